What follows belongs to an exercise in optimizing a design on an open flow for a short achievable clock period and few clock cycles; a production flow would make more cautious choices. RTL that was checked went through simulation tests only; none was proved equivalent to the original. The runs stand in the order in which they began. Some may have run side by side, so a run need not build on the results above it, and the first need not be the original design. Some runs may be left out. An edit can pass the tests and still lose a function that they never use. The RTL of runs 2 to 4 was laid out without a check of its function. No activity file was given, so power comes from the tool's default toggle rates.

<file path="design.v">
package graph_pkg;
    typedef logic [10-1:0] node_idx_t;
    typedef logic [24-1:0] count_t;
    typedef logic [5-1:0] edge_cnt_t;
    typedef logic [$clog2(128)-1:0] queue_ptr_t;
    typedef enum logic [2:0] {
        IDLE  = 3'd0,
        SEED  = 3'd1,
        POP   = 3'd2,
        FETCH = 3'd3,
        DONE  = 3'd4
    } ctrl_state_t;
endpackage
`timescale 1ns/1ps
module path_ctrl (
    input  logic                 clk,
    input  logic                 rst_n,
    input  logic                 start,
    input  graph_pkg::node_idx_t start_idx,
    input  graph_pkg::node_idx_t end_idx,
    input  logic                 edge_valid,
    input  graph_pkg::node_idx_t next_node_idx,
    input  graph_pkg::edge_cnt_t next_node_counter,
    output graph_pkg::node_idx_t node_idx,
    output logic                 rd_next_node,
    output logic                 done,
    output logic                 load_cur,
    output logic                 add_end,
    output logic                 clear,
    output logic                 edge_ready,
    output logic                 q_seed,
    output logic                 q_offer,
    output graph_pkg::node_idx_t q_offer_idx,
    output logic                 q_pop,
    input  logic                 q_accept,
    input  graph_pkg::node_idx_t q_head_idx,
    input  logic                 q_empty
);
    graph_pkg::ctrl_state_t state;
    graph_pkg::ctrl_state_t state_nxt;
    graph_pkg::node_idx_t   start_reg;
    graph_pkg::node_idx_t   end_reg;
    logic                   run_go;
    logic                   is_end;
    logic                   xfer;
    logic                   last_edge;
    assign run_go = start & ((state == graph_pkg::IDLE) | (state == graph_pkg::DONE));
    assign is_end    = (next_node_idx == end_reg);
    assign last_edge = (next_node_counter == graph_pkg::edge_cnt_t'(1));
    assign edge_ready = (state == graph_pkg::FETCH) & rd_next_node & q_accept;
    assign xfer       = edge_ready & edge_valid;
    always_ff @(posedge clk) begin
        if (run_go) begin
            start_reg <= start_idx;
            end_reg   <= end_idx;
        end
    end
    always_ff @(posedge clk or negedge rst_n) begin
        if (!rst_n) begin
            state        <= graph_pkg::IDLE;
            node_idx     <= '0;
            rd_next_node <= 1'b0;
            done         <= 1'b0;
        end else begin
            state <= state_nxt;
            if (run_go) begin
                done <= 1'b0;
            end else if ((state == graph_pkg::POP) && q_empty) begin
                done <= 1'b1;
            end
            if ((state == graph_pkg::POP) && !q_empty) begin
                node_idx     <= q_head_idx;
                rd_next_node <= 1'b1;
            end else if (xfer && last_edge) begin
                rd_next_node <= 1'b0;
            end
        end
    end
    always_comb begin
        state_nxt   = state;
        q_seed      = 1'b0;
        q_offer     = 1'b0;
        q_pop       = 1'b0;
        q_offer_idx = next_node_idx;
        load_cur    = 1'b0;
        add_end     = 1'b0;
        clear       = 1'b0;
        case (state)
            graph_pkg::IDLE,
            graph_pkg::DONE: begin
                if (run_go) begin
                    clear     = 1'b1;
                    state_nxt = graph_pkg::SEED;
                end
            end
            graph_pkg::SEED: begin
                q_seed      = 1'b1;
                q_offer_idx = start_reg;
                state_nxt   = graph_pkg::POP;
            end
            graph_pkg::POP: begin
                if (q_empty) begin
                    state_nxt = graph_pkg::DONE;
                end else begin
                    q_pop     = 1'b1;
                    load_cur  = 1'b1;
                    state_nxt = graph_pkg::FETCH;
                end
            end
            graph_pkg::FETCH: begin
                if (xfer) begin
                    if (is_end) begin
                        add_end = 1'b1;
                    end else begin
                        q_offer = 1'b1;
                    end
                    if (last_edge) begin
                        state_nxt = graph_pkg::POP;
                    end
                end
            end
            default: begin
                state_nxt = graph_pkg::IDLE;
            end
        endcase
    end
endmodule
`timescale 1ns/1ps
module path_queue (
    input  logic                 clk,
    input  logic                 rst_n,
    input  logic                 q_seed,
    input  logic                 q_offer,
    input  graph_pkg::node_idx_t q_offer_idx,
    input  logic                 q_pop,
    input  graph_pkg::count_t    q_offer_val,
    output logic                 q_accept,
    output graph_pkg::node_idx_t q_head_idx,
    output graph_pkg::count_t    q_head_val,
    output logic                 q_empty
);
    graph_pkg::node_idx_t       idx_mem [128];
    graph_pkg::count_t          val_mem [128];
    logic [128-1:0]    valid;
    graph_pkg::queue_ptr_t      wr_ptr;
    graph_pkg::queue_ptr_t      rd_ptr;
    graph_pkg::queue_ptr_t      hit_ptr;
    logic                       hit;
    logic                       ptr_eq;
    logic                       full;
    logic                       do_push;
    logic                       do_merge;
    logic                       do_pop;
    graph_pkg::count_t          push_val;
    assign ptr_eq  = (wr_ptr == rd_ptr);
    assign q_empty = ptr_eq & ~valid[rd_ptr];
    assign full    = ptr_eq & valid[rd_ptr];
    always_comb begin
        hit     = 1'b0;
        hit_ptr = '0;
        for (int i = 0; i < 128; i++) begin
            if (valid[i] && (idx_mem[i] == q_offer_idx)) begin
                hit     = 1'b1;
                hit_ptr = graph_pkg::queue_ptr_t'(i);
            end
        end
    end
    assign q_accept = hit | ~full;
    assign q_head_idx = idx_mem[rd_ptr];
    assign q_head_val = val_mem[rd_ptr];
    assign do_merge = q_offer & hit;
    assign do_push  = q_seed | (q_offer & ~hit & ~full);
    assign do_pop   = q_pop & ~q_empty;
    assign push_val = q_seed ? graph_pkg::count_t'(1) : q_offer_val;
    always_ff @(posedge clk) begin
        if (do_push) begin
            idx_mem[wr_ptr] <= q_offer_idx;
            val_mem[wr_ptr] <= push_val;
        end else if (do_merge) begin
            val_mem[hit_ptr] <= val_mem[hit_ptr] + q_offer_val;
        end
    end
    always_ff @(posedge clk or negedge rst_n) begin
        if (!rst_n) begin
            valid  <= '0;
            wr_ptr <= '0;
            rd_ptr <= '0;
        end else begin
            if (do_push) begin
                valid[wr_ptr] <= 1'b1;
                wr_ptr        <= wr_ptr + 1'b1;
            end else if (do_pop) begin
                valid[rd_ptr] <= 1'b0;
                rd_ptr        <= rd_ptr + 1'b1;
            end
        end
    end
endmodule
`timescale 1ns/1ps
module path_accum (
    input  logic              clk,
    input  logic              rst_n,
    input  logic              load_cur,
    input  logic              add_end,
    input  logic              clear,
    output graph_pkg::count_t path_count,
    output graph_pkg::count_t q_offer_val,
    input  graph_pkg::count_t q_head_val
);
    graph_pkg::count_t cur_count;
    graph_pkg::count_t end_count;
    graph_pkg::count_t end_sum;
    assign end_sum = end_count + cur_count;
    always_ff @(posedge clk or negedge rst_n) begin
        if (!rst_n) begin
            cur_count <= '0;
        end else if (clear) begin
            cur_count <= '0;
        end else if (load_cur) begin
            cur_count <= q_head_val;
        end
    end
    always_ff @(posedge clk or negedge rst_n) begin
        if (!rst_n) begin
            end_count <= '0;
        end else if (clear) begin
            end_count <= '0;
        end else if (add_end) begin
            end_count <= end_sum;
        end
    end
    assign q_offer_val = cur_count;
    assign path_count = end_count;
endmodule
`timescale 1ns/1ps
module path_counter_top (
    input  logic                 clk,
    input  logic                 rst_n,
    input  logic                 start,
    input  graph_pkg::node_idx_t start_idx,
    input  graph_pkg::node_idx_t end_idx,
    input  logic                 edge_valid,
    input  graph_pkg::node_idx_t next_node_idx,
    input  graph_pkg::edge_cnt_t next_node_counter,
    output logic                 edge_ready,
    output graph_pkg::node_idx_t node_idx,
    output logic                 rd_next_node,
    output graph_pkg::count_t    path_count,
    output logic                 done
);
    logic                 q_seed;
    logic                 q_offer;
    graph_pkg::node_idx_t q_offer_idx;
    logic                 q_pop;
    graph_pkg::count_t    q_offer_val;
    logic                 q_accept;
    graph_pkg::node_idx_t q_head_idx;
    graph_pkg::count_t    q_head_val;
    logic                 q_empty;
    logic load_cur;
    logic add_end;
    logic clear;
    path_ctrl u_ctrl (
        .clk               (clk),
        .rst_n             (rst_n),
        .start             (start),
        .start_idx         (start_idx),
        .end_idx           (end_idx),
        .edge_valid        (edge_valid),
        .next_node_idx     (next_node_idx),
        .next_node_counter (next_node_counter),
        .node_idx          (node_idx),
        .rd_next_node      (rd_next_node),
        .done              (done),
        .load_cur          (load_cur),
        .add_end           (add_end),
        .clear             (clear),
        .edge_ready        (edge_ready),
        .q_seed            (q_seed),
        .q_offer           (q_offer),
        .q_offer_idx       (q_offer_idx),
        .q_pop             (q_pop),
        .q_accept          (q_accept),
        .q_head_idx        (q_head_idx),
        .q_empty           (q_empty)
    );
    path_queue u_queue (
        .clk         (clk),
        .rst_n       (rst_n),
        .q_seed      (q_seed),
        .q_offer     (q_offer),
        .q_offer_idx (q_offer_idx),
        .q_pop       (q_pop),
        .q_offer_val (q_offer_val),
        .q_accept    (q_accept),
        .q_head_idx  (q_head_idx),
        .q_head_val  (q_head_val),
        .q_empty     (q_empty)
    );
    path_accum u_accum (
        .clk         (clk),
        .rst_n       (rst_n),
        .load_cur    (load_cur),
        .add_end     (add_end),
        .clear       (clear),
        .path_count  (path_count),
        .q_offer_val (q_offer_val),
        .q_head_val  (q_head_val)
    );
endmodule
</file>
<file path="run.sh">
#!/bin/bash
# synth_recipe.tcl (not shown) runs the flow's synth.tcl, then flattens the netlist and writes it again
# the make line also repeats each setting of config.mk as NAME=value (left out here)
make -C /OpenROAD-flow-scripts/flow DESIGN_CONFIG=/design/flow/config.mk WORK_HOME=/design/flow/orfs CLKGATE_MAP_FILE= SYNTH_SCRIPT=/design/flow/synth_recipe.tcl finish
</file>
<file path="config.mk">
export PLATFORM = sky130hd
export DESIGN_NAME = path_counter_top
export DESIGN_NICKNAME = path_counter_top
export VERILOG_FILES = /design/flow/design.v
export SDC_FILE = /design/flow/constraint.sdc
export NUM_CORES = 8
export LEC_CHECK = 0
export CAP_MARGIN = 40
export CORE_MARGIN = 2
export CORE_UTILIZATION = 30
export SLEW_MARGIN = 20
</file>
<file path="constraint.sdc">
create_clock -name core_clock -period 15.0 [get_ports {clk}]
set_input_delay 3.0000 -clock core_clock [delete_from_list [all_inputs] [get_ports {clk}]]
set_output_delay 3.0000 -clock core_clock [all_outputs]
set_load 0.01 [all_outputs]
</file>
==> flow_summary.yaml, run 1 <==
final_layout:
  largest_register_ffs: 3072
  final_area_mm2: 0.273
  drive_above_1_share_pct: 21.1
  top_regs: "u_queue.val_mem: 3072 flops, u_queue.idx_mem: 1280 flops, u_queue.valid: 128 flops"
  max_flop_register: "u_queue.val_mem"
  finish.net_count: 17000
  synthToLayoutAreaGrowth_pct: 15.6
  fill_cells: 75300
yosys:
  synth_edf_count: 4372
  synth_nets: 16600
  ys.flop_type: "edfxtp_1"
  synthAdderAreaFrac_pct: 0.308
  synthCells: 16600
  async_flop_share_pct: 4.48
  synth.area.mux_share_pct: 17.6
  synth_compound_area_share_pct: 10.2
  synth-seq-cells: 4577
  synth_simple_gate_area_share_pct: 6.53
  synth.avg_cell_area_um2: 14.3
  synth-xor-area-share_pct: 5.03
  yosys_warnings: 3
  synth.distinct_cells: 104
  synth_comb_area_leader: "multiplexers"
  seq_area_frac_synth_pct: 57.7
  synthesis.area_mm2: 0.236
power_and_ir_drop:
  p_comb_share_pct: 38.1
  switching_share_pct: 37.4
  p_leak_nw: 84.5
  p_clk_share_pct: 26.4
  p_seq_share_pct: 35.5
  ir_drop_v: 0.000144
  switching_power_mw: 17.6
  fin_total_pwr_mw: 47.0
  power_density_mw_per_mm2: 172
  p_int_mw: 29.4
global_route:
  grt_max_degree: 116
  antenna_found_initial: 99
  first_global_vias: 160000
  grt_overflow_total: 0
  grtUsageTotal_pct: 23.9
  grt_pass1_wl_um: 1350000
worst_setup_path:
  critPathArrivalTime_ns: 14.71
  crit_path_top_delay_cell: "buf_4"
  crit_required_ns: 15.84
  cp_max_fo: 65
  path_common_cell: "a21oi_1"
  startpoint_type: "primary input"
  crit_type: "in -> reg"
  end_kind: "flip-flop"
  max_stage_delay_ns: 0.68
timing:
  worst_pin_slew_ns: 1.09
  slew_headroom_pct: 27.5
  fin_worst_skew_ns: 0.0864
  fmax_ghz: 0.0721
  min_period_over_period_pct: 92.5
  final-hold-violation-count: 0
  setup_viol: 0
  rsz0062_at_grt: "no"
  fin_crit_ns: 13.87
  drv_slew: 0
job:
  cap_violations: 0
routing:
  drt-total-wl_um: 998000
  dr.first_iter.drc_count: 28600
  dr.pass1.iters: 7
  wl_per_cell_um: 35.8
  viasPerCell: 6.17
  drtAntennaViolNets: 0
  drc: 0
  vias: 172000
floorplan:
  die_y_um: 892
  die_w_um: 892
  ios: 76
  rows: 326
  start_util_pct: 30.0
  coreArea_mm2: 0.786
  fp.dieArea_mm2: 0.795
placed_design:
  dpl_cell_area_mm2: 0.256
  gp_congestion: 1.02
  io_buffers: 75
  dp_hpwl_um: 652000
clock_network:
  post_cts_resized: 0
  ctsHoldBuffers: 0
  cts_buffers: 482
  path_clk_slew_ns: 0.06
  clock_latency_ns: 1.13
  cts_root_buf: "clkbuf_16"
  clockBufferDepth: 4
  cts.sinks: 4577
  cts_tree: "done"
  cts_setup_buffers: 0
  htreeDepth: 5
worst_hold_path:
  hp-class: "reg -> reg"
outcome:
  status: "finished clean"
==> worst max-delay path, delay by kind of cell <==
kind	cells	cell delay [ns]
compound gates	29	6.09
simple gates	8	2.22
buf+inv	8	2.44
xor+xnor	2	0.27
fa+ha+maj	1	0.38
==> layer usage <==
| metal | vias up | part of all wire [%] | track usage [%] |
|---|---|---|---|
| met5 | - | 0.061 | 0.113 |
| met3 | 3098 | 13 | 6.91 |
| met2 | 13500 | 43 | 35.3 |
| met4 | 54 | 8.2 | 16.0 |
| li1 | 66900 | - | - |
| met1 | 88300 | 36 | 30.6 |
==> power by group through the flow <==
stage	Combinational (mW)	Sequential [mW]	Clock, mW
floorplan	9.72	16.7	0
finish	17.9	16.7	12.4
detailed placement	17.2	16.9	0
global placement	17.0	16.9	0
CTS	17.3	16.6	12.5
global route	18.2	16.6	13.0
==> cells in the mapped netlist (all sizes together) (536+ instances only) <==
| cell type | instances | area (um^2) |
|---|---|---|
| mux2i | 983 | 9840 |
| o21ai | 641 | 3210 |
| xnor2 | 940 | 8230 |
| a21oi | 826 | 4220 |
| and2 | 582 | 3640 |
| clkbuf | 730 | 2750 |
| edfxtp | 4372 | 131000 |
| nor2 | 536 | 2030 |
| nand2 | 715 | 2680 |
| buf | 591 | 2900 |
| mux4 | 1273 | 28700 |
| a211oi | 1115 | 8370 |
==> cells by family (layout without fill, tap and decap cells) <==
group,after synthesis,after routing
muxes,2527,2527
and+or+nand+nor,2950,2950
AOI/OAI and AO/OA,3619,3619
adders and majority gates,57,57
xor gates and xnor gates,1358,1358
other,0,70
DFF,4577,4577
buffers and inverters,1465,2205
==> placed cells by master, fill, tap and decap left out, types with 53 or more instances in the layout <==
cell and n:
edfxtp_1 4372, mux4_2 1273, a211oi_1 1112, nor2_4 137, nand2b_1 75, o22ai_1 141, nand4_1 131, xnor2_1 940
clkbuf_16 488, xor2_1 418, buf_4 843, and2_1 582, inv_1 123, a21oi_1 813, mux2i_1 983, nor4_1 176
clkinv_1 106, clkbuf_1 85, a2111oi_0 62, mux2_2 271, bufinv_16 61, nand2_1 702, buf_12 157, nor3_1 151
nand3_1 191, clkinv_2 113, diode_2 70, dfrtp_1 198, ha_1 55, clkdlybuf4s50_1 64, o21ai_0 616, nor2_1 394
o2111ai_1 53, o211ai_1 266, nor2b_1 117
==> worst paths after layout <==
check / startpoint / endpoint / slack (ns) / cells past startpoint
setup reg to reg: u_ctrl.state[0] / u_queue.val_mem[51][22] / 1.36 / 50
max in group asynchronous: rst_n / u_accum.end_count[23] / 11.21 / 3
min in group asynchronous: rst_n / u_ctrl.node_idx[3] / 1.83 / 1
setup / recovery: next_node_idx[5] / u_queue.val_mem[51][22] / 1.13 / 48
hold / removal: u_ctrl.node_idx[4] / u_ctrl.node_idx[4] / 0.48 / 2
hold reg to reg: u_ctrl.node_idx[4] / u_ctrl.node_idx[4] / 0.48 / 2
==> area by class of cell <==
cell class                      count  area [um^2]  share of cell area (%)
Antenna cell                       70          175                  0.0641
Sequential cell                  4577       136000                    50.0
Clock inverter                    323         3440                    1.26
Timing Repair Buffer             1157        11300                    4.15
Clock buffer                      581        12600                    4.63
Tap cell                        10500        13100                    4.81
Multi-Input combinational cell  10500        95300                    34.9
Inverter                          144          583                   0.214
==> per-stage QoR <==
step                      instances  util, %  hold WS, ns  setup TNS, ns  worst slack (ns)
final                         27900     34.7        0.481              0              1.13
after global routing          27800     34.7        0.532              0             0.825
after CTS                     27800     34.7        0.487              0              1.52
after detailed placement      26900     32.6        0.474              0             0.396
after global placement        26700     32.3        0.461         -40.54            -0.209
after floorplan               16600        -        0.457              0            0.0446
Testbench counts, summed over its fixed seeds: cycles 134,317.
==> run 2, diff against run 1 <==
==> design.v (replaced) <==
package graph_pkg;
    typedef logic [10-1:0] node_idx_t;
    typedef logic [24-1:0] count_t;
    typedef logic [5-1:0] edge_cnt_t;
    typedef logic [$clog2(128)-1:0] queue_ptr_t;
    typedef enum logic [2:0] {
        IDLE  = 3'd0,
        SEED  = 3'd1,
        POP   = 3'd2,
        FETCH = 3'd3,
        DONE  = 3'd4
    } ctrl_state_t;
endpackage
`timescale 1ns/1ps
module path_counter_top (
    input  logic                 clk,
    input  logic                 rst_n,
    input  logic                 start,
    input  graph_pkg::node_idx_t start_idx,
    input  graph_pkg::node_idx_t end_idx,
    input  logic                 edge_valid,
    input  graph_pkg::node_idx_t next_node_idx,
    input  graph_pkg::edge_cnt_t next_node_counter,
    output logic                 edge_ready,
    output graph_pkg::node_idx_t node_idx,
    output logic                 rd_next_node,
    output graph_pkg::count_t    path_count,
    output logic                 done
);
    localparam int N   = 129;           
    localparam int IW  = 8;             
    localparam int XW  = 10;
    localparam int CW  = 24;
    localparam int K   = 256;           
    localparam int KW  = 9;             
    localparam int FN  = 128;           
    localparam int FW  = 8;             
    localparam int QD  = 32;            
    localparam int QW  = 5;
    localparam int OPW = 2 * IW + 2;    
    localparam int FSW = 1 + KW + IW;   
    localparam logic [1:0] OP_ONE = 2'd0;
    localparam logic [1:0] OP_VAL = 2'd1;
    localparam logic [1:0] OP_CLR = 2'd2;
    logic              run;         
    logic              init;        
    logic              srch;        
    logic              fin;         
    logic [XW-1:0]     end_r;
    logic              s1_v;
    logic [XW-1:0]     s1_t;
    logic              s1_last;
    logic              s1_endc;
    logic              s1_done;
    logic              s1_pend;
    logic              s1_alloc;
    logic [N-1:0]      s1_hit;
    logic              s1_fwdhit;
    logic [IW-1:0]     s1_fwd_id;
    logic              s1_fr;       
    logic              have_cand;
    logic [IW-1:0]     cand_id;
    logic [XW-1:0]     cand_idx;
    logic [IW-1:0]     cur_id;
    logic [XW-1:0]     cur_idx_r;
    logic              cur_chg;
    logic [KW-1:0]     cur_base;
    logic              cur_lossy;
    logic [N*XW-1:0]   nt_idx;
    logic [N-1:0]      nt_vld;
    logic [N-1:0]      nt_rd;
    logic [N*CW-1:0]   nt_val;
    logic [IW-1:0]     cnt;
    logic              rds_v;       
    logic [IW-1:0]     rds_id;
    logic [K*IW-1:0]   es;
    logic [KW-1:0]     sp;
    logic [KW-1:0]     sp_m1, sp_m2;    
    logic [IW-1:0]     ew0, ew1, ew2;
    logic              es_wv;
    logic [KW-2:0]     es_wa;
    logic [IW-1:0]     es_wd;
    logic [FN*FSW-1:0] fs;
    logic [FW-1:0]     fd;
    logic [FSW-1:0]    fw0, fw1, fw2;
    logic              fs_wv;
    logic [FW-2:0]     fs_wa;
    logic [FSW-1:0]    fs_wd;
    logic [3:0]        st_v;
    logic [OPW-1:0]    st_op [4];
    logic [QD*OPW-1:0] q;
    logic [QW-1:0]     q_rp;
    logic [QW-1:0]     q_wp;
    logic [QW:0]       q_cnt;
    assign edge_ready = rd_next_node;
    assign path_count = nt_val[CW-1:0];
    logic          take;
    logic          last0;
    logic [N-1:0]  hit0;
    logic          hit_fwd;
    logic          hit_any0;
    logic          hit_rd0;
    logic          c_end0, c_done0, c_pend0, alloc0;
    assign take  = edge_valid & rd_next_node;
    assign last0 = (next_node_counter == 5'(1));
    always_comb begin
        for (int i = 0; i < N; i++) begin
            hit0[i] = nt_vld[i] & (nt_idx[i*XW +: XW] == next_node_idx);
        end
        hit_fwd  = s1_v & s1_alloc & (s1_t == next_node_idx);
        hit_any0 = (|hit0) | hit_fwd;
        hit_rd0  = |(hit0 & nt_rd);
        c_end0   = (next_node_idx == end_r);
        c_done0  = take & ~c_end0 & hit_rd0;
        c_pend0  = take & ~c_end0 & ~hit_rd0;
        alloc0   = c_pend0 & ~hit_any0;
    end
    logic [IW-1:0] hit_id;
    logic          c_end, c_done, c_pend;
    logic [IW-1:0] pend_id;
    always_comb begin
        hit_id = s1_fwdhit ? s1_fwd_id : '0;
        for (int i = 0; i < N; i++) begin
            if (s1_hit[i]) hit_id = hit_id | IW'(i);
        end
        c_end   = s1_v & s1_endc;
        c_done  = s1_v & s1_done;
        c_pend  = s1_v & s1_pend;
        pend_id = s1_alloc ? cnt : hit_id;
    end
    logic s1_cand_new;   
    logic s1_push;       
    logic es_full;
    logic push_ok;
    logic push_drop;
    assign s1_cand_new = c_pend & ~have_cand;
    assign s1_push     = c_pend & have_cand;
    assign es_full     = sp[KW-1];
    assign push_ok     = s1_push & ~es_full;
    assign push_drop   = s1_push & es_full;
    logic          s1_end;        
    logic          cand_final;    
    logic          sw;            
    logic [IW-1:0] cand_id_final;
    assign s1_end        = s1_v & s1_last;
    assign cand_final    = have_cand | c_pend;
    assign sw            = s1_end & cand_final;
    assign cand_id_final = have_cand ? cand_id : pend_id;
    logic [IW-1:0]  fr_id    [4];
    logic [KW-1:0]  fr_base  [3];
    logic           fr_lossy [3];
    logic [IW-1:0]  e_id     [3];
    logic           e_rd     [3];
    logic [XW-1:0]  e_idx    [3];
    logic           em [3][3];    
    always_comb begin
        fr_id[0]    = cur_id;
        fr_id[1]    = fw0[IW-1:0];
        fr_id[2]    = fw1[IW-1:0];
        fr_id[3]    = fw2[IW-1:0];
        fr_base[0]  = cur_base;
        fr_base[1]  = fw0[IW +: KW];
        fr_base[2]  = fw1[IW +: KW];
        fr_lossy[0] = cur_lossy;
        fr_lossy[1] = fw0[FSW-1];
        fr_lossy[2] = fw1[FSW-1];
        e_id[0]     = ew0;
        e_id[1]     = ew1;
        e_id[2]     = ew2;
        for (int j = 0; j < 3; j++) begin
            e_rd[j]  = nt_rd[e_id[j]] | (rds_v & (rds_id == e_id[j]));
            e_idx[j] = nt_idx[e_id[j]*XW +: XW];
        end
        for (int f = 0; f < 3; f++) begin
            for (int j = 0; j < 3; j++) begin
                em[f][j] = (((j == 0) ? sp : (j == 1) ? sp_m1 : sp_m2) == fr_base[f]);
            end
        end
    end
    logic E00, E01, E02, E10, E11, E20;
    logic L0, L1, L2, R0, R1, R2;
    logic r0, r1, r2;
    assign E00 = em[0][0];
    assign E01 = em[0][1];
    assign E02 = em[0][2];
    assign E10 = em[1][0];
    assign E11 = em[1][1];
    assign E20 = em[2][0];
    assign L0  = fr_lossy[0];
    assign L1  = fr_lossy[1];
    assign L2  = fr_lossy[2];
    assign R0  = (fd == FW'(0));
    assign R1  = (fd == FW'(1));
    assign R2  = (fd == FW'(2));
    assign r0  = e_rd[0];
    assign r1  = e_rd[1];
    assign r2  = e_rd[2];
    logic st1_s, st1_rd, st1_f, st1_rr, st1_root, A01, A10;
    assign st1_s    = ~E00 & r0;
    assign st1_rd   = ~E00 & ~r0;
    assign st1_f    = E00 & ~L0 & ~R0;
    assign st1_rr   = E00 & L0 & ~cur_chg;
    assign st1_root = E00 & ~L0 & R0;
    assign A01 = st1_s;
    assign A10 = st1_f;
    logic a01_s, a01_rd, a01_f, a01_root, a10_s, a10_rd, a10_f, a10_root;
    assign a01_s    = A01 & ~E01 & r1;
    assign a01_rd   = A01 & ~E01 & ~r1;
    assign a01_f    = A01 & E01 & ~L0 & ~R0;
    assign a01_root = A01 & E01 & ~L0 & R0;
    assign a10_s    = A10 & ~E10 & r0;
    assign a10_rd   = A10 & ~E10 & ~r0;
    assign a10_f    = A10 & E10 & ~L1 & ~R1;
    assign a10_root = A10 & E10 & ~L1 & R1;
    logic B02, B11, B20;
    assign B02 = a01_s;
    assign B11 = a01_f | a10_s;
    assign B20 = a10_f;
    logic b02_s, b02_rd, b02_f, b02_root;
    logic b11_s, b11_rd, b11_f, b11_root;
    logic b20_s, b20_rd, b20_f, b20_root;
    assign b02_s    = B02 & ~E02 & r2;
    assign b02_rd   = B02 & ~E02 & ~r2;
    assign b02_f    = B02 & E02 & ~L0 & ~R0;
    assign b02_root = B02 & E02 & ~L0 & R0;
    assign b11_s    = B11 & ~E11 & r1;
    assign b11_rd   = B11 & ~E11 & ~r1;
    assign b11_f    = B11 & E11 & ~L1 & ~R1;
    assign b11_root = B11 & E11 & ~L1 & R1;
    assign b20_s    = B20 & ~E20 & r0;
    assign b20_rd   = B20 & ~E20 & ~r0;
    assign b20_f    = B20 & E20 & ~L2 & ~R2;
    assign b20_root = B20 & E20 & ~L2 & R2;
    logic w_read;       
    logic w_reread;     
    logic w_root;       
    logic ri0, ri1, ri2;
    assign ri0      = st1_rd | a10_rd | b20_rd;
    assign ri1      = a01_rd | b11_rd;
    assign ri2      = b02_rd;
    assign w_read   = ri0 | ri1 | ri2;
    assign w_reread = st1_rr;
    assign w_root   = st1_root | a01_root | a10_root | b02_root | b11_root | b20_root;
    logic A01_t, A10_t, B02_t, B11_t, B20_t;
    logic FI0, FI1, FI2, FI3, EI0, EI1, EI2, EI3;
    assign A01_t = A01 & ~(a01_s | a01_f);
    assign A10_t = A10 & ~(a10_s | a10_f);
    assign B02_t = B02 & ~(b02_s | b02_f);
    assign B11_t = B11 & ~(b11_s | b11_f);
    assign B20_t = B20 & ~(b20_s | b20_f);
    assign FI0 = ~(A01 | A10) | A01_t | B02_t | b02_s;
    assign FI1 = A10_t | B11_t | b02_f | b11_s;
    assign FI2 = B20_t | b11_f | b20_s;
    assign FI3 = b20_f;
    assign EI0 = ~(A01 | A10) | A10_t | B20_t | b20_f;
    assign EI1 = A01_t | B11_t | b11_f | b20_s;
    assign EI2 = B02_t | b02_f | b11_s;
    assign EI3 = b02_s;
    logic [2:0]     w_opv;
    logic [OPW-1:0] w_op [3];
    always_comb begin
        w_opv[0] = st1_s | st1_f | st1_rr;
        if (st1_s)
            w_op[0] = {OP_VAL, fr_id[0], e_id[0]};
        else if (st1_f)
            w_op[0] = {OP_VAL, fr_id[1], fr_id[0]};
        else
            w_op[0] = {OP_CLR, fr_id[0], fr_id[0]};
        w_opv[1] = a01_s | a01_f | a10_s | a10_f;
        if (A01)
            w_op[1] = E01 ? {OP_VAL, fr_id[1], fr_id[0]} : {OP_VAL, fr_id[0], e_id[1]};
        else
            w_op[1] = E10 ? {OP_VAL, fr_id[2], fr_id[1]} : {OP_VAL, fr_id[1], e_id[0]};
        w_opv[2] = b02_s | b02_f | b11_s | b11_f | b20_s | b20_f;
        if (B02)
            w_op[2] = E02 ? {OP_VAL, fr_id[1], fr_id[0]} : {OP_VAL, fr_id[0], e_id[2]};
        else if (B11)
            w_op[2] = E11 ? {OP_VAL, fr_id[2], fr_id[1]} : {OP_VAL, fr_id[1], e_id[1]};
        else
            w_op[2] = E20 ? {OP_VAL, fr_id[3], fr_id[2]} : {OP_VAL, fr_id[2], e_id[0]};
    end
    logic [XW-1:0] w_read_idx;
    logic [IW-1:0] w_read_id;
    assign w_read_idx = ri0 ? e_idx[0] : ri1 ? e_idx[1] : e_idx[2];
    assign w_read_id  = ri0 ? e_id[0] : ri1 ? e_id[1] : e_id[2];
    logic [QW:0] q_fill;
    logic        q_room;
    logic        q_room_pre;
    assign q_fill     = q_cnt + (QW+1)'(st_v[0]) + (QW+1)'(st_v[1])
                      + (QW+1)'(st_v[2]) + (QW+1)'(st_v[3]);
    assign q_room     = (q_fill <= (QW+1)'(QD - 12));
    assign q_room_pre = (q_fill <= (QW+1)'(QD - 16));
    logic sr_go;
    assign sr_go = run & ~fin & ((srch & q_room) | (s1_end & ~cand_final & (q_room | s1_fr)));
    logic sr_read, sr_reread, sr_root;
    assign sr_read   = sr_go & w_read;
    assign sr_reread = sr_go & w_reread;
    assign sr_root   = sr_go & w_root;
    logic take_last;
    logic cand_avail0;
    logic pre_fr;
    assign take_last   = take & last0;
    assign cand_avail0 = have_cand | c_pend | c_pend0;
    assign pre_fr      = w_read & q_room_pre & ~srch;
    logic           P0, P1, P2, P3;       
    logic           Q0, Q1, Q2, Q3;       
    logic [KW-1:0]  sp_m3, sp_m4, sp_m5, sp_m6;
    logic [IW-1:0]  es_r [3];
    logic [FW-1:0]  fd_p1, fd_m1, fd_m2, fd_m3, fd_m4, fd_m5, fd_m6;
    logic [FSW-1:0] fs_r [3];
    assign P0 = EI0 & ~w_read;
    assign P1 = (EI1 & ~w_read) | (EI0 & w_read);
    assign P2 = (EI2 & ~w_read) | (EI1 & w_read);
    assign P3 = (EI3 & ~w_read) | (EI2 & w_read);
    assign Q0 = w_read ? (FI0 | FI1) : FI0;
    assign Q1 = w_read ? FI2 : FI1;
    assign Q2 = w_read ? FI3 : FI2;
    assign Q3 = ~w_read & FI3;
    assign sp_m3   = sp_m2 - KW'(1);
    assign sp_m4   = sp_m2 - KW'(2);
    assign sp_m5   = sp_m2 - KW'(3);
    assign sp_m6   = sp_m2 - KW'(4);
    assign fd_p1   = fd + FW'(1);
    assign fd_m1   = fd - FW'(1);
    assign fd_m2   = fd - FW'(2);
    assign fd_m3   = fd - FW'(3);
    assign fd_m4   = fd - FW'(4);
    assign fd_m5   = fd - FW'(5);
    assign fd_m6   = fd - FW'(6);
    assign es_r[0] = es[sp_m4[KW-2:0]*IW +: IW];
    assign es_r[1] = es[sp_m5[KW-2:0]*IW +: IW];
    assign es_r[2] = es[sp_m6[KW-2:0]*IW +: IW];
    assign fs_r[0] = fs[fd_m4[FW-2:0]*FSW +: FSW];
    assign fs_r[1] = fs[fd_m5[FW-2:0]*FSW +: FSW];
    assign fs_r[2] = fs[fd_m6[FW-2:0]*FSW +: FSW];
    logic [KW-1:0] sp_n, sp_m1_n, sp_m2_n;
    logic [FW-1:0] fd_n;
    always_comb begin
        sp_n    = P0 ? sp    : P1 ? sp_m1 : P2 ? sp_m2 : sp_m3;
        sp_m1_n = P0 ? sp_m1 : P1 ? sp_m2 : P2 ? sp_m3 : sp_m4;
        sp_m2_n = P0 ? sp_m2 : P1 ? sp_m3 : P2 ? sp_m4 : sp_m5;
        if (w_read)
            fd_n = FI0 ? fd_p1 : FI1 ? fd : FI2 ? fd_m1 : fd_m2;
        else
            fd_n = FI0 ? fd : FI1 ? fd_m1 : FI2 ? fd_m2 : fd_m3;
    end
    logic [IW-1:0] ewin [6];
    logic [IW-1:0] ew_n [3];
    always_comb begin
        ewin[0] = ew0;     ewin[1] = ew1;     ewin[2] = ew2;
        ewin[3] = es_r[0]; ewin[4] = es_r[1]; ewin[5] = es_r[2];
        for (int j = 0; j < 3; j++) begin
            ew_n[j] = P0 ? ewin[j] : P1 ? ewin[j+1] : P2 ? ewin[j+2] : ewin[j+3];
        end
    end
    logic [FSW-1:0] fwin [6];
    logic [FSW-1:0] fw_n [3];
    logic [IW-1:0]  wcur_id;
    logic [KW-1:0]  wcur_base;
    logic           wcur_lossy;
    always_comb begin
        fwin[0] = fw0;     fwin[1] = fw1;     fwin[2] = fw2;
        fwin[3] = fs_r[0]; fwin[4] = fs_r[1]; fwin[5] = fs_r[2];
        for (int j = 0; j < 3; j++) begin
            fw_n[j] = Q0 ? fwin[j] : Q1 ? fwin[j+1] : Q2 ? fwin[j+2] : fwin[j+3];
        end
        if (FI0)
            {wcur_lossy, wcur_base, wcur_id} = {cur_lossy, cur_base, cur_id};
        else if (FI1)
            {wcur_lossy, wcur_base, wcur_id} = fw0;
        else if (FI2)
            {wcur_lossy, wcur_base, wcur_id} = fw1;
        else
            {wcur_lossy, wcur_base, wcur_id} = fw2;
    end
    logic [2:0]     st_n;
    logic [QW-1:0]  q_wa [4];
    always_comb begin
        st_n    = 3'(st_v[0]) + 3'(st_v[1]) + 3'(st_v[2]) + 3'(st_v[3]);
        q_wa[0] = q_wp;
        q_wa[1] = q_wa[0] + QW'(st_v[0]);
        q_wa[2] = q_wa[1] + QW'(st_v[1]);
        q_wa[3] = q_wa[2] + QW'(st_v[2]);
    end
    logic [OPW-1:0] h0, h1;
    logic [1:0]     h0_kind, h1_kind;
    logic [IW-1:0]  h0_dst, h0_src, h1_dst, h1_src;
    logic           q_any, q_pair;
    logic [QW-1:0]  q_rp1;
    logic [N-1:0]   h_doh, h_s0oh, h_s1oh;
    assign q_rp1   = q_rp + 1'b1;
    assign h0      = q[q_rp*OPW +: OPW];
    assign h1      = q[q_rp1*OPW +: OPW];
    assign h0_kind = h0[OPW-1 -: 2];
    assign h0_dst  = h0[IW +: IW];
    assign h0_src  = h0[IW-1:0];
    assign h1_kind = h1[OPW-1 -: 2];
    assign h1_dst  = h1[IW +: IW];
    assign h1_src  = h1[IW-1:0];
    assign q_any   = (q_cnt != '0);
    assign q_pair  = (q_cnt > (QW+1)'(1)) & (h0_kind != OP_CLR) & (h1_kind != OP_CLR)
                   & (h0_dst == h1_dst);
    always_comb begin
        for (int i = 0; i < N; i++) begin
            h_doh[i]  = (h0_dst == IW'(i));
            h_s0oh[i] = (h0_src == IW'(i));
            h_s1oh[i] = (h1_src == IW'(i));
        end
    end
    logic           b_v;
    logic [1:0]     b_kind0;
    logic           b_pair, b_one1;
    logic [IW-1:0]  b_dst;
    logic [N-1:0]   b_doh, b_s0oh, b_s1oh;
    logic           b_fd, b_fs0, b_fs1;
    logic [CW-1:0]  b_d, b_s0, b_s1;
    logic [CW-1:0]  rd_d, rd_s0, rd_s1;
    logic           c_v;
    logic [N-1:0]   c_doh;
    logic [CW-1:0]  c_d, c_s0, c_s1;
    logic [CW-1:0]  c_r;
    assign c_r = c_d + c_s0 + c_s1;
    always_comb begin
        rd_d  = '0;
        rd_s0 = '0;
        rd_s1 = '0;
        for (int i = 0; i < N; i++) begin
            rd_d  = rd_d  | (nt_val[i*CW +: CW] & {CW{b_doh[i]}});
            rd_s0 = rd_s0 | (nt_val[i*CW +: CW] & {CW{b_s0oh[i]}});
            rd_s1 = rd_s1 | (nt_val[i*CW +: CW] & {CW{b_s1oh[i]}});
        end
        if (b_kind0 == OP_CLR)
            b_d = '0;
        else if (b_fd)
            b_d = c_r;
        else
            b_d = rd_d;
        if (b_kind0 == OP_ONE)
            b_s0 = CW'(1);
        else if (b_kind0 == OP_CLR)
            b_s0 = '0;
        else if (b_fs0)
            b_s0 = c_r;
        else
            b_s0 = rd_s0;
        if (!b_pair)
            b_s1 = '0;
        else if (b_one1)
            b_s1 = CW'(1);
        else if (b_fs1)
            b_s1 = c_r;
        else
            b_s1 = rd_s1;
    end
    logic run_go;
    assign run_go = start & ~run;
    logic drain_done;
    assign drain_done = fin & (q_cnt == '0) & (st_n == '0) & ~b_v;
    always_ff @(posedge clk or negedge rst_n) begin
        if (!rst_n) begin
            run          <= 1'b0;
            init         <= 1'b0;
            srch         <= 1'b0;
            fin          <= 1'b0;
            done         <= 1'b0;
            rd_next_node <= 1'b0;
            s1_v         <= 1'b0;
            s1_fr        <= 1'b0;
            have_cand    <= 1'b0;
            sp           <= '0;
            sp_m1        <= '1;
            sp_m2        <= '1 - 1'b1;
            fd           <= '0;
            es_wv        <= 1'b0;
            fs_wv        <= 1'b0;
            st_v         <= '0;
            q_rp         <= '0;
            q_wp         <= '0;
            q_cnt        <= '0;
            b_v          <= 1'b0;
            c_v          <= 1'b0;
        end else begin
            init  <= run_go;
            s1_v  <= take;
            s1_fr <= take_last & ~cand_avail0 & pre_fr;
            es_wv <= push_ok;
            fs_wv <= sw | (sr_read & FI0);
            st_v  <= {sr_go & w_opv[2], sr_go & w_opv[1], sr_go & w_opv[0], c_end | c_done};
            if (run_go) begin
                run          <= 1'b1;
                done         <= 1'b0;
                srch         <= 1'b0;
                fin          <= 1'b0;
                rd_next_node <= 1'b1;
                have_cand    <= 1'b0;
                sp           <= '0;
                sp_m1        <= '1;
                sp_m2        <= '1 - 1'b1;
                fd           <= '0;
            end else if (run) begin
                if (take_last && !cand_avail0 && !pre_fr) begin
                    rd_next_node <= 1'b0;
                end
                if (s1_end) begin
                    have_cand <= 1'b0;
                end else if (s1_cand_new) begin
                    have_cand <= 1'b1;
                end
                if (push_ok) begin
                    sp    <= sp + 1'b1;
                    sp_m1 <= sp;
                    sp_m2 <= sp_m1;
                end
                if (sw) begin
                    fd <= fd + 1'b1;
                end else if (s1_end) begin
                    srch <= 1'b1;
                end
                if (sr_go) begin
                    sp    <= sp_n;
                    sp_m1 <= sp_m1_n;
                    sp_m2 <= sp_m2_n;
                    fd    <= fd_n;
                    if (w_read || w_reread) begin
                        srch         <= 1'b0;
                        rd_next_node <= 1'b1;
                    end
                    if (w_root) begin
                        srch <= 1'b0;
                        fin  <= 1'b1;
                    end
                end
                if (drain_done) begin
                    run  <= 1'b0;
                    fin  <= 1'b0;
                    done <= 1'b1;
                end
            end
            q_wp  <= q_wp + QW'(st_n);
            q_cnt <= q_cnt + (QW+1)'(st_n) - (q_pair ? (QW+1)'(2) : q_any ? (QW+1)'(1) : '0);
            q_rp  <= q_rp + (q_pair ? QW'(2) : q_any ? QW'(1) : '0);
            b_v   <= q_any;
            c_v   <= b_v;
        end
    end
    always_ff @(posedge clk) begin
        if (run_go) begin
            node_idx <= start_idx;
        end else if (take_last && cand_avail0) begin
            node_idx <= have_cand ? cand_idx : (c_pend ? s1_t : next_node_idx);
        end else if (take_last && pre_fr) begin
            node_idx <= w_read_idx;
        end else if (sr_reread) begin
            node_idx <= cur_idx_r;
        end else if (sr_read) begin
            node_idx <= w_read_idx;
        end
    end
    always_ff @(posedge clk) begin
        st_op[0] <= {c_end ? OP_ONE : OP_VAL, cur_id, hit_id};
        st_op[1] <= w_op[0];
        st_op[2] <= w_op[1];
        st_op[3] <= w_op[2];
        for (int i = 0; i < QD; i++) begin
            if (st_v[0] && (q_wa[0] == QW'(i)))
                q[i*OPW +: OPW] <= st_op[0];
            else if (st_v[1] && (q_wa[1] == QW'(i)))
                q[i*OPW +: OPW] <= st_op[1];
            else if (st_v[2] && (q_wa[2] == QW'(i)))
                q[i*OPW +: OPW] <= st_op[2];
            else if (st_v[3] && (q_wa[3] == QW'(i)))
                q[i*OPW +: OPW] <= st_op[3];
        end
    end
    always_ff @(posedge clk) begin
        b_kind0 <= h0_kind;
        b_pair  <= q_pair;
        b_one1  <= (h1_kind == OP_ONE);
        b_doh   <= h_doh;
        b_s0oh  <= h_s0oh;
        b_s1oh  <= h_s1oh;
        b_dst   <= h0_dst;
        b_fd    <= b_v & (b_dst == h0_dst);
        b_fs0   <= b_v & (b_dst == h0_src);
        b_fs1   <= b_v & (b_dst == h1_src);
        c_doh   <= b_doh;
        c_d     <= b_d;
        c_s0    <= b_s0;
        c_s1    <= b_s1;
    end
    always_ff @(posedge clk) begin
        s1_t      <= next_node_idx;
        s1_last   <= last0;
        s1_endc   <= c_end0;
        s1_done   <= c_done0;
        s1_pend   <= c_pend0;
        s1_alloc  <= alloc0;
        s1_hit    <= hit0;
        s1_fwdhit <= hit_fwd;
        s1_fwd_id <= cnt;
        if (run_go) begin
            end_r <= end_idx;
        end
    end
    always_ff @(posedge clk) begin
        cur_idx_r <= nt_idx[cur_id*XW +: XW];
        cur_chg   <= init | sw | (sr_go & (w_read | ~FI0));
        if (s1_cand_new && !s1_end) begin
            cand_id  <= pend_id;
            cand_idx <= s1_t;
        end
        es_wa <= sp[KW-2:0];
        es_wd <= pend_id;
        if (es_wv) begin
            es[es_wa*IW +: IW] <= es_wd;
        end
        fs_wa <= fd[FW-2:0];
        fs_wd <= {cur_lossy | push_drop, cur_base, cur_id};
        if (fs_wv) begin
            fs[fs_wa*FSW +: FSW] <= fs_wd;
        end
        if (init) begin
            cur_id    <= '0;
            cur_base  <= '0;
            cur_lossy <= 1'b0;
        end else if (sw) begin
            cur_id    <= cand_id_final;
            cur_base  <= sp + (push_ok ? 1'b1 : 1'b0);
            cur_lossy <= 1'b0;
            fw0       <= {cur_lossy | push_drop, cur_base, cur_id};
            fw1       <= fw0;
            fw2       <= fw1;
        end else if (sr_go) begin
            if (w_read) begin
                cur_id    <= w_read_id;
                cur_base  <= sp_n;
                cur_lossy <= 1'b0;
                if (FI0) begin
                    fw0 <= {cur_lossy, cur_base, cur_id};
                    fw1 <= fw0;
                    fw2 <= fw1;
                end else begin
                    fw0 <= fw_n[0];
                    fw1 <= fw_n[1];
                    fw2 <= fw_n[2];
                end
            end else begin
                cur_id    <= wcur_id;
                cur_base  <= wcur_base;
                cur_lossy <= w_reread ? 1'b0 : wcur_lossy;
                fw0       <= fw_n[0];
                fw1       <= fw_n[1];
                fw2       <= fw_n[2];
            end
        end else if (push_drop) begin
            cur_lossy <= 1'b1;
        end
        if (push_ok) begin
            ew0 <= pend_id;
            ew1 <= ew0;
            ew2 <= ew1;
        end else if (sr_go) begin
            ew0 <= ew_n[0];
            ew1 <= ew_n[1];
            ew2 <= ew_n[2];
        end
    end
    always_ff @(posedge clk or negedge rst_n) begin
        if (!rst_n) begin
            rds_v <= 1'b0;
        end else begin
            rds_v <= sw | sr_read;
        end
    end
    always_ff @(posedge clk) begin
        rds_id <= sw ? cand_id_final : w_read_id;
    end
    always_ff @(posedge clk) begin
        if (run_go) begin
            nt_idx[XW-1:0] <= start_idx;
        end
        if (init) begin
            cnt    <= IW'(1);
            nt_vld <= N'(1);
            nt_rd  <= N'(1);
        end else begin
            if (c_pend && s1_alloc) begin
                cnt                  <= cnt + 1'b1;
                nt_idx[cnt*XW +: XW] <= s1_t;
                nt_vld[cnt]          <= 1'b1;
            end
            if (rds_v) nt_rd[rds_id] <= 1'b1;
        end
    end
    always_ff @(posedge clk) begin
        for (int i = 0; i < N; i++) begin
            if (init)
                nt_val[i*CW +: CW] <= '0;
            else if (c_v && c_doh[i])
                nt_val[i*CW +: CW] <= c_r;
        end
    end
endmodule
==> flow/run.sh (new file) <==
#!/bin/bash
set -uo pipefail
MARGIN=10
bash standard.sh SETUP_SLACK_MARGIN=$MARGIN finish > standard_flow.log 2>&1
==> standard.sh (new file) <==
#!/bin/bash
# synth_recipe.tcl (not shown) runs the flow's synth.tcl, then flattens the netlist and writes it again
# the make line also repeats each setting of config.mk as NAME=value (left out here)
make -C /OpenROAD-flow-scripts/flow DESIGN_CONFIG=/design/flow/config.mk WORK_HOME=/design/flow/orfs CLKGATE_MAP_FILE= SYNTH_SCRIPT=/design/flow/synth_recipe.tcl "${@:-finish}"
--- a/config.mk
+++ b/config.mk
@@ -6,6 +6,10 @@
 export NUM_CORES = 8
 export LEC_CHECK = 0
+export ABC_CLOCK_PERIOD_IN_PS = 2500
 export CAP_MARGIN = 40
 export CORE_MARGIN = 2
-export CORE_UTILIZATION = 30
+export CORE_UTILIZATION = 60
+export CTS_CLUSTER_DIAMETER = 150
+export CTS_CLUSTER_SIZE = 40
 export SLEW_MARGIN = 20
+export TNS_END_PERCENT = 15
removed: run.sh
==> run 2 against run 1 <==
Synthesized cell count rose to 3.6 times the previous value. The run now fails in clock tree synthesis. Synthesized area grew to 2.7 times the previous value.
==> flow_summary.yaml, run 2 <==
clock_network:
  clockBufferDepth: 5
  post_cts_resized: 2271
  cts.sinks: 10700
  htreeDepth: 5
  cts_setup_buffers: 685
  cts_root_buf: "clkbuf_16"
  ctsHoldBuffers: 0
  cts_buffers: 320
yosys:
  yosysTopAreaCell: "edfxtp_1"
  synth-seq-cells: 10700
  ys.flop_type: "edfxtp_1"
  synthesis.area_mm2: 0.642
  synthTopCellsByCount: "nor2_1, edfxtp_1, nand2_1, mux4_2, clkbuf_1"
  synth_edf_count: 6324
  yosysMostFrequentCell: "nor2_1"
  synth_area_leaders: "edfxtp_1, mux4_2, dfxtp_1, nor2_1, a22oi_1"
  synth.distinct_cells: 104
  synth.avg_cell_area_um2: 10.8
  async_flop_share_pct: 0.647
  synth_top_cell_area_share_pct: 29.6
  synth_nets: 59500
  seq_area_frac_synth_pct: 43.2
  yosys_warnings: 17
  synthCells: 59400
floorplan:
  rows: 380
  die_y_um: 1040
  die_w_um: 1040
  ios: 76
  start_util_pct: 60.1
placed_design:
  gp_congestion: 1.39
  dp_cells: 70500
  io_buffers: 75
  dpl_cell_area_mm2: 0.677
  pre_cts_ws_ns: 5.91
  dp_hpwl_um: 3550000
outcome:
  status: "did not finish"
  failing_step: "clock tree synthesis"
  error: "[ERROR DPL-0033] detailed placement checks failed during check placement."
run 2: cell count changes after synthesis, moves of 893 or more:
cell / change
dfxtp_1: +4264
a221oi_1: +1400
a22oi_1: +3219
o21ai_0: +3063
nand2_1: +5540
nand4_1: +893
a22o_1: +2044
a21oi_1: +3133
nor2_1: +6088
clkbuf_1: +4311
edfxtp_1: +1952
mux2_2: +1822
mux4_2: +3814
run 2: worst min path at each step:
stage                              to  cells after the start
after detailed placement   nt_vld[55]                      2
after global placement    nt_vld[117]                      2
after floorplan             fs_wd[12]                      0
run 2: cell families after synthesis:
family / Yosys count / synth area share (%)
adders and majority gates: 136 / 0.304
buffers and inverters: 6142 / 3.71
muxes: 8235 / 23.2
and+or+nand+nor: 16600 / 11.0
DFF: 10700 / 43.2
xor gates and xnor gates: 1562 / 2.13
AOI/OAI and AO/OA: 16000 / 16.5
run 2: power groups by stage:
stage,Sequential [mW],Combinational [mW],Clock [mW]
after global placement,40.1,97.8,0
after detailed placement,41.1,106,0
after floorplan,39.1,49.5,0
==> run 3, diff against run 2 <==
--- a/design.v
+++ b/design.v
@@ -58,5 +58,4 @@
     logic              s1_fwdhit;
     logic [IW-1:0]     s1_fwd_id;
-    logic              s1_fr;       
     logic              have_cand;
     logic [IW-1:0]     cand_id;
@@ -104,7 +103,10 @@
     assign take  = edge_valid & rd_next_node;
     assign last0 = (next_node_counter == 5'(1));
+    logic [IW-1:0] hit_id0;
     always_comb begin
+        hit_id0 = '0;
         for (int i = 0; i < N; i++) begin
             hit0[i] = nt_vld[i] & (nt_idx[i*XW +: XW] == next_node_idx);
+            if (hit0[i]) hit_id0 = hit_id0 | IW'(i);
         end
         hit_fwd  = s1_v & s1_alloc & (s1_t == next_node_idx);
@@ -291,6 +293,7 @@
     assign q_room     = (q_fill <= (QW+1)'(QD - 12));
     assign q_room_pre = (q_fill <= (QW+1)'(QD - 16));
+    logic go_e;
     logic sr_go;
-    assign sr_go = run & ~fin & ((srch & q_room) | (s1_end & ~cand_final & (q_room | s1_fr)));
+    assign sr_go = run & ~fin & q_room & (srch | go_e);
     logic sr_read, sr_reread, sr_root;
     assign sr_read   = sr_go & w_read;
@@ -299,8 +302,7 @@
     logic take_last;
     logic cand_avail0;
-    logic pre_fr;
     assign take_last   = take & last0;
     assign cand_avail0 = have_cand | c_pend | c_pend0;
-    assign pre_fr      = w_read & q_room_pre & ~srch;
+    assign go_e        = take_last & ~cand_avail0 & ~srch;
     logic           P0, P1, P2, P3;       
     logic           Q0, Q1, Q2, Q3;       
@@ -466,5 +468,4 @@
             rd_next_node <= 1'b0;
             s1_v         <= 1'b0;
-            s1_fr        <= 1'b0;
             have_cand    <= 1'b0;
             sp           <= '0;
@@ -483,8 +484,7 @@
             init  <= run_go;
             s1_v  <= take;
-            s1_fr <= take_last & ~cand_avail0 & pre_fr;
             es_wv <= push_ok;
             fs_wv <= sw | (sr_read & FI0);
-            st_v  <= {sr_go & w_opv[2], sr_go & w_opv[1], sr_go & w_opv[0], c_end | c_done};
+            st_v  <= {sr_go & w_opv[2], sr_go & w_opv[1], sr_go & w_opv[0], (take & c_end0) | c_done0};
             if (run_go) begin
                 run          <= 1'b1;
@@ -499,6 +499,7 @@
                 fd           <= '0;
             end else if (run) begin
-                if (take_last && !cand_avail0 && !pre_fr) begin
+                if (go_e) begin
                     rd_next_node <= 1'b0;
+                    srch         <= 1'b1;
                 end
                 if (s1_end) begin
@@ -514,6 +515,4 @@
                 if (sw) begin
                     fd <= fd + 1'b1;
-                end else if (s1_end) begin
-                    srch <= 1'b1;
                 end
                 if (sr_go) begin
@@ -549,6 +548,4 @@
         end else if (take_last && cand_avail0) begin
             node_idx <= have_cand ? cand_idx : (c_pend ? s1_t : next_node_idx);
-        end else if (take_last && pre_fr) begin
-            node_idx <= w_read_idx;
         end else if (sr_reread) begin
             node_idx <= cur_idx_r;
@@ -558,5 +555,5 @@
     end
     always_ff @(posedge clk) begin
-        st_op[0] <= {c_end ? OP_ONE : OP_VAL, cur_id, hit_id};
+        st_op[0] <= {c_end0 ? OP_ONE : OP_VAL, cur_id, hit_id0};
         st_op[1] <= w_op[0];
         st_op[2] <= w_op[1];
==> run 3 against run 2 <==
The run fails in detailed placement. Synthesized cell count grew 0.11%. Synthesized area is 0.11% lower.
==> flow_summary.yaml, run 3 <==
outcome:
  status: "did not finish"
  failing_step: "detailed placement"
  error: "[ERROR DPL-0033] detailed placement checks failed during check placement."
yosys:
  synthesis.area_mm2: 0.641
  yosys_warnings: 17
  synthTopCellsByCount: "nand2_1, nor2_1, edfxtp_1, mux4_2, clkbuf_1"
  synth_area_leaders: "edfxtp_1, mux4_2, dfxtp_1, nand2_1, mux2_2"
  yosysMostFrequentCell: "nand2_1"
  synth.avg_cell_area_um2: 10.8
  async_flop_share_pct: 0.638
  seq_area_frac_synth_pct: 43.2
  synthCells: 59400
  synth.distinct_cells: 110
  synth-seq-cells: 10700
  ys.flop_type: "edfxtp_1"
  synth_top_cell_area_share_pct: 29.6
  synth_edf_count: 6324
  yosysTopAreaCell: "edfxtp_1"
  synth_nets: 59600
floorplan:
  die_y_um: 1040
  rows: 379
  start_util_pct: 60.2
  ios: 76
  die_w_um: 1040
placed_design:
  dp_hpwl_um: 3600000
  io_buffers: 75
  gp_congestion: 1.39
## run 3: cell families after synthesis
logic type      after synthesis  share of synthesized area (%)
simple gates              16700                           11.0
compound gates            16100                           16.5
flops                     10700                           43.2
mux                        8176                           23.2
buf+inv                    6079                           3.68
fa+ha+maj                   136                          0.304
xor+xnor                   1577                           2.15
## run 3: worst max-delay path by stage
stage | to | cells past startpoint
after floorplan | nt_idx[1000] | 4
after global placement | cur_base[6] | 20
## run 3: power groups by stage
stage	clock network, mW	registers [mW]	logic, mW
floorplan	0	32.4	14.4
global placement	0	33.9	29.5
## run 3: stage by stage
step	TNS, ns	area (um^2)	power (mW)
global placement	0	663000	63.3
floorplan	-9955.40	641000	46.8
==> run 4, diff against run 3 <==
--- a/design.v
+++ b/design.v
@@ -13,4 +13,188 @@
 endpackage
 `timescale 1ns/1ps
+module path_walk #(
+    parameter int IW  = 8,
+    parameter int KW  = 9,
+    parameter int FW  = 8,
+    parameter int OPW = 18
+) (
+    input  logic [IW-1:0]    id0, id1, id2, id3,
+    input  logic [KW-1:0]    base0, base1, base2,
+    input  logic             lossy0, lossy1, lossy2,
+    input  logic [IW-1:0]    e0, e1, e2,
+    input  logic             r0, r1, r2,
+    input  logic [KW-1:0]    sp, sp_m1, sp_m2,
+    input  logic [FW-1:0]    fd,
+    output logic             w_read,
+    output logic             ri0, ri1, ri2,
+    output logic             w_reread,
+    output logic             w_root,
+    output logic             FI0, FI1, FI2, FI3,
+    output logic             EI0, EI1, EI2, EI3,
+    output logic [2:0]       opv,
+    output logic [OPW-1:0]   op0, op1, op2
+);
+    localparam logic [1:0] OP_VAL = 2'd1;
+    localparam logic [1:0] OP_CLR = 2'd2;
+    logic E00, E01, E02, E10, E11, E20;
+    logic R0, R1, R2;
+    assign E00 = (sp    == base0);
+    assign E01 = (sp_m1 == base0);
+    assign E02 = (sp_m2 == base0);
+    assign E10 = (sp    == base1);
+    assign E11 = (sp_m1 == base1);
+    assign E20 = (sp    == base2);
+    assign R0  = (fd == FW'(0));
+    assign R1  = (fd == FW'(1));
+    assign R2  = (fd == FW'(2));
+    logic st1_s, st1_rd, st1_f, st1_rr, st1_root, A01, A10;
+    assign st1_s    = ~E00 & r0;
+    assign st1_rd   = ~E00 & ~r0;
+    assign st1_f    = E00 & ~lossy0 & ~R0;
+    assign st1_rr   = E00 & lossy0;
+    assign st1_root = E00 & ~lossy0 & R0;
+    assign A01 = st1_s;
+    assign A10 = st1_f;
+    logic a01_s, a01_rd, a01_f, a01_root, a10_s, a10_rd, a10_f, a10_root;
+    assign a01_s    = A01 & ~E01 & r1;
+    assign a01_rd   = A01 & ~E01 & ~r1;
+    assign a01_f    = A01 & E01 & ~lossy0 & ~R0;
+    assign a01_root = A01 & E01 & ~lossy0 & R0;
+    assign a10_s    = A10 & ~E10 & r0;
+    assign a10_rd   = A10 & ~E10 & ~r0;
+    assign a10_f    = A10 & E10 & ~lossy1 & ~R1;
+    assign a10_root = A10 & E10 & ~lossy1 & R1;
+    logic B02, B11, B20;
+    assign B02 = a01_s;
+    assign B11 = a01_f | a10_s;
+    assign B20 = a10_f;
+    logic b02_s, b02_rd, b02_f, b02_root;
+    logic b11_s, b11_rd, b11_f, b11_root;
+    logic b20_s, b20_rd, b20_f, b20_root;
+    assign b02_s    = B02 & ~E02 & r2;
+    assign b02_rd   = B02 & ~E02 & ~r2;
+    assign b02_f    = B02 & E02 & ~lossy0 & ~R0;
+    assign b02_root = B02 & E02 & ~lossy0 & R0;
+    assign b11_s    = B11 & ~E11 & r1;
+    assign b11_rd   = B11 & ~E11 & ~r1;
+    assign b11_f    = B11 & E11 & ~lossy1 & ~R1;
+    assign b11_root = B11 & E11 & ~lossy1 & R1;
+    assign b20_s    = B20 & ~E20 & r0;
+    assign b20_rd   = B20 & ~E20 & ~r0;
+    assign b20_f    = B20 & E20 & ~lossy2 & ~R2;
+    assign b20_root = B20 & E20 & ~lossy2 & R2;
+    assign ri0      = st1_rd | a10_rd | b20_rd;
+    assign ri1      = a01_rd | b11_rd;
+    assign ri2      = b02_rd;
+    assign w_read   = ri0 | ri1 | ri2;
+    assign w_reread = st1_rr;
+    assign w_root   = st1_root | a01_root | a10_root | b02_root | b11_root | b20_root;
+    logic A01_t, A10_t, B02_t, B11_t, B20_t;
+    assign A01_t = A01 & ~(a01_s | a01_f);
+    assign A10_t = A10 & ~(a10_s | a10_f);
+    assign B02_t = B02 & ~(b02_s | b02_f);
+    assign B11_t = B11 & ~(b11_s | b11_f);
+    assign B20_t = B20 & ~(b20_s | b20_f);
+    assign FI0 = ~(A01 | A10) | A01_t | B02_t | b02_s;
+    assign FI1 = A10_t | B11_t | b02_f | b11_s;
+    assign FI2 = B20_t | b11_f | b20_s;
+    assign FI3 = b20_f;
+    assign EI0 = ~(A01 | A10) | A10_t | B20_t | b20_f;
+    assign EI1 = A01_t | B11_t | b11_f | b20_s;
+    assign EI2 = B02_t | b02_f | b11_s;
+    assign EI3 = b02_s;
+    always_comb begin
+        opv[0] = st1_s | st1_f | st1_rr;
+        if (st1_s)
+            op0 = {OP_VAL, id0, e0};
+        else if (st1_f)
+            op0 = {OP_VAL, id1, id0};
+        else
+            op0 = {OP_CLR, id0, id0};
+        opv[1] = a01_s | a01_f | a10_s | a10_f;
+        if (A01)
+            op1 = E01 ? {OP_VAL, id1, id0} : {OP_VAL, id0, e1};
+        else
+            op1 = E10 ? {OP_VAL, id2, id1} : {OP_VAL, id1, e0};
+        opv[2] = b02_s | b02_f | b11_s | b11_f | b20_s | b20_f;
+        if (B02)
+            op2 = E02 ? {OP_VAL, id1, id0} : {OP_VAL, id0, e2};
+        else if (B11)
+            op2 = E11 ? {OP_VAL, id2, id1} : {OP_VAL, id1, e1};
+        else
+            op2 = E20 ? {OP_VAL, id3, id2} : {OP_VAL, id2, e0};
+    end
+endmodule
+`timescale 1ns/1ps
+module path_stack #(
+    parameter int WD = 18,    
+    parameter int D  = 256,   
+    parameter int W  = 6      
+) (
+    input  logic            clk,
+    input  logic            rst_n,
+    input  logic            push,
+    input  logic [WD-1:0]   push_val,
+    input  logic            pop1,
+    input  logic            pop2,
+    input  logic            pop3,
+    output logic [W*WD-1:0] top
+);
+    localparam int S = D - W;
+    logic [W*WD-1:0]       f;
+    logic [S*WD-1:0]       s;
+    logic                  p_push, p_pop1, p_pop2, p_pop3;
+    logic [WD-1:0]         p_val;
+    logic [(S+4)*WD-1:0]   s_ext;
+    logic [S*WD-1:0]       s_now;
+    assign s_ext = {{(3*WD){1'b0}}, s, p_val};
+    always_comb begin
+        for (int j = 0; j < S; j++) begin
+            if (p_push)
+                s_now[j*WD +: WD] = s_ext[j*WD +: WD];
+            else if (p_pop1)
+                s_now[j*WD +: WD] = s_ext[(j+2)*WD +: WD];
+            else if (p_pop2)
+                s_now[j*WD +: WD] = s_ext[(j+3)*WD +: WD];
+            else if (p_pop3)
+                s_now[j*WD +: WD] = s_ext[(j+4)*WD +: WD];
+            else
+                s_now[j*WD +: WD] = s_ext[(j+1)*WD +: WD];
+        end
+    end
+    logic [(W+3)*WD-1:0]   f_ext;
+    assign f_ext = {s_now[3*WD-1:0], f};
+    logic [W*WD-1:0]       f_up;
+    assign f_up = {f[(W-1)*WD-1:0], push_val};
+    always_ff @(posedge clk or negedge rst_n) begin
+        if (!rst_n) begin
+            p_push <= 1'b0;
+            p_pop1 <= 1'b0;
+            p_pop2 <= 1'b0;
+            p_pop3 <= 1'b0;
+        end else begin
+            p_push <= push;
+            p_pop1 <= pop1;
+            p_pop2 <= pop2;
+            p_pop3 <= pop3;
+        end
+    end
+    always_ff @(posedge clk) begin
+        for (int i = 0; i < W; i++) begin
+            if (push)
+                f[i*WD +: WD] <= f_up[i*WD +: WD];
+            else if (pop1)
+                f[i*WD +: WD] <= f_ext[(i+1)*WD +: WD];
+            else if (pop2)
+                f[i*WD +: WD] <= f_ext[(i+2)*WD +: WD];
+            else if (pop3)
+                f[i*WD +: WD] <= f_ext[(i+3)*WD +: WD];
+        end
+        s      <= s_now;
+        p_val  <= f[(W-1)*WD +: WD];
+    end
+    assign top = f;
+endmodule
+`timescale 1ns/1ps
 module path_counter_top (
     input  logic                 clk,
@@ -39,5 +223,6 @@
     localparam int QW  = 5;
     localparam int OPW = 2 * IW + 2;    
-    localparam int FSW = 1 + KW + IW;   
+    localparam int ESW = IW + XW;       
+    localparam int FSW = 1 + KW + IW + XW;   
     localparam logic [1:0] OP_ONE = 2'd0;
     localparam logic [1:0] OP_VAL = 2'd1;
@@ -55,4 +240,7 @@
     logic              s1_pend;
     logic              s1_alloc;
+    logic              s1_fr;       
+    logic              s1_la;       
+    logic              la_force;    
     logic [N-1:0]      s1_hit;
     logic              s1_fwdhit;
@@ -62,6 +250,5 @@
     logic [XW-1:0]     cand_idx;
     logic [IW-1:0]     cur_id;
-    logic [XW-1:0]     cur_idx_r;
-    logic              cur_chg;
+    logic [XW-1:0]     cur_idx;
     logic [KW-1:0]     cur_base;
     logic              cur_lossy;
@@ -73,17 +260,17 @@
     logic              rds_v;       
     logic [IW-1:0]     rds_id;
-    logic [K*IW-1:0]   es;
+    logic [6*ESW-1:0]  es;
     logic [KW-1:0]     sp;
     logic [KW-1:0]     sp_m1, sp_m2;    
     logic [IW-1:0]     ew0, ew1, ew2;
-    logic              es_wv;
-    logic [KW-2:0]     es_wa;
-    logic [IW-1:0]     es_wd;
-    logic [FN*FSW-1:0] fs;
+    logic [6*FSW-1:0]  fs;
     logic [FW-1:0]     fd;
     logic [FSW-1:0]    fw0, fw1, fw2;
-    logic              fs_wv;
-    logic [FW-2:0]     fs_wa;
-    logic [FSW-1:0]    fs_wd;
+    assign ew0 = es[0*ESW +: IW];
+    assign ew1 = es[1*ESW +: IW];
+    assign ew2 = es[2*ESW +: IW];
+    assign fw0 = fs[0*FSW +: FSW];
+    assign fw1 = fs[1*FSW +: FSW];
+    assign fw2 = fs[2*FSW +: FSW];
     logic [3:0]        st_v;
     logic [OPW-1:0]    st_op [4];
@@ -93,5 +280,6 @@
     logic [QW:0]       q_cnt;
     assign edge_ready = rd_next_node;
-    assign path_count = nt_val[CW-1:0];
+    logic [CW-1:0] pc_out;
+    assign path_count = pc_out;
     logic          take;
     logic          last0;
@@ -103,14 +291,14 @@
     assign take  = edge_valid & rd_next_node;
     assign last0 = (next_node_counter == 5'(1));
-    logic [IW-1:0] hit_id0;
     always_comb begin
-        hit_id0 = '0;
         for (int i = 0; i < N; i++) begin
             hit0[i] = nt_vld[i] & (nt_idx[i*XW +: XW] == next_node_idx);
-            if (hit0[i]) hit_id0 = hit_id0 | IW'(i);
         end
         hit_fwd  = s1_v & s1_alloc & (s1_t == next_node_idx);
         hit_any0 = (|hit0) | hit_fwd;
-        hit_rd0  = |(hit0 & nt_rd);
+        hit_rd0  = '0;
+        for (int i = 0; i < N; i++) begin
+            hit_rd0 = hit_rd0 | (nt_rd[i] & (nt_idx[i*XW +: XW] == next_node_idx));
+        end
         c_end0   = (next_node_idx == end_r);
         c_done0  = take & ~c_end0 & hit_rd0;
@@ -149,141 +337,124 @@
     assign sw            = s1_end & cand_final;
     assign cand_id_final = have_cand ? cand_id : pend_id;
-    logic [IW-1:0]  fr_id    [4];
-    logic [KW-1:0]  fr_base  [3];
-    logic           fr_lossy [3];
-    logic [IW-1:0]  e_id     [3];
-    logic           e_rd     [3];
-    logic [XW-1:0]  e_idx    [3];
-    logic           em [3][3];    
-    always_comb begin
-        fr_id[0]    = cur_id;
-        fr_id[1]    = fw0[IW-1:0];
-        fr_id[2]    = fw1[IW-1:0];
-        fr_id[3]    = fw2[IW-1:0];
-        fr_base[0]  = cur_base;
-        fr_base[1]  = fw0[IW +: KW];
-        fr_base[2]  = fw1[IW +: KW];
-        fr_lossy[0] = cur_lossy;
-        fr_lossy[1] = fw0[FSW-1];
-        fr_lossy[2] = fw1[FSW-1];
-        e_id[0]     = ew0;
-        e_id[1]     = ew1;
-        e_id[2]     = ew2;
+    logic [IW-1:0]  e_id  [3];
+    logic           e_rd  [3];
+    logic [XW-1:0]  e_idx [3];
+    always_comb begin
+        e_id[0] = ew0;
+        e_id[1] = ew1;
+        e_id[2] = ew2;
         for (int j = 0; j < 3; j++) begin
             e_rd[j]  = nt_rd[e_id[j]] | (rds_v & (rds_id == e_id[j]));
-            e_idx[j] = nt_idx[e_id[j]*XW +: XW];
-        end
-        for (int f = 0; f < 3; f++) begin
-            for (int j = 0; j < 3; j++) begin
-                em[f][j] = (((j == 0) ? sp : (j == 1) ? sp_m1 : sp_m2) == fr_base[f]);
-            end
+            e_idx[j] = es[j*ESW + IW +: XW];
         end
     end
-    logic E00, E01, E02, E10, E11, E20;
-    logic L0, L1, L2, R0, R1, R2;
-    logic r0, r1, r2;
-    assign E00 = em[0][0];
-    assign E01 = em[0][1];
-    assign E02 = em[0][2];
-    assign E10 = em[1][0];
-    assign E11 = em[1][1];
-    assign E20 = em[2][0];
-    assign L0  = fr_lossy[0];
-    assign L1  = fr_lossy[1];
-    assign L2  = fr_lossy[2];
-    assign R0  = (fd == FW'(0));
-    assign R1  = (fd == FW'(1));
-    assign R2  = (fd == FW'(2));
-    assign r0  = e_rd[0];
-    assign r1  = e_rd[1];
-    assign r2  = e_rd[2];
-    logic st1_s, st1_rd, st1_f, st1_rr, st1_root, A01, A10;
-    assign st1_s    = ~E00 & r0;
-    assign st1_rd   = ~E00 & ~r0;
-    assign st1_f    = E00 & ~L0 & ~R0;
-    assign st1_rr   = E00 & L0 & ~cur_chg;
-    assign st1_root = E00 & ~L0 & R0;
-    assign A01 = st1_s;
-    assign A10 = st1_f;
-    logic a01_s, a01_rd, a01_f, a01_root, a10_s, a10_rd, a10_f, a10_root;
-    assign a01_s    = A01 & ~E01 & r1;
-    assign a01_rd   = A01 & ~E01 & ~r1;
-    assign a01_f    = A01 & E01 & ~L0 & ~R0;
-    assign a01_root = A01 & E01 & ~L0 & R0;
-    assign a10_s    = A10 & ~E10 & r0;
-    assign a10_rd   = A10 & ~E10 & ~r0;
-    assign a10_f    = A10 & E10 & ~L1 & ~R1;
-    assign a10_root = A10 & E10 & ~L1 & R1;
-    logic B02, B11, B20;
-    assign B02 = a01_s;
-    assign B11 = a01_f | a10_s;
-    assign B20 = a10_f;
-    logic b02_s, b02_rd, b02_f, b02_root;
-    logic b11_s, b11_rd, b11_f, b11_root;
-    logic b20_s, b20_rd, b20_f, b20_root;
-    assign b02_s    = B02 & ~E02 & r2;
-    assign b02_rd   = B02 & ~E02 & ~r2;
-    assign b02_f    = B02 & E02 & ~L0 & ~R0;
-    assign b02_root = B02 & E02 & ~L0 & R0;
-    assign b11_s    = B11 & ~E11 & r1;
-    assign b11_rd   = B11 & ~E11 & ~r1;
-    assign b11_f    = B11 & E11 & ~L1 & ~R1;
-    assign b11_root = B11 & E11 & ~L1 & R1;
-    assign b20_s    = B20 & ~E20 & r0;
-    assign b20_rd   = B20 & ~E20 & ~r0;
-    assign b20_f    = B20 & E20 & ~L2 & ~R2;
-    assign b20_root = B20 & E20 & ~L2 & R2;
-    logic w_read;       
-    logic w_reread;     
-    logic w_root;       
-    logic ri0, ri1, ri2;
-    assign ri0      = st1_rd | a10_rd | b20_rd;
-    assign ri1      = a01_rd | b11_rd;
-    assign ri2      = b02_rd;
-    assign w_read   = ri0 | ri1 | ri2;
-    assign w_reread = st1_rr;
-    assign w_root   = st1_root | a01_root | a10_root | b02_root | b11_root | b20_root;
-    logic A01_t, A10_t, B02_t, B11_t, B20_t;
-    logic FI0, FI1, FI2, FI3, EI0, EI1, EI2, EI3;
-    assign A01_t = A01 & ~(a01_s | a01_f);
-    assign A10_t = A10 & ~(a10_s | a10_f);
-    assign B02_t = B02 & ~(b02_s | b02_f);
-    assign B11_t = B11 & ~(b11_s | b11_f);
-    assign B20_t = B20 & ~(b20_s | b20_f);
-    assign FI0 = ~(A01 | A10) | A01_t | B02_t | b02_s;
-    assign FI1 = A10_t | B11_t | b02_f | b11_s;
-    assign FI2 = B20_t | b11_f | b20_s;
-    assign FI3 = b20_f;
-    assign EI0 = ~(A01 | A10) | A10_t | B20_t | b20_f;
-    assign EI1 = A01_t | B11_t | b11_f | b20_s;
-    assign EI2 = B02_t | b02_f | b11_s;
-    assign EI3 = b02_s;
+    logic           w_read;       
+    logic           ri0, ri1, ri2;
+    logic           w_reread;     
+    logic           w_root;       
+    logic           FI0, FI1, FI2, FI3, EI0, EI1, EI2, EI3;
     logic [2:0]     w_opv;
     logic [OPW-1:0] w_op [3];
-    always_comb begin
-        w_opv[0] = st1_s | st1_f | st1_rr;
-        if (st1_s)
-            w_op[0] = {OP_VAL, fr_id[0], e_id[0]};
-        else if (st1_f)
-            w_op[0] = {OP_VAL, fr_id[1], fr_id[0]};
-        else
-            w_op[0] = {OP_CLR, fr_id[0], fr_id[0]};
-        w_opv[1] = a01_s | a01_f | a10_s | a10_f;
-        if (A01)
-            w_op[1] = E01 ? {OP_VAL, fr_id[1], fr_id[0]} : {OP_VAL, fr_id[0], e_id[1]};
-        else
-            w_op[1] = E10 ? {OP_VAL, fr_id[2], fr_id[1]} : {OP_VAL, fr_id[1], e_id[0]};
-        w_opv[2] = b02_s | b02_f | b11_s | b11_f | b20_s | b20_f;
-        if (B02)
-            w_op[2] = E02 ? {OP_VAL, fr_id[1], fr_id[0]} : {OP_VAL, fr_id[0], e_id[2]};
-        else if (B11)
-            w_op[2] = E11 ? {OP_VAL, fr_id[2], fr_id[1]} : {OP_VAL, fr_id[1], e_id[1]};
-        else
-            w_op[2] = E20 ? {OP_VAL, fr_id[3], fr_id[2]} : {OP_VAL, fr_id[2], e_id[0]};
-    end
+    path_walk #(.IW(IW), .KW(KW), .FW(FW), .OPW(OPW)) u_walk (
+        .id0    (cur_id),
+        .id1    (fw0[IW-1:0]),
+        .id2    (fw1[IW-1:0]),
+        .id3    (fw2[IW-1:0]),
+        .base0  (cur_base),
+        .base1  (fw0[IW + XW +: KW]),
+        .base2  (fw1[IW + XW +: KW]),
+        .lossy0 (cur_lossy),
+        .lossy1 (fw0[FSW-1]),
+        .lossy2 (fw1[FSW-1]),
+        .e0     (e_id[0]),
+        .e1     (e_id[1]),
+        .e2     (e_id[2]),
+        .r0     (e_rd[0]),
+        .r1     (e_rd[1]),
+        .r2     (e_rd[2]),
+        .sp     (sp),
+        .sp_m1  (sp_m1),
+        .sp_m2  (sp_m2),
+        .fd     (fd),
+        .w_read (w_read),
+        .ri0    (ri0),
+        .ri1    (ri1),
+        .ri2    (ri2),
+        .w_reread (w_reread),
+        .w_root (w_root),
+        .FI0    (FI0), .FI1 (FI1), .FI2 (FI2), .FI3 (FI3),
+        .EI0    (EI0), .EI1 (EI1), .EI2 (EI2), .EI3 (EI3),
+        .opv    (w_opv),
+        .op0    (w_op[0]),
+        .op1    (w_op[1]),
+        .op2    (w_op[2])
+    );
     logic [XW-1:0] w_read_idx;
     logic [IW-1:0] w_read_id;
     assign w_read_idx = ri0 ? e_idx[0] : ri1 ? e_idx[1] : e_idx[2];
     assign w_read_id  = ri0 ? e_id[0] : ri1 ? e_id[1] : e_id[2];
+    logic           full3;
+    logic           la1_ok;
+    logic [3:0]     la_k, la_p;
+    logic [IW-1:0]  la_cur_id;
+    logic [KW-1:0]  la_cur_base;
+    logic           la_cur_lossy;
+    logic [KW-1:0]  la_sp, la_sp_m1, la_sp_m2;
+    logic [FW-1:0]  la_fd;
+    logic [1:0]     la_age;
+    logic           la_read_r;
+    logic [XW-1:0]  la_idx_r;
+    assign full3 = ~w_read & ~w_root & ~w_reread
+                 & ((FI0 & EI3) | (FI1 & EI2) | (FI2 & EI1) | (FI3 & EI0));
+    logic [FSW-1:0] lf [3];
+    logic [ESW-1:0] le [3];
+    logic           lr [3];
+    always_comb begin
+        for (int j = 0; j < 3; j++) begin
+            lf[j] = la_k[0] ? fs[(j+0)*FSW +: FSW] : la_k[1] ? fs[(j+1)*FSW +: FSW]
+                  : la_k[2] ? fs[(j+2)*FSW +: FSW] : fs[(j+3)*FSW +: FSW];
+            le[j] = la_p[0] ? es[(j+0)*ESW +: ESW] : la_p[1] ? es[(j+1)*ESW +: ESW]
+                  : la_p[2] ? es[(j+2)*ESW +: ESW] : es[(j+3)*ESW +: ESW];
+            lr[j] = nt_rd[le[j][IW-1:0]] | (rds_v & (rds_id == le[j][IW-1:0]));
+        end
+    end
+    logic l_read, l_ri0, l_ri1, l_ri2;
+    logic l_reread, l_root, lFI0, lFI1, lFI2, lFI3, lEI0, lEI1, lEI2, lEI3;
+    logic [2:0]     l_opv;
+    logic [OPW-1:0] l_op0, l_op1, l_op2;
+    path_walk #(.IW(IW), .KW(KW), .FW(FW), .OPW(OPW)) u_walk_la (
+        .id0    (la_cur_id),
+        .id1    (lf[0][IW-1:0]),
+        .id2    (lf[1][IW-1:0]),
+        .id3    (lf[2][IW-1:0]),
+        .base0  (la_cur_base),
+        .base1  (lf[0][IW + XW +: KW]),
+        .base2  (lf[1][IW + XW +: KW]),
+        .lossy0 (la_cur_lossy),
+        .lossy1 (lf[0][FSW-1]),
+        .lossy2 (lf[1][FSW-1]),
+        .e0     (le[0][IW-1:0]),
+        .e1     (le[1][IW-1:0]),
+        .e2     (le[2][IW-1:0]),
+        .r0     (lr[0]),
+        .r1     (lr[1]),
+        .r2     (lr[2]),
+        .sp     (la_sp),
+        .sp_m1  (la_sp_m1),
+        .sp_m2  (la_sp_m2),
+        .fd     (la_fd),
+        .w_read (l_read),
+        .ri0    (l_ri0),
+        .ri1    (l_ri1),
+        .ri2    (l_ri2),
+        .w_reread (l_reread),
+        .w_root (l_root),
+        .FI0    (lFI0), .FI1 (lFI1), .FI2 (lFI2), .FI3 (lFI3),
+        .EI0    (lEI0), .EI1 (lEI1), .EI2 (lEI2), .EI3 (lEI3),
+        .opv    (l_opv),
+        .op0    (l_op0),
+        .op1    (l_op1),
+        .op2    (l_op2)
+    );
     logic [QW:0] q_fill;
     logic        q_room;
@@ -293,7 +464,6 @@
     assign q_room     = (q_fill <= (QW+1)'(QD - 12));
     assign q_room_pre = (q_fill <= (QW+1)'(QD - 16));
-    logic go_e;
     logic sr_go;
-    assign sr_go = run & ~fin & q_room & (srch | go_e);
+    assign sr_go = run & ~fin & ((srch & (q_room | la_force)) | (s1_end & ~cand_final & (q_room | s1_fr)));
     logic sr_read, sr_reread, sr_root;
     assign sr_read   = sr_go & w_read;
@@ -302,13 +472,14 @@
     logic take_last;
     logic cand_avail0;
+    logic pre_fr;
+    logic la_use;
     assign take_last   = take & last0;
     assign cand_avail0 = have_cand | c_pend | c_pend0;
-    assign go_e        = take_last & ~cand_avail0 & ~srch;
+    assign pre_fr      = w_read & q_room_pre & ~srch;
+    assign la_use      = la_read_r & (la_age == 2'd2) & q_room_pre & ~srch & ~pre_fr;
     logic           P0, P1, P2, P3;       
     logic           Q0, Q1, Q2, Q3;       
-    logic [KW-1:0]  sp_m3, sp_m4, sp_m5, sp_m6;
-    logic [IW-1:0]  es_r [3];
-    logic [FW-1:0]  fd_p1, fd_m1, fd_m2, fd_m3, fd_m4, fd_m5, fd_m6;
-    logic [FSW-1:0] fs_r [3];
+    logic [KW-1:0]  sp_m3, sp_m4, sp_m5;
+    logic [FW-1:0]  fd_p1, fd_m1, fd_m2, fd_m3;
     assign P0 = EI0 & ~w_read;
     assign P1 = (EI1 & ~w_read) | (EI0 & w_read);
@@ -322,18 +493,8 @@
     assign sp_m4   = sp_m2 - KW'(2);
     assign sp_m5   = sp_m2 - KW'(3);
-    assign sp_m6   = sp_m2 - KW'(4);
     assign fd_p1   = fd + FW'(1);
     assign fd_m1   = fd - FW'(1);
     assign fd_m2   = fd - FW'(2);
     assign fd_m3   = fd - FW'(3);
-    assign fd_m4   = fd - FW'(4);
-    assign fd_m5   = fd - FW'(5);
-    assign fd_m6   = fd - FW'(6);
-    assign es_r[0] = es[sp_m4[KW-2:0]*IW +: IW];
-    assign es_r[1] = es[sp_m5[KW-2:0]*IW +: IW];
-    assign es_r[2] = es[sp_m6[KW-2:0]*IW +: IW];
-    assign fs_r[0] = fs[fd_m4[FW-2:0]*FSW +: FSW];
-    assign fs_r[1] = fs[fd_m5[FW-2:0]*FSW +: FSW];
-    assign fs_r[2] = fs[fd_m6[FW-2:0]*FSW +: FSW];
     logic [KW-1:0] sp_n, sp_m1_n, sp_m2_n;
     logic [FW-1:0] fd_n;
@@ -347,33 +508,32 @@
             fd_n = FI0 ? fd : FI1 ? fd_m1 : FI2 ? fd_m2 : fd_m3;
     end
-    logic [IW-1:0] ewin [6];
-    logic [IW-1:0] ew_n [3];
-    always_comb begin
-        ewin[0] = ew0;     ewin[1] = ew1;     ewin[2] = ew2;
-        ewin[3] = es_r[0]; ewin[4] = es_r[1]; ewin[5] = es_r[2];
-        for (int j = 0; j < 3; j++) begin
-            ew_n[j] = P0 ? ewin[j] : P1 ? ewin[j+1] : P2 ? ewin[j+2] : ewin[j+3];
-        end
-    end
-    logic [FSW-1:0] fwin [6];
-    logic [FSW-1:0] fw_n [3];
     logic [IW-1:0]  wcur_id;
+    logic [XW-1:0]  wcur_idx;
     logic [KW-1:0]  wcur_base;
     logic           wcur_lossy;
     always_comb begin
-        fwin[0] = fw0;     fwin[1] = fw1;     fwin[2] = fw2;
-        fwin[3] = fs_r[0]; fwin[4] = fs_r[1]; fwin[5] = fs_r[2];
-        for (int j = 0; j < 3; j++) begin
-            fw_n[j] = Q0 ? fwin[j] : Q1 ? fwin[j+1] : Q2 ? fwin[j+2] : fwin[j+3];
-        end
         if (FI0)
-            {wcur_lossy, wcur_base, wcur_id} = {cur_lossy, cur_base, cur_id};
+            {wcur_lossy, wcur_base, wcur_idx, wcur_id} = {cur_lossy, cur_base, cur_idx, cur_id};
         else if (FI1)
-            {wcur_lossy, wcur_base, wcur_id} = fw0;
+            {wcur_lossy, wcur_base, wcur_idx, wcur_id} = fw0;
         else if (FI2)
-            {wcur_lossy, wcur_base, wcur_id} = fw1;
+            {wcur_lossy, wcur_base, wcur_idx, wcur_id} = fw1;
         else
-            {wcur_lossy, wcur_base, wcur_id} = fw2;
+            {wcur_lossy, wcur_base, wcur_idx, wcur_id} = fw2;
     end
+    logic es_push, es_pop1, es_pop2, es_pop3;
+    logic fs_push, fs_pop1, fs_pop2, fs_pop3;
+    logic [ESW-1:0] es_new;
+    logic [FSW-1:0] fs_new;
+    assign es_push = push_ok;
+    assign es_pop1 = sr_go & P1;
+    assign es_pop2 = sr_go & P2;
+    assign es_pop3 = sr_go & P3;
+    assign fs_push = sw | (sr_read & FI0);
+    assign fs_pop1 = sr_go & Q1;
+    assign fs_pop2 = sr_go & Q2;
+    assign fs_pop3 = sr_go & Q3;
+    assign es_new  = {s1_t, pend_id};
+    assign fs_new  = {cur_lossy | push_drop, cur_base, cur_idx, cur_id};
     logic [2:0]     st_n;
     logic [QW-1:0]  q_wa [4];
@@ -468,4 +628,8 @@
             rd_next_node <= 1'b0;
             s1_v         <= 1'b0;
+            s1_fr        <= 1'b0;
+            s1_la        <= 1'b0;
+            la_force     <= 1'b0;
+            la_age       <= '0;
             have_cand    <= 1'b0;
             sp           <= '0;
@@ -473,6 +637,4 @@
             sp_m2        <= '1 - 1'b1;
             fd           <= '0;
-            es_wv        <= 1'b0;
-            fs_wv        <= 1'b0;
             st_v         <= '0;
             q_rp         <= '0;
@@ -484,7 +646,10 @@
             init  <= run_go;
             s1_v  <= take;
-            es_wv <= push_ok;
-            fs_wv <= sw | (sr_read & FI0);
-            st_v  <= {sr_go & w_opv[2], sr_go & w_opv[1], sr_go & w_opv[0], (take & c_end0) | c_done0};
+            s1_fr    <= take_last & ~cand_avail0 & (pre_fr | la_use);
+            s1_la    <= take_last & ~cand_avail0 & la_use;
+            la_force <= s1_la & s1_end;
+            la_age   <= (run_go | init | sw | sr_go | push_ok | push_drop | rds_v) ? 2'd0
+                      : (la_age == 2'd2) ? 2'd2 : la_age + 1'b1;
+            st_v  <= {sr_go & w_opv[2], sr_go & w_opv[1], sr_go & w_opv[0], c_end | c_done};
             if (run_go) begin
                 run          <= 1'b1;
@@ -499,7 +664,6 @@
                 fd           <= '0;
             end else if (run) begin
-                if (go_e) begin
+                if (take_last && !cand_avail0 && !pre_fr && !la_use) begin
                     rd_next_node <= 1'b0;
-                    srch         <= 1'b1;
                 end
                 if (s1_end) begin
@@ -515,4 +679,6 @@
                 if (sw) begin
                     fd <= fd + 1'b1;
+                end else if (s1_end) begin
+                    srch <= 1'b1;
                 end
                 if (sr_go) begin
@@ -522,6 +688,6 @@
                     fd    <= fd_n;
                     if (w_read || w_reread) begin
-                        srch         <= 1'b0;
-                        rd_next_node <= 1'b1;
+                        srch <= 1'b0;
+                        if (!la_force) rd_next_node <= 1'b1;
                     end
                     if (w_root) begin
@@ -548,12 +714,16 @@
         end else if (take_last && cand_avail0) begin
             node_idx <= have_cand ? cand_idx : (c_pend ? s1_t : next_node_idx);
+        end else if (take_last && pre_fr) begin
+            node_idx <= w_read_idx;
+        end else if (take_last && la_use) begin
+            node_idx <= la_idx_r;
         end else if (sr_reread) begin
-            node_idx <= cur_idx_r;
-        end else if (sr_read) begin
+            node_idx <= cur_idx;
+        end else if (sr_read && !la_force) begin
             node_idx <= w_read_idx;
         end
     end
     always_ff @(posedge clk) begin
-        st_op[0] <= {c_end0 ? OP_ONE : OP_VAL, cur_id, hit_id0};
+        st_op[0] <= {c_end ? OP_ONE : OP_VAL, cur_id, hit_id};
         st_op[1] <= w_op[0];
         st_op[2] <= w_op[1];
@@ -601,19 +771,28 @@
     end
     always_ff @(posedge clk) begin
-        cur_idx_r <= nt_idx[cur_id*XW +: XW];
-        cur_chg   <= init | sw | (sr_go & (w_read | ~FI0));
+        la1_ok       <= full3;
+        la_k         <= {FI3, FI2, FI1, FI0};
+        la_p         <= {EI3, EI2, EI1, EI0};
+        la_cur_id    <= wcur_id;
+        la_cur_base  <= wcur_base;
+        la_cur_lossy <= wcur_lossy;
+        la_sp        <= sp_n;
+        la_sp_m1     <= sp_m1_n;
+        la_sp_m2     <= sp_m2_n;
+        la_fd        <= fd_n;
+        la_read_r    <= la1_ok & l_read;
+        la_idx_r     <= l_ri0 ? le[0][IW +: XW] : l_ri1 ? le[1][IW +: XW] : le[2][IW +: XW];
+    end
+    always_ff @(posedge clk) begin
         if (s1_cand_new && !s1_end) begin
             cand_id  <= pend_id;
             cand_idx <= s1_t;
         end
-        es_wa <= sp[KW-2:0];
-        es_wd <= pend_id;
-        if (es_wv) begin
-            es[es_wa*IW +: IW] <= es_wd;
-        end
-        fs_wa <= fd[FW-2:0];
-        fs_wd <= {cur_lossy | push_drop, cur_base, cur_id};
-        if (fs_wv) begin
-            fs[fs_wa*FSW +: FSW] <= fs_wd;
+        if (run_go) begin
+            cur_idx <= start_idx;
+        end else if (sw) begin
+            cur_idx <= have_cand ? cand_idx : s1_t;
+        end else if (sr_go) begin
+            cur_idx <= w_read ? w_read_idx : wcur_idx;
         end
         if (init) begin
@@ -625,7 +804,4 @@
             cur_base  <= sp + (push_ok ? 1'b1 : 1'b0);
             cur_lossy <= 1'b0;
-            fw0       <= {cur_lossy | push_drop, cur_base, cur_id};
-            fw1       <= fw0;
-            fw2       <= fw1;
         end else if (sr_go) begin
             if (w_read) begin
@@ -633,34 +809,33 @@
                 cur_base  <= sp_n;
                 cur_lossy <= 1'b0;
-                if (FI0) begin
-                    fw0 <= {cur_lossy, cur_base, cur_id};
-                    fw1 <= fw0;
-                    fw2 <= fw1;
-                end else begin
-                    fw0 <= fw_n[0];
-                    fw1 <= fw_n[1];
-                    fw2 <= fw_n[2];
-                end
             end else begin
                 cur_id    <= wcur_id;
                 cur_base  <= wcur_base;
                 cur_lossy <= w_reread ? 1'b0 : wcur_lossy;
-                fw0       <= fw_n[0];
-                fw1       <= fw_n[1];
-                fw2       <= fw_n[2];
             end
         end else if (push_drop) begin
             cur_lossy <= 1'b1;
         end
-        if (push_ok) begin
-            ew0 <= pend_id;
-            ew1 <= ew0;
-            ew2 <= ew1;
-        end else if (sr_go) begin
-            ew0 <= ew_n[0];
-            ew1 <= ew_n[1];
-            ew2 <= ew_n[2];
-        end
     end
+    path_stack #(.WD(ESW), .D(K), .W(6)) u_es (
+        .clk      (clk),
+        .rst_n    (rst_n),
+        .push     (es_push),
+        .push_val (es_new),
+        .pop1     (es_pop1),
+        .pop2     (es_pop2),
+        .pop3     (es_pop3),
+        .top      (es)
+    );
+    path_stack #(.WD(FSW), .D(FN), .W(6)) u_fs (
+        .clk      (clk),
+        .rst_n    (rst_n),
+        .push     (fs_push),
+        .push_val (fs_new),
+        .pop1     (fs_pop1),
+        .pop2     (fs_pop2),
+        .pop3     (fs_pop3),
+        .top      (fs)
+    );
     always_ff @(posedge clk or negedge rst_n) begin
         if (!rst_n) begin
@@ -691,4 +866,6 @@
     end
     always_ff @(posedge clk) begin
+        if (c_v && c_doh[0])
+            pc_out <= c_r;
         for (int i = 0; i < N; i++) begin
             if (init)
==> flow/run.sh (replaced) <==
#!/bin/bash
set -uo pipefail
MARGIN=9.8
bash standard.sh SETUP_SLACK_MARGIN=$MARGIN finish > standard_flow.log 2>&1
--- a/config.mk
+++ b/config.mk
@@ -9,7 +9,6 @@
 export CAP_MARGIN = 40
 export CORE_MARGIN = 2
-export CORE_UTILIZATION = 60
-export CTS_CLUSTER_DIAMETER = 150
-export CTS_CLUSTER_SIZE = 40
+export CORE_UTILIZATION = 40
+export PLACE_DENSITY = 0.46
 export SLEW_MARGIN = 20
-export TNS_END_PERCENT = 15
+export TNS_END_PERCENT = 100
==> run 4 against run 3 <==
The run fails in global routing. Synthesized cell count up 55%. Synthesized area grew 28%.
==> flow_summary.yaml, run 4 <==
outcome:
  status: "did not finish"
  failing_step: "global routing"
  error: "[ERROR GRT-0116] Global routing finished with congestion. Check the congestion regions in the DRC Viewer."
yosys:
  yosys_warnings: 21
  synth_nets: 92400
  synth_top_cell_area_share_pct: 36.5
  synthCells: 92300
  ys.flop_type: "edfxtp_1"
  synth_area_leaders: "edfxtp_1, dfxtp_1, mux2i_1, a21oi_1, nor2_1"
  synth.distinct_cells: 113
  synth-seq-cells: 14500
  synthTopCellsByCount: "nor2_1, nand2_1, a21oi_1, edfxtp_1, o21ai_0"
  yosysTopAreaCell: "edfxtp_1"
  yosysMostFrequentCell: "nor2_1"
  seq_area_frac_synth_pct: 47.7
  async_flop_share_pct: 0.544
  synthesis.area_mm2: 0.821
  synth.avg_cell_area_um2: 8.89
  synth_edf_count: 9982
placed_design:
  gp_congestion: 1.26
  dpl_cell_area_mm2: 0.864
  io_buffers: 75
  dp_hpwl_um: 3240000
floorplan:
  start_util_pct: 40.1
  die_w_um: 1440
  die_y_um: 1440
  rows: 526
  ios: 76
clock_network:
  cts_buffers: 1757
  clockBufferDepth: 6
  htreeDepth: 7
  cts.sinks: 14500
  cts_root_buf: "clkbuf_16"
global_route:
  grt_max_degree: 270
  first_global_vias: 762000
  grt_pass1_wl_um: 7560000
  grtUsageTotal_pct: 53.9
  grt_overflow_total: 92
[run 4: cell types whose count changed after synthesis, sizes merged, moves of 4670 or more]
cell / before / now
a21oi: 4053 / 12304
nor2: 6346 / 14331
mux2i: 903 / 8782
nand2: 6897 / 12489
o21ai: 4023 / 9604
mux4: 5147 / 477
[run 4: layer usage]
metal | GRT usage (%) | GRT overflow
met1 | 60.4 | 9
met2 | 64.9 | 30
met3 | 40.5 | 23
met4 | 40.7 | 27
met5 | 30.4 | 3
[run 4: power by group through the flow]
stage,clock network (mW),registers [mW],logic (mW)
after floorplan,0,58.8,22.2
after global placement,0,58.2,40.2
after detailed placement,0,57.7,42.1
after CTS,44.1,56.9,44.0
[run 4: how the worst min path moves through the flow]
stage	start	endpoint	cells past startpoint
global placement	u_es.f[97]	u_es.p_val[7]	0
detailed placement	u_es.f[97]	u_es.p_val[7]	0
floorplan	cur_id[5]	st_op[0][13]	0
CTS	u_es.f[94]	u_es.p_val[4]	0
[run 4: logic make-up after synthesis]
group / share of synthesized area [%]
AND/OR/NAND/NOR: 14.5
AO/OA/AOI/OAI: 19.9
flip-flops: 47.7
multiplexers: 12.2
buffers and inverters: 3.86
XOR/XNOR: 1.73
adder cells (fa/ha/maj): 0.212
[run 4: through the flow]
stage | std cells | setup slack [ns]
4_1_cts | 118000 | 9.17
3_5_place_dp | 115000 | 5.71
3_3_place_gp | 114000 | 5.10
2_1_floorplan | 92300 | -17.47
[run 4: repair_timing]
item                                    in CTS
endpoints found under the setup margin    6078
cloned                                     134
pin swaps                                   68
hold buffers                                 0
setup buffers                              195
gates resized for setup                    928

[re-timing with driven ports]
Ports are ideal in the flow. The routed layout listed here was re-timed in OpenROAD. Step 1 sets driving cells, clkbuf_16 on the clock port and buf_2 on the other inputs (assumed; they add their load-dependent delay and slew). Step 2 adds t to the input delays and takes it off the output delays; t is the mean of the earliest and latest rising clock arrival at the registers after step 1. Input paths then give back, and output paths get back, about the clock's delay inside the block. a / b / c = ideal / step 1 / step 2; a / b = the first two.
run: run 1
t (ns): 1.220
slack for setup (ns): 1.126 / 1.232 / 0.013
worst slew at a driven data input, ns: 0.06
pins driven straight from the clock port: 1
After both steps run 1 still meets setup and hold. The setup slack of run 1 moves by +0.106 ns with the drivers and by -1.113 ns with both steps.
